This is an optimization exercise on Yosys and OpenROAD, whose aim is small area, a short achievable clock period and few clock cycles per item, not a production implementation.
In this exercise RTL edits were held to simulation tests only and were not proved equivalent to the original.
Runs are listed by start time; runs that overlapped did not see each other's results, and the first one shown may already differ from the original design.
The series may have gaps, and a smaller design here may also do less where the tests do not look.

==> flow/foldrom0.hex <==
0000000000000000
00000000000005d0
0000000000000ba0
0000000000001170
0000000000001740
0000000000001d10
00000000000022e0
00000000000028b0
0000000000002e80
0000000000003450
0000000000003a20
0000000000003ff0
00000000000045c0
0000000000004b90
0000000000005160
0000000000005730
0000000000005d00
00000000000062d0
00000000000068a0
0000000000006e70
0000000000007440
0000000000007a10
0000000000007fe0
00000000000085b0
0000000000008b80
0000000000009150
0000000000009720
0000000000009cf0
000000000000a2c0
000000000000a890
000000000000ae60
000000000000b430
000000000000ba00
000000000000bfd0
000000000000c5a0
000000000000cb70
000000000000d140
000000000000d710
000000000000dce0
000000000000e2b0
000000000000e880
000000000000ee50
000000000000f420
000000000000f9f0
000000000000ffc0
0000000000010590
0000000000010b60
0000000000011130
0000000000011700
0000000000011cd0
00000000000122a0
0000000000012870
0000000000012e40
0000000000013410
00000000000139e0
0000000000013fb0
0000000000014580
0000000000014b50
0000000000015120
00000000000156f0
0000000000015cc0
0000000000016290
0000000000016860
0000000000016e30
0000000000017400
00000000000179d0
0000000000017fa0
0000000000018570
0000000000018b40
0000000000019110
00000000000196e0
0000000000019cb0
000000000001a280
000000000001a850
000000000001ae20
000000000001b3f0
000000000001b9c0
000000000001bf90
000000000001c560
000000000001cb30
000000000001d100
000000000001d6d0
000000000001dca0
000000000001e270
000000000001e840
000000000001ee10
000000000001f3e0
000000000001f9b0
000000000001ff80
0000000000020550
0000000000020b20
00000000000210f0
00000000000216c0
0000000000021c90
0000000000022260
0000000000022830
0000000000022e00
00000000000233d0
00000000000239a0
0000000000023f70
0000000000024540
0000000000024b10
00000000000250e0
00000000000256b0
0000000000025c80
0000000000026250
0000000000026820
0000000000026df0
00000000000273c0
0000000000027990
0000000000027f60
0000000000028530
0000000000028b00
00000000000290d0
00000000000296a0
0000000000029c70
000000000002a240
000000000002a810
000000000002ade0
000000000002b3b0
000000000002b980
000000000002bf50
000000000002c520
000000000002caf0
000000000002d0c0
000000000002d690
000000000002dc60
000000000002e230
000000000002e800
000000000002edd0
000000000002f3a0
000000000002f970
000000000002ff40
0000000000030510
0000000000030ae0
00000000000310b0
0000000000031680
0000000000031c50
0000000000032220
00000000000327f0
0000000000032dc0
0000000000033390
0000000000033960
0000000000033f30
0000000000034500
0000000000034ad0
00000000000350a0
0000000000035670
0000000000035c40
0000000000036210
00000000000367e0
0000000000036db0
0000000000037380
0000000000037950
0000000000037f20
00000000000384f0
0000000000038ac0
0000000000039090
0000000000039660
0000000000039c30
000000000003a200
000000000003a7d0
000000000003ada0
000000000003b370
000000000003b940
000000000003bf10
000000000003c4e0
000000000003cab0
000000000003d080
000000000003d650
000000000003dc20
000000000003e1f0
000000000003e7c0
000000000003ed90
000000000003f360
000000000003f930
000000000003ff00
00000000000404d0
0000000000040aa0
0000000000041070
0000000000041640
0000000000041c10
00000000000421e0
00000000000427b0
0000000000042d80
0000000000043350
0000000000043920
0000000000043ef0
00000000000444c0
0000000000044a90
0000000000045060
0000000000045630
0000000000045c00
00000000000461d0
00000000000467a0
0000000000046d70
0000000000047340
0000000000047910
0000000000047ee0
00000000000484b0
0000000000048a80
0000000000049050
0000000000049620
0000000000049bf0
000000000004a1c0
000000000004a790
000000000004ad60
000000000004b330
000000000004b900
000000000004bed0
000000000004c4a0
000000000004ca70
000000000004d040
000000000004d610
000000000004dbe0
000000000004e1b0
000000000004e780
000000000004ed50
000000000004f320
000000000004f8f0
000000000004fec0
0000000000050490
0000000000050a60
0000000000051030
0000000000051600
0000000000051bd0
00000000000521a0
0000000000052770
0000000000052d40
0000000000053310
00000000000538e0
0000000000053eb0
0000000000054480
0000000000054a50
0000000000055020
00000000000555f0
0000000000055bc0
0000000000056190
0000000000056760
0000000000056d30
0000000000057300
00000000000578d0
0000000000057ea0
0000000000058470
0000000000058a40
0000000000059010
00000000000595e0
0000000000059bb0
000000000005a180
000000000005a750
000000000005ad20
000000000005b2f0
000000000005b8c0
000000000005be90
000000000005c460
000000000005ca30
==> flow/foldrom1.hex <==
0000000000000000
000000000005d000
00000000000ba000
0000000000117000
0000000000174000
00000000001d1000
000000000022e000
000000000028b000
00000000002e8000
0000000000345000
00000000003a2000
00000000003ff000
000000000045c000
00000000004b9000
0000000000516000
0000000000573000
00000000005d0000
000000000062d000
000000000068a000
00000000006e7000
0000000000744000
00000000007a1000
00000000007fe000
000000000085b000
00000000008b8000
0000000000915000
0000000000972000
00000000009cf000
0000000000a2c000
0000000000a89000
0000000000ae6000
0000000000b43000
0000000000ba0000
0000000000bfd000
0000000000c5a000
0000000000cb7000
0000000000d14000
0000000000d71000
0000000000dce000
0000000000e2b000
0000000000e88000
0000000000ee5000
0000000000f42000
0000000000f9f000
0000000000ffc000
0000000001059000
00000000010b6000
0000000001113000
0000000001170000
00000000011cd000
000000000122a000
0000000001287000
00000000012e4000
0000000001341000
000000000139e000
00000000013fb000
0000000001458000
00000000014b5000
0000000001512000
000000000156f000
00000000015cc000
0000000001629000
0000000001686000
00000000016e3000
0000000001740000
000000000179d000
00000000017fa000
0000000001857000
00000000018b4000
0000000001911000
000000000196e000
00000000019cb000
0000000001a28000
0000000001a85000
0000000001ae2000
0000000001b3f000
0000000001b9c000
0000000001bf9000
0000000001c56000
0000000001cb3000
0000000001d10000
0000000001d6d000
0000000001dca000
0000000001e27000
0000000001e84000
0000000001ee1000
0000000001f3e000
0000000001f9b000
0000000001ff8000
0000000002055000
00000000020b2000
000000000210f000
000000000216c000
00000000021c9000
0000000002226000
0000000002283000
00000000022e0000
000000000233d000
000000000239a000
00000000023f7000
0000000002454000
00000000024b1000
000000000250e000
000000000256b000
00000000025c8000
0000000002625000
0000000002682000
00000000026df000
000000000273c000
0000000002799000
00000000027f6000
0000000002853000
00000000028b0000
000000000290d000
000000000296a000
00000000029c7000
0000000002a24000
0000000002a81000
0000000002ade000
0000000002b3b000
0000000002b98000
0000000002bf5000
0000000002c52000
0000000002caf000
0000000002d0c000
0000000002d69000
0000000002dc6000
0000000002e23000
0000000002e80000
0000000002edd000
0000000002f3a000
0000000002f97000
0000000002ff4000
0000000003051000
00000000030ae000
000000000310b000
0000000003168000
00000000031c5000
0000000003222000
000000000327f000
00000000032dc000
0000000003339000
0000000003396000
00000000033f3000
0000000003450000
00000000034ad000
000000000350a000
0000000003567000
00000000035c4000
0000000003621000
000000000367e000
00000000036db000
0000000003738000
0000000003795000
00000000037f2000
000000000384f000
00000000038ac000
0000000003909000
0000000003966000
00000000039c3000
0000000003a20000
0000000003a7d000
0000000003ada000
0000000003b37000
0000000003b94000
0000000003bf1000
0000000003c4e000
0000000003cab000
0000000003d08000
0000000003d65000
0000000003dc2000
0000000003e1f000
0000000003e7c000
0000000003ed9000
0000000003f36000
0000000003f93000
0000000003ff0000
000000000404d000
00000000040aa000
0000000004107000
0000000004164000
00000000041c1000
000000000421e000
000000000427b000
00000000042d8000
0000000004335000
0000000004392000
00000000043ef000
000000000444c000
00000000044a9000
0000000004506000
0000000004563000
00000000045c0000
000000000461d000
000000000467a000
00000000046d7000
0000000004734000
0000000004791000
00000000047ee000
000000000484b000
00000000048a8000
0000000004905000
0000000004962000
00000000049bf000
0000000004a1c000
0000000004a79000
0000000004ad6000
0000000004b33000
0000000004b90000
0000000004bed000
0000000004c4a000
0000000004ca7000
0000000004d04000
0000000004d61000
0000000004dbe000
0000000004e1b000
0000000004e78000
0000000004ed5000
0000000004f32000
0000000004f8f000
0000000004fec000
0000000005049000
00000000050a6000
0000000005103000
0000000005160000
00000000051bd000
000000000521a000
0000000005277000
00000000052d4000
0000000005331000
000000000538e000
00000000053eb000
0000000005448000
00000000054a5000
0000000005502000
000000000555f000
00000000055bc000
0000000005619000
0000000005676000
00000000056d3000
0000000005730000
000000000578d000
00000000057ea000
0000000005847000
00000000058a4000
0000000005901000
000000000595e000
00000000059bb000
0000000005a18000
0000000005a75000
0000000005ad2000
0000000005b2f000
0000000005b8c000
0000000005be9000
0000000005c46000
0000000005ca3000
==> flow/foldrom2.hex <==
0000000000000000
0000000005d00000
000000000ba00000
0000000011700000
0000000017400000
000000001d100000
0000000022e00000
0000000028b00000
000000002e800000
0000000034500000
000000003a200000
000000003ff00000
0000000045c00000
000000004b900000
0000000051600000
0000000057300000
000000005d000000
0000000062d00000
0000000068a00000
000000006e700000
0000000074400000
000000007a100000
000000007fe00000
0000000085b00000
000000008b800000
0000000091500000
0000000097200000
000000009cf00000
00000000a2c00000
00000000a8900000
00000000ae600000
00000000b4300000
00000000ba000000
00000000bfd00000
00000000c5a00000
00000000cb700000
00000000d1400000
00000000d7100000
00000000dce00000
00000000e2b00000
00000000e8800000
00000000ee500000
00000000f4200000
00000000f9f00000
00000000ffc00000
0000000105900000
000000010b600000
0000000111300000
0000000117000000
000000011cd00000
0000000122a00000
0000000128700000
000000012e400000
0000000134100000
0000000139e00000
000000013fb00000
0000000145800000
000000014b500000
0000000151200000
0000000156f00000
000000015cc00000
0000000162900000
0000000168600000
000000016e300000
0000000174000000
0000000179d00000
000000017fa00000
0000000185700000
000000018b400000
0000000191100000
0000000196e00000
000000019cb00000
00000001a2800000
00000001a8500000
00000001ae200000
00000001b3f00000
00000001b9c00000
00000001bf900000
00000001c5600000
00000001cb300000
00000001d1000000
00000001d6d00000
00000001dca00000
00000001e2700000
00000001e8400000
00000001ee100000
00000001f3e00000
00000001f9b00000
00000001ff800000
0000000205500000
000000020b200000
0000000210f00000
0000000216c00000
000000021c900000
0000000222600000
0000000228300000
000000022e000000
0000000233d00000
0000000239a00000
000000023f700000
0000000245400000
000000024b100000
0000000250e00000
0000000256b00000
000000025c800000
0000000262500000
0000000268200000
000000026df00000
0000000273c00000
0000000279900000
000000027f600000
0000000285300000
000000028b000000
0000000290d00000
0000000296a00000
000000029c700000
00000002a2400000
00000002a8100000
00000002ade00000
00000002b3b00000
00000002b9800000
00000002bf500000
00000002c5200000
00000002caf00000
00000002d0c00000
00000002d6900000
00000002dc600000
00000002e2300000
00000002e8000000
00000002edd00000
00000002f3a00000
00000002f9700000
00000002ff400000
0000000305100000
000000030ae00000
0000000310b00000
0000000316800000
000000031c500000
0000000322200000
0000000327f00000
000000032dc00000
0000000333900000
0000000339600000
000000033f300000
0000000345000000
000000034ad00000
0000000350a00000
0000000356700000
000000035c400000
0000000362100000
0000000367e00000
000000036db00000
0000000373800000
0000000379500000
000000037f200000
0000000384f00000
000000038ac00000
0000000390900000
0000000396600000
000000039c300000
00000003a2000000
00000003a7d00000
00000003ada00000
00000003b3700000
00000003b9400000
00000003bf100000
00000003c4e00000
00000003cab00000
00000003d0800000
00000003d6500000
00000003dc200000
00000003e1f00000
00000003e7c00000
00000003ed900000
00000003f3600000
00000003f9300000
00000003ff000000
0000000404d00000
000000040aa00000
0000000410700000
0000000416400000
000000041c100000
0000000421e00000
0000000427b00000
000000042d800000
0000000433500000
0000000439200000
000000043ef00000
0000000444c00000
000000044a900000
0000000450600000
0000000456300000
000000045c000000
0000000461d00000
0000000467a00000
000000046d700000
0000000473400000
0000000479100000
000000047ee00000
0000000484b00000
000000048a800000
0000000490500000
0000000496200000
000000049bf00000
00000004a1c00000
00000004a7900000
00000004ad600000
00000004b3300000
00000004b9000000
00000004bed00000
00000004c4a00000
00000004ca700000
00000004d0400000
00000004d6100000
00000004dbe00000
00000004e1b00000
00000004e7800000
00000004ed500000
00000004f3200000
00000004f8f00000
00000004fec00000
0000000504900000
000000050a600000
0000000510300000
0000000516000000
000000051bd00000
0000000521a00000
0000000527700000
000000052d400000
0000000533100000
0000000538e00000
000000053eb00000
0000000544800000
000000054a500000
0000000550200000
0000000555f00000
000000055bc00000
0000000561900000
0000000567600000
000000056d300000
0000000573000000
0000000578d00000
000000057ea00000
0000000584700000
000000058a400000
0000000590100000
0000000595e00000
000000059bb00000
00000005a1800000
00000005a7500000
00000005ad200000
00000005b2f00000
00000005b8c00000
00000005be900000
00000005c4600000
00000005ca300000
==> flow/foldrom3.hex <==
0000000000000000
00000005d0000000
0000000ba0000000
0000001170000000
0000001740000000
0000001d10000000
00000022e0000000
00000028b0000000
0000002e80000000
0000003450000000
0000003a20000000
0000003ff0000000
00000045c0000000
0000004b90000000
0000005160000000
0000005730000000
0000005d00000000
00000062d0000000
00000068a0000000
0000006e70000000
0000007440000000
0000007a10000000
0000007fe0000000
00000085b0000000
0000008b80000000
0000009150000000
0000009720000000
0000009cf0000000
000000a2c0000000
000000a890000000
000000ae60000000
000000b430000000
000000ba00000000
000000bfd0000000
000000c5a0000000
000000cb70000000
000000d140000000
000000d710000000
000000dce0000000
000000e2b0000000
000000e880000000
000000ee50000000
000000f420000000
000000f9f0000000
000000ffc0000000
0000010590000000
0000010b60000000
0000011130000000
0000011700000000
0000011cd0000000
00000122a0000000
0000012870000000
0000012e40000000
0000013410000000
00000139e0000000
0000013fb0000000
0000014580000000
0000014b50000000
0000015120000000
00000156f0000000
0000015cc0000000
0000016290000000
0000016860000000
0000016e30000000
0000017400000000
00000179d0000000
0000017fa0000000
0000018570000000
0000018b40000000
0000019110000000
00000196e0000000
0000019cb0000000
000001a280000000
000001a850000000
000001ae20000000
000001b3f0000000
000001b9c0000000
000001bf90000000
000001c560000000
000001cb30000000
000001d100000000
000001d6d0000000
000001dca0000000
000001e270000000
000001e840000000
000001ee10000000
000001f3e0000000
000001f9b0000000
000001ff80000000
0000020550000000
0000020b20000000
00000210f0000000
00000216c0000000
0000021c90000000
0000022260000000
0000022830000000
0000022e00000000
00000233d0000000
00000239a0000000
0000023f70000000
0000024540000000
0000024b10000000
00000250e0000000
00000256b0000000
0000025c80000000
0000026250000000
0000026820000000
0000026df0000000
00000273c0000000
0000027990000000
0000027f60000000
0000028530000000
0000028b00000000
00000290d0000000
00000296a0000000
0000029c70000000
000002a240000000
000002a810000000
000002ade0000000
000002b3b0000000
000002b980000000
000002bf50000000
000002c520000000
000002caf0000000
000002d0c0000000
000002d690000000
000002dc60000000
000002e230000000
000002e800000000
000002edd0000000
000002f3a0000000
000002f970000000
000002ff40000000
0000030510000000
0000030ae0000000
00000310b0000000
0000031680000000
0000031c50000000
0000032220000000
00000327f0000000
0000032dc0000000
0000033390000000
0000033960000000
0000033f30000000
0000034500000000
0000034ad0000000
00000350a0000000
0000035670000000
0000035c40000000
0000036210000000
00000367e0000000
0000036db0000000
0000037380000000
0000037950000000
0000037f20000000
00000384f0000000
0000038ac0000000
0000039090000000
0000039660000000
0000039c30000000
000003a200000000
000003a7d0000000
000003ada0000000
000003b370000000
000003b940000000
000003bf10000000
000003c4e0000000
000003cab0000000
000003d080000000
000003d650000000
000003dc20000000
000003e1f0000000
000003e7c0000000
000003ed90000000
000003f360000000
000003f930000000
000003ff00000000
00000404d0000000
0000040aa0000000
0000041070000000
0000041640000000
0000041c10000000
00000421e0000000
00000427b0000000
0000042d80000000
0000043350000000
0000043920000000
0000043ef0000000
00000444c0000000
0000044a90000000
0000045060000000
0000045630000000
0000045c00000000
00000461d0000000
00000467a0000000
0000046d70000000
0000047340000000
0000047910000000
0000047ee0000000
00000484b0000000
0000048a80000000
0000049050000000
0000049620000000
0000049bf0000000
000004a1c0000000
000004a790000000
000004ad60000000
000004b330000000
000004b900000000
000004bed0000000
000004c4a0000000
000004ca70000000
000004d040000000
000004d610000000
000004dbe0000000
000004e1b0000000
000004e780000000
000004ed50000000
000004f320000000
000004f8f0000000
000004fec0000000
0000050490000000
0000050a60000000
0000051030000000
0000051600000000
0000051bd0000000
00000521a0000000
0000052770000000
0000052d40000000
0000053310000000
00000538e0000000
0000053eb0000000
0000054480000000
0000054a50000000
0000055020000000
00000555f0000000
0000055bc0000000
0000056190000000
0000056760000000
0000056d30000000
0000057300000000
00000578d0000000
0000057ea0000000
0000058470000000
0000058a40000000
0000059010000000
00000595e0000000
0000059bb0000000
000005a180000000
000005a750000000
000005ad20000000
000005b2f0000000
000005b8c0000000
000005be90000000
000005c460000000
000005ca30000000
==> flow/foldrom4.hex <==
0000000000000000
000005d000000000
00000ba000000000
0000117000000000
0000174000000000
00001d1000000000
000022e000000000
000028b000000000
00002e8000000000
0000345000000000
00003a2000000000
00003ff000000000
000045c000000000
00004b9000000000
0000516000000000
0000573000000000
00005d0000000000
000062d000000000
000068a000000000
00006e7000000000
0000744000000000
00007a1000000000
00007fe000000000
000085b000000000
00008b8000000000
0000915000000000
0000972000000000
00009cf000000000
0000a2c000000000
0000a89000000000
0000ae6000000000
0000b43000000000
0000ba0000000000
0000bfd000000000
0000c5a000000000
0000cb7000000000
0000d14000000000
0000d71000000000
0000dce000000000
0000e2b000000000
0000e88000000000
0000ee5000000000
0000f42000000000
0000f9f000000000
0000ffc000000000
0001059000000000
00010b6000000000
0001113000000000
0001170000000000
00011cd000000000
000122a000000000
0001287000000000
00012e4000000000
0001341000000000
000139e000000000
00013fb000000000
0001458000000000
00014b5000000000
0001512000000000
000156f000000000
00015cc000000000
0001629000000000
0001686000000000
00016e3000000000
0001740000000000
000179d000000000
00017fa000000000
0001857000000000
00018b4000000000
0001911000000000
000196e000000000
00019cb000000000
0001a28000000000
0001a85000000000
0001ae2000000000
0001b3f000000000
0001b9c000000000
0001bf9000000000
0001c56000000000
0001cb3000000000
0001d10000000000
0001d6d000000000
0001dca000000000
0001e27000000000
0001e84000000000
0001ee1000000000
0001f3e000000000
0001f9b000000000
0001ff8000000000
0002055000000000
00020b2000000000
000210f000000000
000216c000000000
00021c9000000000
0002226000000000
0002283000000000
00022e0000000000
000233d000000000
000239a000000000
00023f7000000000
0002454000000000
00024b1000000000
000250e000000000
000256b000000000
00025c8000000000
0002625000000000
0002682000000000
00026df000000000
000273c000000000
0002799000000000
00027f6000000000
0002853000000000
00028b0000000000
000290d000000000
000296a000000000
00029c7000000000
0002a24000000000
0002a81000000000
0002ade000000000
0002b3b000000000
0002b98000000000
0002bf5000000000
0002c52000000000
0002caf000000000
0002d0c000000000
0002d69000000000
0002dc6000000000
0002e23000000000
0002e80000000000
0002edd000000000
0002f3a000000000
0002f97000000000
0002ff4000000000
0003051000000000
00030ae000000000
000310b000000000
0003168000000000
00031c5000000000
0003222000000000
000327f000000000
00032dc000000000
0003339000000000
0003396000000000
00033f3000000000
0003450000000000
00034ad000000000
000350a000000000
0003567000000000
00035c4000000000
0003621000000000
000367e000000000
00036db000000000
0003738000000000
0003795000000000
00037f2000000000
000384f000000000
00038ac000000000
0003909000000000
0003966000000000
00039c3000000000
0003a20000000000
0003a7d000000000
0003ada000000000
0003b37000000000
0003b94000000000
0003bf1000000000
0003c4e000000000
0003cab000000000
0003d08000000000
0003d65000000000
0003dc2000000000
0003e1f000000000
0003e7c000000000
0003ed9000000000
0003f36000000000
0003f93000000000
0003ff0000000000
000404d000000000
00040aa000000000
0004107000000000
0004164000000000
00041c1000000000
000421e000000000
000427b000000000
00042d8000000000
0004335000000000
0004392000000000
00043ef000000000
000444c000000000
00044a9000000000
0004506000000000
0004563000000000
00045c0000000000
000461d000000000
000467a000000000
00046d7000000000
0004734000000000
0004791000000000
00047ee000000000
000484b000000000
00048a8000000000
0004905000000000
0004962000000000
00049bf000000000
0004a1c000000000
0004a79000000000
0004ad6000000000
0004b33000000000
0004b90000000000
0004bed000000000
0004c4a000000000
0004ca7000000000
0004d04000000000
0004d61000000000
0004dbe000000000
0004e1b000000000
0004e78000000000
0004ed5000000000
0004f32000000000
0004f8f000000000
0004fec000000000
0005049000000000
00050a6000000000
0005103000000000
0005160000000000
00051bd000000000
000521a000000000
0005277000000000
00052d4000000000
0005331000000000
000538e000000000
00053eb000000000
0005448000000000
00054a5000000000
0005502000000000
000555f000000000
00055bc000000000
0005619000000000
0005676000000000
00056d3000000000
0005730000000000
000578d000000000
00057ea000000000
0005847000000000
00058a4000000000
0005901000000000
000595e000000000
00059bb000000000
0005a18000000000
0005a75000000000
0005ad2000000000
0005b2f000000000
0005b8c000000000
0005be9000000000
0005c46000000000
0005ca3000000000
==> flow/foldrom5.hex <==
0000000000000000
0005d00000000000
000ba00000000000
0011700000000000
0017400000000000
001d100000000000
0022e00000000000
0028b00000000000
002e800000000000
0034500000000000
003a200000000000
003ff00000000000
0045c00000000000
004b900000000000
0051600000000000
0057300000000000
005d000000000000
0062d00000000000
0068a00000000000
006e700000000000
0074400000000000
007a100000000000
007fe00000000000
0085b00000000000
008b800000000000
0091500000000000
0097200000000000
009cf00000000000
00a2c00000000000
00a8900000000000
00ae600000000000
00b4300000000000
00ba000000000000
00bfd00000000000
00c5a00000000000
00cb700000000000
00d1400000000000
00d7100000000000
00dce00000000000
00e2b00000000000
00e8800000000000
00ee500000000000
00f4200000000000
00f9f00000000000
00ffc00000000000
0105900000000000
010b600000000000
0111300000000000
0117000000000000
011cd00000000000
0122a00000000000
0128700000000000
012e400000000000
0134100000000000
0139e00000000000
013fb00000000000
0145800000000000
014b500000000000
0151200000000000
0156f00000000000
015cc00000000000
0162900000000000
0168600000000000
016e300000000000
0174000000000000
0179d00000000000
017fa00000000000
0185700000000000
018b400000000000
0191100000000000
0196e00000000000
019cb00000000000
01a2800000000000
01a8500000000000
01ae200000000000
01b3f00000000000
01b9c00000000000
01bf900000000000
01c5600000000000
01cb300000000000
01d1000000000000
01d6d00000000000
01dca00000000000
01e2700000000000
01e8400000000000
01ee100000000000
01f3e00000000000
01f9b00000000000
01ff800000000000
0205500000000000
020b200000000000
0210f00000000000
0216c00000000000
021c900000000000
0222600000000000
0228300000000000
022e000000000000
0233d00000000000
0239a00000000000
023f700000000000
0245400000000000
024b100000000000
0250e00000000000
0256b00000000000
025c800000000000
0262500000000000
0268200000000000
026df00000000000
0273c00000000000
0279900000000000
027f600000000000
0285300000000000
028b000000000000
0290d00000000000
0296a00000000000
029c700000000000
02a2400000000000
02a8100000000000
02ade00000000000
02b3b00000000000
02b9800000000000
02bf500000000000
02c5200000000000
02caf00000000000
02d0c00000000000
02d6900000000000
02dc600000000000
02e2300000000000
02e8000000000000
02edd00000000000
02f3a00000000000
02f9700000000000
02ff400000000000
0305100000000000
030ae00000000000
0310b00000000000
0316800000000000
031c500000000000
0322200000000000
0327f00000000000
032dc00000000000
0333900000000000
0339600000000000
033f300000000000
0345000000000000
034ad00000000000
0350a00000000000
0356700000000000
035c400000000000
0362100000000000
0367e00000000000
036db00000000000
0373800000000000
0379500000000000
037f200000000000
0384f00000000000
038ac00000000000
0390900000000000
0396600000000000
039c300000000000
03a2000000000000
03a7d00000000000
03ada00000000000
03b3700000000000
03b9400000000000
03bf100000000000
03c4e00000000000
03cab00000000000
03d0800000000000
03d6500000000000
03dc200000000000
03e1f00000000000
03e7c00000000000
03ed900000000000
03f3600000000000
03f9300000000000
03ff000000000000
0404d00000000000
040aa00000000000
0410700000000000
0416400000000000
041c100000000000
0421e00000000000
0427b00000000000
042d800000000000
0433500000000000
0439200000000000
043ef00000000000
0444c00000000000
044a900000000000
0450600000000000
0456300000000000
045c000000000000
0461d00000000000
0467a00000000000
046d700000000000
0473400000000000
0479100000000000
047ee00000000000
0484b00000000000
048a800000000000
0490500000000000
0496200000000000
049bf00000000000
04a1c00000000000
04a7900000000000
04ad600000000000
04b3300000000000
04b9000000000000
04bed00000000000
04c4a00000000000
04ca700000000000
04d0400000000000
04d6100000000000
04dbe00000000000
04e1b00000000000
04e7800000000000
04ed500000000000
04f3200000000000
04f8f00000000000
04fec00000000000
0504900000000000
050a600000000000
0510300000000000
0516000000000000
051bd00000000000
0521a00000000000
0527700000000000
052d400000000000
0533100000000000
0538e00000000000
053eb00000000000
0544800000000000
054a500000000000
0550200000000000
0555f00000000000
055bc00000000000
0561900000000000
0567600000000000
056d300000000000
0573000000000000
0578d00000000000
057ea00000000000
0584700000000000
058a400000000000
0590100000000000
0595e00000000000
059bb00000000000
05a1800000000000
05a7500000000000
05ad200000000000
05b2f00000000000
05b8c00000000000
05be900000000000
05c4600000000000
05ca300000000000
==> flow/foldrom6.hex <==
0000000000000000
05d0000000000000
0ba0000000000000
017000000000005d
074000000000005d
0d1000000000005d
02e00000000000ba
08b00000000000ba
0e800000000000ba
0450000000000117
0a20000000000117
0ff0000000000117
05c0000000000174
0b90000000000174
01600000000001d1
07300000000001d1
0d000000000001d1
02d000000000022e
08a000000000022e
0e7000000000022e
044000000000028b
0a1000000000028b
0fe000000000028b
05b00000000002e8
0b800000000002e8
0150000000000345
0720000000000345
0cf0000000000345
02c00000000003a2
08900000000003a2
0e600000000003a2
04300000000003ff
0a000000000003ff
0fd00000000003ff
05a000000000045c
0b7000000000045c
01400000000004b9
07100000000004b9
0ce00000000004b9
02b0000000000516
0880000000000516
0e50000000000516
0420000000000573
09f0000000000573
0fc0000000000573
05900000000005d0
0b600000000005d0
013000000000062d
070000000000062d
0cd000000000062d
02a000000000068a
087000000000068a
0e4000000000068a
04100000000006e7
09e00000000006e7
0fb00000000006e7
0580000000000744
0b50000000000744
01200000000007a1
06f00000000007a1
0cc00000000007a1
02900000000007fe
08600000000007fe
0e300000000007fe
040000000000085b
09d000000000085b
0fa000000000085b
05700000000008b8
0b400000000008b8
0110000000000915
06e0000000000915
0cb0000000000915
0280000000000972
0850000000000972
0e20000000000972
03f00000000009cf
09c00000000009cf
0f900000000009cf
0560000000000a2c
0b30000000000a2c
0100000000000a89
06d0000000000a89
0ca0000000000a89
0270000000000ae6
0840000000000ae6
0e10000000000ae6
03e0000000000b43
09b0000000000b43
0f80000000000b43
0550000000000ba0
0b20000000000ba0
00f0000000000bfd
06c0000000000bfd
0c90000000000bfd
0260000000000c5a
0830000000000c5a
0e00000000000c5a
03d0000000000cb7
09a0000000000cb7
0f70000000000cb7
0540000000000d14
0b10000000000d14
00e0000000000d71
06b0000000000d71
0c80000000000d71
0250000000000dce
0820000000000dce
0df0000000000dce
03c0000000000e2b
0990000000000e2b
0f60000000000e2b
0530000000000e88
0b00000000000e88
00d0000000000ee5
06a0000000000ee5
0c70000000000ee5
0240000000000f42
0810000000000f42
0de0000000000f42
03b0000000000f9f
0980000000000f9f
0f50000000000f9f
0520000000000ffc
0af0000000000ffc
00c0000000001059
0690000000001059
0c60000000001059
02300000000010b6
08000000000010b6
0dd00000000010b6
03a0000000001113
0970000000001113
0f40000000001113
0510000000001170
0ae0000000001170
00b00000000011cd
06800000000011cd
0c500000000011cd
022000000000122a
07f000000000122a
0dc000000000122a
0390000000001287
0960000000001287
0f30000000001287
05000000000012e4
0ad00000000012e4
00a0000000001341
0670000000001341
0c40000000001341
021000000000139e
07e000000000139e
0db000000000139e
03800000000013fb
09500000000013fb
0f200000000013fb
04f0000000001458
0ac0000000001458
00900000000014b5
06600000000014b5
0c300000000014b5
0200000000001512
07d0000000001512
0da0000000001512
037000000000156f
094000000000156f
0f1000000000156f
04e00000000015cc
0ab00000000015cc
0080000000001629
0650000000001629
0c20000000001629
01f0000000001686
07c0000000001686
0d90000000001686
03600000000016e3
09300000000016e3
0f000000000016e3
04d0000000001740
0aa0000000001740
007000000000179d
064000000000179d
0c1000000000179d
01e00000000017fa
07b00000000017fa
0d800000000017fa
0350000000001857
0920000000001857
0ef0000000001857
04c00000000018b4
0a900000000018b4
0060000000001911
0630000000001911
0c00000000001911
01d000000000196e
07a000000000196e
0d7000000000196e
03400000000019cb
09100000000019cb
0ee00000000019cb
04b0000000001a28
0a80000000001a28
0050000000001a85
0620000000001a85
0bf0000000001a85
01c0000000001ae2
0790000000001ae2
0d60000000001ae2
0330000000001b3f
0900000000001b3f
0ed0000000001b3f
04a0000000001b9c
0a70000000001b9c
0040000000001bf9
0610000000001bf9
0be0000000001bf9
01b0000000001c56
0780000000001c56
0d50000000001c56
0320000000001cb3
08f0000000001cb3
0ec0000000001cb3
0490000000001d10
0a60000000001d10
0030000000001d6d
0600000000001d6d
0bd0000000001d6d
01a0000000001dca
0770000000001dca
0d40000000001dca
0310000000001e27
08e0000000001e27
0eb0000000001e27
0480000000001e84
0a50000000001e84
0020000000001ee1
05f0000000001ee1
0bc0000000001ee1
0190000000001f3e
0760000000001f3e
0d30000000001f3e
0300000000001f9b
08d0000000001f9b
0ea0000000001f9b
0470000000001ff8
0a40000000001ff8
0010000000002055
05e0000000002055
0bb0000000002055
01800000000020b2
07500000000020b2
0d200000000020b2
02f000000000210f
08c000000000210f
0e9000000000210f
046000000000216c
0a3000000000216c
==> flow/foldrom7.hex <==
0000000000000000
00000000000021c9
0000000000004392
000000000000655b
0000000000008724
000000000000a8ed
000000000000cab6
000000000000ec7f
0000000000010e48
0000000000013011
00000000000151da
00000000000173a3
000000000001956c
000000000001b735
000000000001d8fe
000000000001fac7
0000000000021c90
0000000000023e59
0000000000026022
00000000000281eb
000000000002a3b4
000000000002c57d
000000000002e746
000000000003090f
0000000000032ad8
0000000000034ca1
0000000000036e6a
0000000000039033
000000000003b1fc
000000000003d3c5
000000000003f58e
0000000000041757
0000000000043920
0000000000045ae9
0000000000047cb2
0000000000049e7b
000000000004c044
000000000004e20d
00000000000503d6
000000000005259f
0000000000054768
0000000000056931
0000000000058afa
000000000005acc3
000000000005ce8c
000000000005f055
000000000006121e
00000000000633e7
00000000000655b0
0000000000067779
0000000000069942
000000000006bb0b
000000000006dcd4
000000000006fe9d
0000000000072066
000000000007422f
00000000000763f8
00000000000785c1
000000000007a78a
000000000007c953
000000000007eb1c
0000000000080ce5
0000000000082eae
0000000000085077
0000000000087240
0000000000089409
000000000008b5d2
000000000008d79b
000000000008f964
0000000000091b2d
0000000000093cf6
0000000000095ebf
0000000000098088
000000000009a251
000000000009c41a
000000000009e5e3
00000000000a07ac
00000000000a2975
00000000000a4b3e
00000000000a6d07
00000000000a8ed0
00000000000ab099
00000000000ad262
00000000000af42b
00000000000b15f4
00000000000b37bd
00000000000b5986
00000000000b7b4f
00000000000b9d18
00000000000bbee1
00000000000be0aa
00000000000c0273
00000000000c243c
00000000000c4605
00000000000c67ce
00000000000c8997
00000000000cab60
00000000000ccd29
00000000000ceef2
00000000000d10bb
00000000000d3284
00000000000d544d
00000000000d7616
00000000000d97df
00000000000db9a8
00000000000ddb71
00000000000dfd3a
00000000000e1f03
00000000000e40cc
00000000000e6295
00000000000e845e
00000000000ea627
00000000000ec7f0
00000000000ee9b9
00000000000f0b82
00000000000f2d4b
00000000000f4f14
00000000000f70dd
00000000000f92a6
00000000000fb46f
00000000000fd638
00000000000ff801
00000000001019ca
0000000000103b93
0000000000105d5c
0000000000107f25
000000000010a0ee
000000000010c2b7
000000000010e480
0000000000110649
0000000000112812
00000000001149db
0000000000116ba4
0000000000118d6d
000000000011af36
000000000011d0ff
000000000011f2c8
0000000000121491
000000000012365a
0000000000125823
00000000001279ec
0000000000129bb5
000000000012bd7e
000000000012df47
0000000000130110
00000000001322d9
00000000001344a2
000000000013666b
0000000000138834
000000000013a9fd
000000000013cbc6
000000000013ed8f
0000000000140f58
0000000000143121
00000000001452ea
00000000001474b3
000000000014967c
000000000014b845
000000000014da0e
000000000014fbd7
0000000000151da0
0000000000153f69
0000000000156132
00000000001582fb
000000000015a4c4
000000000015c68d
000000000015e856
0000000000160a1f
0000000000162be8
0000000000164db1
0000000000166f7a
0000000000169143
000000000016b30c
000000000016d4d5
000000000016f69e
0000000000171867
0000000000173a30
0000000000175bf9
0000000000177dc2
0000000000179f8b
000000000017c154
000000000017e31d
00000000001804e6
00000000001826af
0000000000184878
0000000000186a41
0000000000188c0a
000000000018add3
000000000018cf9c
000000000018f165
000000000019132e
00000000001934f7
00000000001956c0
0000000000197889
0000000000199a52
000000000019bc1b
000000000019dde4
000000000019ffad
00000000001a2176
00000000001a433f
00000000001a6508
00000000001a86d1
00000000001aa89a
00000000001aca63
00000000001aec2c
00000000001b0df5
00000000001b2fbe
00000000001b5187
00000000001b7350
00000000001b9519
00000000001bb6e2
00000000001bd8ab
00000000001bfa74
00000000001c1c3d
00000000001c3e06
00000000001c5fcf
00000000001c8198
00000000001ca361
00000000001cc52a
00000000001ce6f3
00000000001d08bc
00000000001d2a85
00000000001d4c4e
00000000001d6e17
00000000001d8fe0
00000000001db1a9
00000000001dd372
00000000001df53b
00000000001e1704
00000000001e38cd
00000000001e5a96
00000000001e7c5f
00000000001e9e28
00000000001ebff1
00000000001ee1ba
00000000001f0383
00000000001f254c
00000000001f4715
00000000001f68de
00000000001f8aa7
00000000001fac70
00000000001fce39
00000000001ff002
00000000002011cb
0000000000203394
000000000020555d
0000000000207726
00000000002098ef
000000000020bab8
000000000020dc81
000000000020fe4a
0000000000212013
00000000002141dc
00000000002163a5
000000000021856e
000000000021a737
==> flow/run.sh <==
#!/bin/bash
# synth_recipe.tcl (not shown) runs the flow's synth.tcl, then flattens the netlist and writes it again
# the make line also repeats each setting of config.mk as NAME=value (left out here)
make -C /OpenROAD-flow-scripts/flow DESIGN_CONFIG=/design/flow/config.mk WORK_HOME=/design/flow/orfs CLKGATE_MAP_FILE= SYNTH_SCRIPT=/design/flow/synth_recipe.tcl finish
==> flow/config.mk <==
export PLATFORM = sky130hd
export DESIGN_NAME = sqrTop
export DESIGN_NICKNAME = sqrTop
export VERILOG_FILES = /design/flow/design.v
export SDC_FILE = /design/flow/constraint.sdc
export NUM_CORES = 4
export LEC_CHECK = 0
export CAP_MARGIN = 20
export CORE_MARGIN = 2
export CORE_UTILIZATION = 40
export SLEW_MARGIN = 20
export SYNTH_MEMORY_MAX_BITS = 16384
==> flow/constraint.sdc <==
create_clock -name core_clock -period 20.0 [get_ports {clk_sq}]
set_input_delay 4.0000 -clock core_clock [delete_from_list [all_inputs] [get_ports {clk_sq}]]
set_output_delay 4.0000 -clock core_clock [all_outputs]
set_load 0.01 [all_outputs]
==> flow/design.v <==
package sqrArithPkg;
   localparam int limbW     = 16;
   localparam int numLimbs  = 4;
   localparam int chunkW    = 8;
   localparam int numChunks = 8;
   localparam int opW       = 64;
   typedef logic [limbW-1:0]     limbT;
   typedef logic [opW-1:0]       operandT;
   typedef logic [2*opW-1:0]     productT;
   typedef logic [2*limbW-1:0]   partialT;
   typedef logic [opW-1:0]       residueT;
   typedef logic [opW:0]         foldSumT;
   typedef logic [numLimbs*numLimbs*2*limbW-1:0] partialArrayT;
   typedef logic [numChunks*opW-1:0]             residueVecT;
   localparam operandT modulus = 64'h0FFF_FFFF_FFFF_FFA3;
   function automatic residueT residueOf(input int unsigned chunk, input int unsigned e);
      logic [opW:0] acc;
      acc = chunk % modulus;
      for (int i = 0; i < e; i++)
      begin
         acc = acc << 1;
         if (acc >= modulus)
         begin
            acc = acc - modulus;
         end
      end
      residueOf = acc[opW-1:0];
   endfunction
   localparam residueT overflowResidue = residueOf(1, opW);
endpackage
package sqrCtrlPkg;
   typedef enum logic [2:0]
   {
      Idle,
      Multiply,
      Accumulate,
      Lookup,
      Fold,
      FoldExtra,
      Writeback
   } sqrStateT;
   typedef struct packed
   {
      logic loadOp;
      logic capPartial;
      logic capColumn;
      logic capLookup;
      logic capFold;
      logic capExtra;
      logic writeOp;
   } phaseCtrlT;
endpackage
`timescale 1ns/1ps
module partialProductArray
(
   input  logic                      clk_sq,
   input  sqrCtrlPkg::phaseCtrlT     phase,
   input  sqrArithPkg::operandT      operand,
   output sqrArithPkg::partialArrayT partials
);
   sqrArithPkg::limbT         limbs [sqrArithPkg::numLimbs];
   sqrArithPkg::partialArrayT partialsNext;
   always_comb
   begin
      for (int l = 0; l < sqrArithPkg::numLimbs; l++)
      begin
         limbs[l] = operand[l*sqrArithPkg::limbW +: sqrArithPkg::limbW];
      end
   end
   always_comb
   begin
      for (int r = 0; r < sqrArithPkg::numLimbs; r++)
      begin
         for (int c = 0; c < sqrArithPkg::numLimbs; c++)
         begin
            partialsNext[(r*sqrArithPkg::numLimbs + c)*2*sqrArithPkg::limbW +: 2*sqrArithPkg::limbW] =
               limbs[r] * limbs[c];
         end
      end
   end
   always_ff @(posedge clk_sq)
   begin
      if (phase.capPartial)
      begin
         partials <= partialsNext;
      end
   end
endmodule
`timescale 1ns/1ps
module columnAccumulator
(
   input  logic                      clk_sq,
   input  sqrCtrlPkg::phaseCtrlT     phase,
   input  sqrArithPkg::partialArrayT partials,
   output sqrArithPkg::productT      product
);
   logic [sqrArithPkg::limbW+3:0] colSum [2*sqrArithPkg::numLimbs];
   logic [sqrArithPkg::limbW+3:0] colAcc;
   logic [3:0]                    colCarry;
   sqrArithPkg::productT          productNext;
   always_comb
   begin
      for (int k = 0; k < 2*sqrArithPkg::numLimbs; k++)
      begin
         colSum[k] = '0;
      end
      for (int r = 0; r < sqrArithPkg::numLimbs; r++)
      begin
         for (int c = 0; c < sqrArithPkg::numLimbs; c++)
         begin
            colSum[r+c] += partials[(r*sqrArithPkg::numLimbs + c)*2*sqrArithPkg::limbW
                                    +: sqrArithPkg::limbW];
            colSum[r+c+1] += partials[(r*sqrArithPkg::numLimbs + c)*2*sqrArithPkg::limbW
                                      + sqrArithPkg::limbW +: sqrArithPkg::limbW];
         end
      end
   end
   always_comb
   begin
      colCarry = '0;
      colAcc = '0;
      productNext = '0;
      for (int k = 0; k < 2*sqrArithPkg::numLimbs; k++)
      begin
         colAcc = colSum[k] + colCarry;
         productNext[k*sqrArithPkg::limbW +: sqrArithPkg::limbW] =
            colAcc[sqrArithPkg::limbW-1:0];
         colCarry = colAcc[sqrArithPkg::limbW+3:sqrArithPkg::limbW];
      end
   end
   always_ff @(posedge clk_sq)
   begin
      if (phase.capColumn)
      begin
         product <= productNext;
      end
   end
endmodule
`timescale 1ns/1ps
module foldTable
(
   input  logic                    clk_sq,
   input  sqrCtrlPkg::phaseCtrlT   phase,
   input  sqrArithPkg::operandT    highHalf,
   output sqrArithPkg::residueVecT residues
);
   sqrArithPkg::residueVecT lookupRes;
   for (genvar p = 0; p < sqrArithPkg::numChunks; p++)
   begin : chunkGen
      sqrArithPkg::residueT lut [0:2**sqrArithPkg::chunkW-1];
      if (p == 0) begin : rom0 initial $readmemh("foldrom0.hex", lut); end
      if (p == 1) begin : rom1 initial $readmemh("foldrom1.hex", lut); end
      if (p == 2) begin : rom2 initial $readmemh("foldrom2.hex", lut); end
      if (p == 3) begin : rom3 initial $readmemh("foldrom3.hex", lut); end
      if (p == 4) begin : rom4 initial $readmemh("foldrom4.hex", lut); end
      if (p == 5) begin : rom5 initial $readmemh("foldrom5.hex", lut); end
      if (p == 6) begin : rom6 initial $readmemh("foldrom6.hex", lut); end
      if (p == 7) begin : rom7 initial $readmemh("foldrom7.hex", lut); end
      assign lookupRes[p*sqrArithPkg::opW +: sqrArithPkg::opW] = lut[highHalf[p*sqrArithPkg::chunkW +: sqrArithPkg::chunkW]];
   end
   always_ff @(posedge clk_sq)
   begin
      if (phase.capLookup)
      begin
         residues <= lookupRes;
      end
   end
endmodule
`timescale 1ns/1ps
module foldReducer
(
   input  logic                    clk_sq,
   input  sqrCtrlPkg::phaseCtrlT   phase,
   input  sqrArithPkg::operandT    lowHalf,
   input  sqrArithPkg::residueVecT residues,
   output sqrArithPkg::operandT    folded,
   output logic                    foldOverflow
);
   sqrArithPkg::foldSumT foldSum;
   sqrArithPkg::foldSumT sumNext;
   sqrArithPkg::foldSumT extraNext;
   always_comb
   begin
      sumNext = {1'b0, lowHalf};
      for (int p = 0; p < sqrArithPkg::numChunks; p++)
      begin
         sumNext = sumNext + {1'b0, residues[p*sqrArithPkg::opW +: sqrArithPkg::opW]};
      end
   end
   assign extraNext = {1'b0, foldSum[sqrArithPkg::opW-1:0]}
                      + {1'b0, sqrArithPkg::overflowResidue};
   always_ff @(posedge clk_sq)
   begin
      if (phase.capFold)
      begin
         foldSum <= sumNext;
      end
      else if (phase.capExtra)
      begin
         foldSum <= extraNext;
      end
   end
   assign folded       = foldSum[sqrArithPkg::opW-1:0];
   assign foldOverflow = foldSum[sqrArithPkg::opW];
endmodule
`timescale 1ns/1ps
module operandReg
(
   input  logic                  clk_sq,
   input  sqrCtrlPkg::phaseCtrlT phase,
   input  sqrArithPkg::operandT  sqIn,
   input  sqrArithPkg::operandT  folded,
   output sqrArithPkg::operandT  operand
);
   always_ff @(posedge clk_sq)
   begin
      if (phase.loadOp)
      begin
         operand <= sqIn;
      end
      else if (phase.writeOp)
      begin
         operand <= folded;
      end
   end
endmodule
`timescale 1ns/1ps
module sqrSequencer
(
   input  logic                  clk_sq,
   input  logic                  reset_sq,
   input  logic                  start,
   input  logic                  foldOverflow,
   output sqrCtrlPkg::phaseCtrlT phase,
   output logic                  doneIter
);
   sqrCtrlPkg::sqrStateT state;
   sqrCtrlPkg::sqrStateT nextState;
   always_ff @(posedge clk_sq)
   begin
      if (reset_sq)
      begin
         state    <= sqrCtrlPkg::Idle;
         doneIter <= 1'b0;
      end
      else
      begin
         state    <= nextState;
         doneIter <= (state == sqrCtrlPkg::Writeback);
      end
   end
   always_comb
   begin
      nextState = state;
      case (state)
         sqrCtrlPkg::Idle:
         begin
            if (start)
            begin
               nextState = sqrCtrlPkg::Multiply;
            end
         end
         sqrCtrlPkg::Multiply:   nextState = sqrCtrlPkg::Accumulate;
         sqrCtrlPkg::Accumulate: nextState = sqrCtrlPkg::Lookup;
         sqrCtrlPkg::Lookup:     nextState = sqrCtrlPkg::Fold;
         sqrCtrlPkg::Fold:       nextState = sqrCtrlPkg::FoldExtra;
         sqrCtrlPkg::FoldExtra:  nextState = sqrCtrlPkg::Writeback;
         sqrCtrlPkg::Writeback:  nextState = sqrCtrlPkg::Multiply;
         default:                nextState = sqrCtrlPkg::Idle;
      endcase
   end
   always_comb
   begin
      phase            = '0;
      phase.loadOp     = (state == sqrCtrlPkg::Idle) && start;
      phase.capPartial = (state == sqrCtrlPkg::Multiply);
      phase.capColumn  = (state == sqrCtrlPkg::Accumulate);
      phase.capLookup  = (state == sqrCtrlPkg::Lookup);
      phase.capFold    = (state == sqrCtrlPkg::Fold);
      phase.capExtra   = (state == sqrCtrlPkg::FoldExtra) && foldOverflow;
      phase.writeOp    = (state == sqrCtrlPkg::Writeback);
   end
endmodule
`timescale 1ns/1ps
module sqrTop
(
   input  logic                 clk_sq,
   input  logic                 reset_sq,
   input  logic                 start,
   input  sqrArithPkg::operandT sqIn,
   output sqrArithPkg::operandT sqOut,
   output logic                 doneIter
);
   sqrCtrlPkg::phaseCtrlT     phase;
   sqrArithPkg::partialArrayT partials;
   sqrArithPkg::productT      product;
   sqrArithPkg::residueVecT   residues;
   sqrArithPkg::operandT      folded;
   logic                      foldOverflow;
   operandReg iOperandReg
   (
      .clk_sq  (clk_sq),
      .phase   (phase),
      .sqIn    (sqIn),
      .folded  (folded),
      .operand (sqOut)
   );
   partialProductArray iPartialProductArray
   (
      .clk_sq   (clk_sq),
      .phase    (phase),
      .operand  (sqOut),
      .partials (partials)
   );
   columnAccumulator iColumnAccumulator
   (
      .clk_sq   (clk_sq),
      .phase    (phase),
      .partials (partials),
      .product  (product)
   );
   foldTable iFoldTable
   (
      .clk_sq   (clk_sq),
      .phase    (phase),
      .highHalf (product[2*sqrArithPkg::opW-1:sqrArithPkg::opW]),
      .residues (residues)
   );
   foldReducer iFoldReducer
   (
      .clk_sq       (clk_sq),
      .phase        (phase),
      .lowHalf      (product[sqrArithPkg::opW-1:0]),
      .residues     (residues),
      .folded       (folded),
      .foldOverflow (foldOverflow)
   );
   sqrSequencer iSqrSequencer
   (
      .clk_sq       (clk_sq),
      .reset_sq     (reset_sq),
      .start        (start),
      .foldOverflow (foldOverflow),
      .phase        (phase),
      .doneIter     (doneIter)
   );
endmodule
==> flow_metrics.tcl, run 1 <==
set metrics [dict create \
    start_kind "register" \
    path_max_fanout 4 \
    cap_violations 0 \
    port_buffers 131 \
    die_w_um 592 \
    required_ps 20470 \
    finalSetupTns_ps 0 \
    max_freq_ghz 0.0524 \
    min_path_cells 0 \
    synth-edff-count 706 \
    ctsHoldBuffers 0 \
    first_pass_iters 9 \
    min_to "iColumnAccumulator.product[4]" \
    finClkSkew_ps 75.8 \
    io_pins 132 \
    overflow 0 \
    nets 18648 \
    synth_cells 15360 \
    rr_startpoint "iPartialProductArray.partials[17]" \
    area.growth.synth_to_final_pct 6.61 \
    ys_seq_area_share_pct 15.4 \
    syn_area_per_cell_um2 8.99 \
    ys.flop_type "edfxtp_1" \
    place_ws_ps -58.3 \
    clkLatencyLatePin_ps 780 \
    start_util_pct 40.2 \
    async_flop_share_pct 0 \
    routed-via-count 107691 \
    slowest_delay_ps 550 \
    worst_slew_pin_slew_ps 1120 \
    grt_max_degree 144 \
    hpwl_mm 336 \
    root_buffer "clkbuf_16" \
    synth_warnings 8 \
    worstSetupPathType "register to register" \
    worstHoldPathType "register to register" \
    h-tree-depth 3 \
    drtIter0Drc 10353 \
    ant_nets 0 \
    wl_per_cell_um 22.4 \
    tritoncts "built" \
    cts.clk_slew.worst_paths_ps 60 \
    gp_congestion 0.945 \
    antenna_found_initial 51 \
    fin_crit_ps 19100 \
    cp-end-kind "register" \
    drive_gt1_share_pct 4.35 \
    slew_viol_final 0 \
    ys_ff_latch 710 \
    ff2ff_path_depth 88 \
    fin_ws_ps 900 \
    final_hold_viol_count 0 \
    r2r_slack_ps 900 \
    finalSetupViolCount 0 \
    fin_crit_sh_pct 95.5 \
    grt_pass1_wl_mm 666 \
    cpMostUsedCell "a21oi_2" \
    totalWireLength_mm 440 \
    synth.net_count 19013 \
    fp-row-count 215 \
    outcome "no timing/DRC/antenna violations" \
    die_height_um 592 \
    worstPathArrival_ps 19570 \
    clock_path_buffers 3 \
    slew_headroom_pct 24.8 \
    fin_util_pct 42.9 \
    synth_area_mm2 0.138 \
    viasPerCell 5.48 \
    grt_pass1_vias 106747 \
    dieArea_mm2 0.350 \
    synthDistinctLibCells 107 \
    r2r_end "iColumnAccumulator.product[126]" \
    placed_cells 19458 \
    slowest_stage "fa_1" \
    core_area_mm2 0.343 \
    holdCritStartpoint "iPartialProductArray.partials[4]" \
    stdcell_count 19642 \
    drc_errors 0 \
    cts.sinks 710 \
    cts_buffers 87 \
    grt_usage_pct 25.2 \
]
## layout make-up
cell class              count  area (um^2)
clock buffers              97         2210
flip-flops and latches    710        21300
multi-input cells       11012       103000
well taps                4557         5700
inverters                2794        10500
repair buffers            390         3380
fillers                 33803       196000
diodes                     17         42.5
clock inverters            65          802
## worst max-delay path: cells and delay by family, from the launching register on
| family | cells | cell delay (ps) |
|---|---|---|
| DFF | 1 | 390 |
| AOI/OAI and AO/OA | 53 | 9720 |
| xor gates and xnor gates | 5 | 740 |
| adders and majority gates | 16 | 6020 |
| and+or+nand+nor | 11 | 1540 |
| buffers and inverters | 3 | 380 |
## Yosys cell counts (all sizes together) (16+ instances only)
library cell	number	share of area, %
inv	2774	7.5
fa	2098	30
nand2	1841	5.0
ha	1488	13
nor2	886	2.4
a21oi	760	2.8
clkbuf	751	2.0
edfxtp	706	15
o21ai	630	2.3
and2	615	2.8
xnor2	428	2.7
a21o	208	1.1
xor2	198	1.3
nand3	159	0.59
nor3	150	0.55
a211oi	106	0.58
nand2b	99	0.45
o211ai	94	0.51
o21bai	94	0.51
buf	92	0.27
a31oi	89	0.42
nor2b	82	0.37
o21a	79	0.43
mux2	72	0.59
and3	69	0.32
o22ai	63	0.29
mux4	50	0.82
nand4	45	0.20
o31ai	44	0.24
a221oi	38	0.26
mux2i	37	0.27
o221ai	35	0.22
o311ai	35	0.23
or2	32	0.14
a311oi	28	0.18
or3	25	0.11
a2111oi	23	0.15
nor4	23	0.11
a21boi	21	0.11
a22oi	21	0.11
a211o	20	0.13
clkinv	20	0.054
o41ai	20	0.15
nor3b	17	0.092
a31o	16	0.10
## what timing repair did
action                     CTS  global route
gates resized for setup      3            32
gates cloned                 0             0
setup buffers                0             5
pin swaps                    0            15
setup endpoints to repair    9            16
hold endpoints to repair     0             0
## layer usage
| metal | global-route usage [%] | share of wire [%] | routed length [um] |
|---|---|---|---|
| met5 | 0 | 0.045 | 198 |
| met4 | 9.88 | 4.6 | 20200 |
| met3 | 4.82 | 9.0 | 39600 |
| met2 | 38.8 | 44 | 192000 |
| met1 | 34.9 | 43 | 188000 |
## flip-flops by register name, indices dropped and copies added, names as in the netlist
register / cells
iColumnAccumulator.product: 127
iFoldReducer.foldSum: 65
iFoldTable.residues: 134
iOperandReg.operand: 64
iPartialProductArray.partials: 316
iSqrSequencer.doneIter: 1
iSqrSequencer.state: 3
## stage by stage
step / cell area, um^2 / hold WS (ps)
after floorplan: 138000 / 400
after global placement: 144000 / 401
after detailed placement: 144000 / 405
after CTS: 147000 / 417
after global routing: 147000 / 425
final: 147000 / 413
## logic make-up after synthesis
kind of cell	share of synthesized area (%)
buffers and inverters	9.91
multiplexers	1.67
AO/OA/AOI/OAI	11.7
XOR/XNOR	3.97
flip-flops	15.4
AND/OR/NAND/NOR	13.4
adder cells (fa/ha/maj)	43.9
## cell usage in the layout (no fill, tap or decap), types with 79 or more instances in the layout
master           count
inv_1             2771
fa_1              2098
nand2_1           1841
ha_1              1487
nor2_1             880
a21oi_1            732
edfxtp_1           706
and2_1             613
o21ai_0            600
xnor2_1            428
buf_4              249
a21o_1             208
xor2_1             198
nand3_1            157
nor3_1             147
clkdlybuf4s50_1    131
a211oi_1           102
nand2b_1            98
o211ai_1            94
o21bai_1            93
a31oi_1             87
clkbuf_16           87
nor2b_1             81
o21a_1              79
## worst max path at each step
| stage | start | to | depth (start not counted) |
|---|---|---|---|
| after detailed placement | iPartialProductArray.partials[17] | iColumnAccumulator.product[126] | 88 |
| after global placement | iPartialProductArray.partials[17] | iColumnAccumulator.product[124] | 88 |
| final | iPartialProductArray.partials[17] | iColumnAccumulator.product[126] | 88 |
| after CTS | iPartialProductArray.partials[17] | iColumnAccumulator.product[126] | 88 |
| after floorplan | iPartialProductArray.partials[129] | iColumnAccumulator.product[124] | 85 |
| after global routing | iPartialProductArray.partials[129] | iColumnAccumulator.product[126] | 89 |
Testbench counts, summed over its fixed seeds: cycles 9,344, items 1,536.
Power of run 1 is not shown: default switching activity piles up to over one toggle a cycle in this logic, so the estimate is an artifact.
==> run 2: too many edits to list; what changed since run 1 <==
flow/design.v: 347 -> 15975 lines; modules unchanged: 0
  sqrTop: edited, 63 -> 15922 lines, shown in part
  removed: partialProductArray, columnAccumulator, foldTable, foldReducer, operandReg, sqrSequencer
  code outside the modules changed too, not shown
==> module sqrTop, changes in run 2, first 64 of 15981 lines <==
@@ -2,62 +2,15921 @@
 (
-   input  logic                 clk_sq,
-   input  logic                 reset_sq,
-   input  logic                 start,
-   input  sqrArithPkg::operandT sqIn,
-   output sqrArithPkg::operandT sqOut,
-   output logic                 doneIter
+   input  logic        clk_sq,
+   input  logic        reset_sq,
+   input  logic        start,
+   input  logic [63:0] sqIn,
+   output logic [63:0] sqOut,
+   output logic        doneIter
 );
-   sqrCtrlPkg::phaseCtrlT     phase;
-   sqrArithPkg::partialArrayT partials;
-   sqrArithPkg::productT      product;
-   sqrArithPkg::residueVecT   residues;
-   sqrArithPkg::operandT      folded;
-   logic                      foldOverflow;
-   operandReg iOperandReg
-   (
-      .clk_sq  (clk_sq),
-      .phase   (phase),
-      .sqIn    (sqIn),
-      .folded  (folded),
-      .operand (sqOut)
-   );
-   partialProductArray iPartialProductArray
-   (
-      .clk_sq   (clk_sq),
-      .phase    (phase),
-      .operand  (sqOut),
-      .partials (partials)
-   );
-   columnAccumulator iColumnAccumulator
-   (
-      .clk_sq   (clk_sq),
-      .phase    (phase),
-      .partials (partials),
-      .product  (product)
-   );
-   foldTable iFoldTable
-   (
-      .clk_sq   (clk_sq),
-      .phase    (phase),
-      .highHalf (product[2*sqrArithPkg::opW-1:sqrArithPkg::opW]),
-      .residues (residues)
-   );
-   foldReducer iFoldReducer
-   (
-      .clk_sq       (clk_sq),
-      .phase        (phase),
-      .lowHalf      (product[sqrArithPkg::opW-1:0]),
-      .residues     (residues),
-      .folded       (folded),
-      .foldOverflow (foldOverflow)
-   );
-   sqrSequencer iSqrSequencer
-   (
-      .clk_sq       (clk_sq),
-      .reset_sq     (reset_sq),
-      .start        (start),
removed: flow/foldrom0.hex
removed: flow/foldrom1.hex
removed: flow/foldrom2.hex
removed: flow/foldrom3.hex
removed: flow/foldrom4.hex
removed: flow/foldrom5.hex
removed: flow/foldrom6.hex
removed: flow/foldrom7.hex
==> run 2 against run 1 <==
Net effect: largest cell class unchanged; non-clock buffer count fell by 101; final cell count decreased by 46%; still clean; area after synthesis shrank 44%; clock skew fell by 51 ps; critical path type unchanged; maximum frequency is 49% higher; flip-flop and latch count decreased by 644; sequential share of layout area shrank 13 points; worst setup slack better by 6300 ps; first-iteration DRC count down 35%; highest routed layer unchanged; routed wire length down 27%; die area shrank 43%.
==> flow_metrics.tcl, run 2 <==
set metrics [dict create \
    synth-edff-count 0 \
    worst_slew_pin_slew_ps 1180 \
    start_util_pct 40.4 \
    worstHoldPathType "register to register" \
    final_hold_viol_count 0 \
    synth_top_area_share_pct 64.6 \
    h-tree-depth 3 \
    first_pass_iters 6 \
    synth_warnings 1 \
    worstSetupPathType "register to register" \
    stdcell_count 10564 \
    drc_errors 0 \
    fin_crit_ps 12810 \
    hpwl_mm 238 \
    synthDistinctLibCells 69 \
    synth.net_count 11011 \
    syn_area_per_cell_um2 9.51 \
    fin_util_pct 42.7 \
    final_cell_mix "fa_1 (2,514), inv_1 (2,358), nand2_1 (1,243), and2_1 (584), nor2_1 (295)" \
    rsz0062_at_grt "false" \
    ant_nets 0 \
    largestRegisters "x (64), doneIter (1), running (1)" \
    netlist_top_cells_area "fa_1 (65%), inv_1 (11%), nand2_1 (6.0%), and2_1 (4.7%), ha_1 (3.9%)" \
    cap_violations 0 \
    largest_register_ffs 64 \
    cp-end-kind "register" \
    n_fill_cell 18767 \
    ys_seq_area_share_pct 1.70 \
    slowest_stage "dfxtp_2" \
    viasPerCell 5.54 \
    cpMostUsedCell "fa_1" \
    die_w_um 445 \
    yosys-top-cells-count "fa_1 (2,514), inv_1 (2,362), nand2_1 (1,243)" \
    dieArea_mm2 0.198 \
    synth_area_mm2 0.0779 \
    grt_pass1_wl_mm 463 \
    area.growth.synth_to_final_pct 5.64 \
    grt_usage_pct 33.0 \
    ys_ff_latch 66 \
    cts_buffers 9 \
    overflow 0 \
    port_buffers 131 \
    path_buf_inv 6 \
    antenna_found_initial 24 \
    finalSetupTns_ps 0 \
    grt_max_degree 66 \
    cts.clk_slew.worst_paths_ps 90 \
    cts_setup_buffers 0 \
    wl_per_cell_um 30.3 \
    routed-via-count 58577 \
    synth_most_common_cell "fa_1" \
    slowest_delay_ps 1100 \
    regMostFlops "x" \
    synth_cells 8190 \
    clock_path_buffers 2 \
    root_buffer "clkbuf_16" \
    tritoncts "built" \
    totalWireLength_mm 320 \
    path_delay_family "adder cells" \
    slew_viol_final 0 \
    required_ps 20320 \
    whs_ps 755 \
    nets 10844 \
    ys.flop_type "dfxtp_1" \
    layout_commonest_cell "fa_1" \
    worstPathArrival_ps 13130 \
    finClkSkew_ps 25.1 \
    outcome "no timing/DRC/antenna violations" \
    clkLatencyLatePin_ps 430 \
    drtIter0Drc 6711 \
    core_area_mm2 0.193 \
    async_flop_share_pct 0 \
    gp_congestion 1.05 \
    yosys.area.top_type "fa_1" \
    fp-row-count 161 \
    ctsHoldBuffers 0 \
    start_kind "register" \
    cts.sinks 66 \
    ctsResizeCount 0 \
    io_pins 132 \
    die_height_um 445 \
    drive_gt1_share_pct 4.05 \
    slew_headroom_pct 21.5 \
    grt_pass1_vias 65480 \
    finalSetupViolCount 0 \
    fin_crit_sh_pct 64.1 \
    max_freq_ghz 0.0780 \
    placed_cells 10538 \
    path_max_fanout 21 \
]
[run 2: changes by cell type after synthesis, sizes merged, moves of 172 or more]
cell and change:
o21ai -593, a21oi -683, a21o -172, inv -410, xnor2 -387, fa +416, edfxtp -706, clkbuf -313
ha -1248, nand2 -598, nor2 -591
[run 2: layout make-up]
type | count | area [um^2] | area share, %
repair buffers | 289 | 2550 | 3.09
diodes | 11 | 27.5 | 0.0334
clock inverters | 3 | 68.8 | 0.0836
inverters | 2375 | 8910 | 10.8
well taps | 2526 | 3160 | 3.84
multi-input cells | 5282 | 65900 | 80.1
flip-flops and latches | 66 | 1410 | 1.71
clock buffers | 12 | 278 | 0.337
[run 2: cell families after synthesis]
| kind of cell | after synthesis | share of synthesized area [%] |
|---|---|---|
| buffers and inverters | 2842 | 13.7 |
| adder cells (fa/ha/maj) | 2754 | 68.4 |
| AND/OR/NAND/NOR | 2181 | 12.6 |
| AO/OA/AOI/OAI | 223 | 2.01 |
| XOR/XNOR | 68 | 0.764 |
| flip-flops | 66 | 1.70 |
| multiplexers | 56 | 0.811 |
[run 2: metrics by stage]
step / cell area [um^2] / worst slack (ps)
after floorplan: 77900 / 9850
after global placement: 81900 / 7580
after detailed placement: 81900 / 7590
after CTS: 82300 / 7560
after global routing: 82300 / 6980
final: 82300 / 7190
[run 2: worst paths after layout]
| kind | from | to | slack (ps) | cells after the start |
|---|---|---|---|---|
| worst max-delay path | x[51] | x[61] | 7190 | 33 |
| worst min-delay path | running | x[28] | 760 | 1 |
| worst max register to register | x[51] | x[61] | 7190 | 33 |
| worst min register to register | running | x[28] | 760 | 1 |
[run 2: layer usage]
metal / GRT usage (%) / wire, um / part of all wire, %
met4: 20.4 / 25600 / 8.0
met2: 48.1 / 134000 / 42
met1: 42.4 / 115000 / 36
met3: 11.0 / 45100 / 14
met5: 0 / 106 / 0.033
Testbench counts for the RTL of run 2, summed over its fixed seeds: cycles 1,664, items 1,536.
Power of run 2 is left out for the same reason.
--- run 3: outline of the changes from run 2 ---
flow/design.v: 15975 -> 14919 lines; modules unchanged: 0
  sqrTop: edited, 15922 -> 14866 lines, shown in part
==> module sqrTop, changes in run 3, first 111 of 4095 lines <==
@@ -1934,2 +1934,65 @@
    wire c5798;
+   wire c6066;
+   wire c6068;
+   wire c6070;
+   wire c6072;
+   wire c6074;
+   wire c6076;
+   wire c6078;
+   wire c6080;
+   wire c6082;
+   wire c6084;
+   wire c6086;
+   wire c6088;
+   wire c6090;
+   wire c6092;
+   wire c6094;
+   wire c6096;
+   wire c6098;
+   wire c6100;
+   wire c6102;
+   wire c6104;
+   wire c6106;
+   wire c6108;
+   wire c6110;
+   wire c6112;
+   wire c6114;
+   wire c6116;
+   wire c6118;
+   wire c6120;
+   wire c6122;
+   wire c6124;
+   wire c6126;
+   wire c6128;
+   wire c6130;
+   wire c6132;
+   wire c6134;
+   wire c6136;
+   wire c6138;
+   wire c6140;
+   wire c6142;
+   wire c6144;
+   wire c6146;
+   wire c6148;
+   wire c6150;
+   wire c6152;
+   wire c6154;
+   wire c6156;
+   wire c6158;
+   wire c6160;
+   wire c6162;
+   wire c6164;
+   wire c6166;
+   wire c6168;
+   wire c6170;
+   wire c6172;
+   wire c6174;
+   wire c6176;
+   wire c6178;
+   wire c6180;
+   wire c6182;
+   wire c6184;
+   wire c6186;
+   wire c6188;
+   wire c6190;
    wire c6192;
@@ -2544,266 +2607,2 @@
    wire c7410;
-   wire c7412;
-   wire c7414;
-   wire c7416;
-   wire c7418;
-   wire c7420;
-   wire c7422;
-   wire c7424;
-   wire c7426;
-   wire c7428;
-   wire c7430;
-   wire c7432;
-   wire c7434;
-   wire c7436;
-   wire c7438;
-   wire c7440;
-   wire c7442;
-   wire c7444;
-   wire c7446;
-   wire c7448;
-   wire c7450;
-   wire c7452;
-   wire c7454;
-   wire c7456;
-   wire c7458;
-   wire c7460;
-   wire c7462;
-   wire c7464;
-   wire c7466;
-   wire c7468;
-   wire c7470;
-   wire c7472;
-   wire c7474;
-   wire c7476;
-   wire c7478;
-   wire c7480;
-   wire c7482;
-   wire c7484;
-   wire c7486;
-   wire c7488;
-   wire c7490;
-   wire c7492;
-   wire c7494;
-   wire c7496;
removed: flow/run.sh
==> flow/flow/run.sh (new file) <==
#!/bin/bash
# Layout flow: the standard ORFS flow (standard.sh), with two changes.
#  1. Synthesis runs the standard flow's own script, except that Yosys's synth skips its
#     early abc pass (-noabc), so extract_fa sees the adders as the RTL
#     writes them.  Registers are unchanged (same names, count and cells).
#  2. The synthesized netlist goes through flow/polarity.py, which removes
#     the inverters left between full adders (flipping self-dual adders and
#     swapping gates for their complements); then the standard flow goes on
#     from floorplan, with repair_timing aiming for extra setup slack.
set -euo pipefail
R=$PWD/orfs/results/$FLOW_PLATFORM/sqrTop/base
sed 's/yosys synth -nofsm -noshare/yosys synth -nofsm -noshare -noabc/' synth_recipe.tcl > noabc_synth.tcl
bash standard.sh SYNTH_SCRIPT=$PWD/noabc_synth.tcl $R/1_2_yosys.v > synth.log 2>&1
cp $R/1_2_yosys.v yosys_netlist.v
python3 flow/polarity.py yosys_netlist.v polarity_netlist.v > polarity.log 2>&1
cp polarity_netlist.v $R/1_2_yosys.v
export SETUP_SLACK_MARGIN=${SETUP_MARGIN:-11}
bash standard.sh SYNTH_SCRIPT=$PWD/noabc_synth.tcl > layout.log 2>&1
==> flow/flow/libfuncs.py (new file) <==
import re, itertools, os
LIB = os.path.join(os.environ.get('FLOW_HOME', '/OpenROAD-flow-scripts/flow'),
                   'platforms/sky130hd/lib/sky130_fd_sc_hd__tt_025C_1v80.lib')
def load():
    txt = open(LIB).read()
    cells = {}
    for m in re.finditer(r'\n    cell \("sky130_fd_sc_hd__(\w+)"\) \{', txt):
        start = m.end()
        nxt = txt.find('\n    cell (', start)
        body = txt[start:nxt if nxt > 0 else len(txt)]
        pins = {}
        for pm in re.finditer(r'\n        pin \("(\w+)"\) \{', body):
            seg = body[pm.end():pm.end() + 400000]
            e = re.search(r'\n        pin \(|\n        ff \(|\n        bundle', seg)
            seg2 = seg[:e.start()] if e else seg
            d = re.search(r'direction : "(\w+)"', seg2)
            f = re.search(r'\n            function : "([^"]*)"', seg2)
            pins[pm.group(1)] = (d.group(1) if d else None, f.group(1) if f else None)
        area = re.search(r'\n        area : ([\d.]+)', body)
        cells[m.group(1)] = dict(pins=pins, area=float(area.group(1)) if area else 0, seq=('ff (' in body or 'latch (' in body))
    return cells

def evalf(f, env):
    e = f.replace('!', ' not ').replace('&', ' and ').replace('|', ' or ').replace('^', ' != ')
    e = re.sub(r'\b([A-Z][A-Z0-9_]*)\b', lambda m: 'env["%s"]' % m.group(1), e)
    return bool(eval(e))

def truth(f, ins):
    return tuple(evalf(f, dict(zip(ins, v))) for v in itertools.product([False, True], repeat=len(ins)))
==> flow/flow/polarity.py (new file) <==
#!/usr/bin/env python3
"""Remove the inverters that adder extraction leaves in a sky130 netlist.

A full adder is self-dual: FA(~a, ~b, ~c) = ~FA(a, b, c).  So each full adder
may be flipped (all its pins then read and drive complements); each other
single-output gate may be swapped for its complement cell; and each 2-input
AND-type or XOR-type gate (half adders are split into one of each) may take
any input phases and drive either phase, by picking the matching cell
(and2/nand2/nor2/or2/and2b-type, xor2/xnor2).  A local search picks the
phases with the least cell area.  Registers, ports and the names of all kept
cells and nets are unchanged."""
import re, sys, os
sys.path.insert(0, os.path.dirname(os.path.abspath(__file__)))
import libfuncs

PFX = 'sky130_fd_sc_hd__'
INV = ('inv_', 'clkinv_')

def main(src, dst):
    cells = libfuncs.load()
    outpins = {c: [p for p, (d, f) in v['pins'].items() if d == 'output'] for c, v in cells.items()}
    inpins = {c: sorted(p for p, (d, f) in v['pins'].items() if d == 'input') for c, v in cells.items()}
    A = lambda c: cells[c]['area']
    tt = {}
    for c, v in cells.items():
        if v['seq'] or len(outpins[c]) != 1 or c.startswith(('lpflow', 'probe')) or len(inpins[c]) < 2:
            continue
        f = v['pins'][outpins[c][0]][1]
        if f:
            tt[c] = (tuple(inpins[c]), libfuncs.truth(f, inpins[c]))
    comp = {}
    for c, (ins, t) in tt.items():
        nt = tuple(not x for x in t)
        cands = [d for d, (i2, t2) in tt.items() if i2 == ins and t2 == nt]
        if cands:
            size = c.rsplit('_', 1)[1]
            same = [d for d in cands if d.rsplit('_', 1)[1] == size]
            comp[c] = sorted(same or cands, key=A)[0]
    # 2-input AND class: variant for (inverted a, inverted b, inverted out)
    ANDV = {(0, 0, 0): ('and2_1', 'A', 'B'), (0, 0, 1): ('nand2_1', 'A', 'B'),
            (1, 1, 0): ('nor2_1', 'A', 'B'), (1, 1, 1): ('or2_1', 'A', 'B'),
            (1, 0, 0): ('nor2b_1', 'A', 'B_N'), (0, 1, 0): ('nor2b_1', 'B_N', 'A'),
            (1, 0, 1): ('nand2b_1', 'A_N', 'B'), (0, 1, 1): ('nand2b_1', 'B', 'A_N')}
    # check the table against the library
    for (qa, qb, qo), (c, pa, pb) in ANDV.items():
        f = cells[c]['pins'][outpins[c][0]][1]
        for a in (0, 1):
            for b in (0, 1):
                env = {pa: bool(a ^ qa), pb: bool(b ^ qb)}
                assert libfuncs.evalf(f, env) == bool((a & b) ^ qo), (c, qa, qb, qo)
    ANDCLASS = {}
    for key, (c, pa, pb) in ANDV.items():
        ANDCLASS.setdefault(c, key)
    XORV = {0: 'xor2_1', 1: 'xnor2_1'}

    text = open(src).read()
    mods = re.findall(r'\bmodule\b.*?\bendmodule\b', text, re.S)
    assert len(mods) == 1, 'expected one flat module'
    mod = mods[0]
    head_end = mod.index(';') + 1
    stmts = re.findall(r'[^;]*;', mod[head_end:].replace('endmodule', ''))
    decls, insts = [], []
    ports_in, ports_out = set(), set()
    for s in stmts:
        t = s.strip()
        if not t:
            continue
        if re.match(r'(input|output|inout|wire)\b', t):
            decls.append(t)
            m = re.match(r'(input|output|inout|wire)\s*(\[(\d+):(\d+)\])?\s*(\S+)\s*;', t)
            kind, rng, msb, lsb, name = m.groups()
            names = [name] if not rng else ['%s[%d]' % (name, i) for i in range(min(int(msb), int(lsb)), max(int(msb), int(lsb)) + 1)]
            (ports_in if kind == 'input' else ports_out if kind == 'output' else set()).update(names)
            continue
        assert not t.startswith('assign'), 'assign statements not handled: ' + t[:100]
        m = re.match(r'(sky130_fd_sc_hd__\w+)\s+(\S+)\s*\((.*)\)\s*;$', t, re.S)
        assert m, t[:200]
        ct = m.group(1)[len(PFX):]
        conns = dict((p, n.strip()) for p, n in re.findall(r'\.(\w+)\(([^()]*)\)', m.group(3)))
        insts.append(dict(ct=ct, name=m.group(2), conns=conns))
    # split half adders into an xor and an and
    ninsts = []
    for ins in insts:
        if ins['ct'].startswith('ha_'):
            c = ins['conns']
            ninsts.append(dict(ct='xor2_1', name=ins['name'], conns={'A': c['A'], 'B': c['B'], 'X': c['SUM']}, ha=ins['ct'], part='x'))
            ninsts.append(dict(ct='and2_1', name=ins['name'], conns={'A': c['A'], 'B': c['B'], 'X': c['COUT']}, ha=ins['ct'], part='a'))
        else:
            ninsts.append(ins)
    insts = ninsts
    is_out = lambda ct, p: p in outpins[ct]
    driver = {}
    for idx, ins in enumerate(insts):
        for p, n in ins['conns'].items():
            if is_out(ins['ct'], p):
                driver[n] = idx
    absorb = set(idx for idx, ins in enumerate(insts)
                 if ins['ct'].startswith(INV) and ins['conns']['Y'] not in ports_out)
    def resolve(n):
        ph = 0
        while n in driver and driver[n] in absorb:
            n = insts[driver[n]]['conns']['A']
            ph ^= 1
        return n, ph
    kind = {}
    for idx, ins in enumerate(insts):
        if idx in absorb:
            continue
        ct = ins['ct']
        if ct.startswith('fa_'):
            kind[idx] = 'fa'
        elif ct in ANDCLASS and not any(n in ports_out for n in ins['conns'].values()):
            kind[idx] = 'and'
        elif ct in ('xor2_1', 'xnor2_1', 'xor2_2', 'xnor2_2', 'xor2_4', 'xnor2_4'):
            kind[idx] = 'xor'
        elif ct in comp:
            kind[idx] = 'gate'
    # each instance's input literals, as (base, phase); and/xor inputs in library-pin order A, B
    lits = {}
    loads = {}
    for idx, ins in enumerate(insts):
        if idx in absorb:
            continue
        ct = ins['ct']
        L = {}
        for p, n in ins['conns'].items():
            if is_out(ct, p):
                continue
            L[p] = resolve(n)
            loads.setdefault(L[p][0], []).append(idx)
        lits[idx] = L
    # initial phases: and/xor nodes describe their current function as
    # f(a, b) on literal inputs: normalise to a & b (or a ^ b) with inverted
    # literals folded into the literal phases.
    # p[idx] = 1: the instance's output nets carry the complement of their
    # value in the input netlist.  q0[idx]: and/xor output inversion in the
    # input netlist relative to a & b / a ^ b of the normalised literals.
    p = {idx: 0 for idx in kind}
    q0 = {}
    for idx, k in kind.items():
        ins = insts[idx]
        if k == 'and':
            qa, qb, qo = ANDCLASS[ins['ct']]
            c, pa, pb = ANDV[(qa, qb, qo)]
            la, lb = lits[idx][pa], lits[idx][pb]
            lits[idx] = {'A': (la[0], la[1] ^ qa), 'B': (lb[0], lb[1] ^ qb)}
            q0[idx] = qo
        elif k == 'xor':
            q0[idx] = 1 if ins['ct'].startswith('xnor') else 0
    def phys(b):
        d = driver.get(b)
        return p.get(d, 0) if d is not None else 0
    def mism(idx, lit):
        b, ph = lit
        return ph ^ phys(b) ^ (p[idx] if kind.get(idx) == 'fa' else 0)
    INVA = A('inv_1')
    def inv_cost(b):
        for idx in loads.get(b, []):
            if kind.get(idx) in ('and', 'xor'):
                continue
            for lit in lits[idx].values():
                if lit[0] == b and mism(idx, lit):
                    return INVA
        return 0
    def node_cost(idx):
        k = kind.get(idx)
        if k == 'and':
            qa = mism(idx, lits[idx]['A'])
            qb = mism(idx, lits[idx]['B'])
            return A(ANDV[(qa, qb, p[idx] ^ q0[idx])][0])
        if k == 'xor':
            return A('xor2_1')
        if k == 'gate':
            return A(comp[insts[idx]['ct']]) if p[idx] else A(insts[idx]['ct'])
        return 0
    outs_of = {}
    for idx, ins in enumerate(insts):
        outs_of[idx] = [n for pn, n in ins['conns'].items() if is_out(ins['ct'], pn)]
    def affected(idx):
        bases = set(outs_of[idx])
        nodes = {idx}
        if kind[idx] == 'fa':
            bases.update(l[0] for l in lits[idx].values())
        for b in list(bases):
            for l in loads.get(b, []):
                if kind.get(l) == 'and':
                    nodes.add(l)
        return bases, nodes
    aff = {idx: affected(idx) for idx in kind}
    def local(idx):
        bases, nodes = aff[idx]
        return sum(inv_cost(b) for b in bases) + sum(node_cost(n) for n in nodes)
    def total():
        return sum(inv_cost(b) for b in loads) + sum(node_cost(i) for i in kind)
    start = total()
    def greedy(rounds=40):
        for it in range(rounds):
            improved = 0
            for idx in kind:
                before = local(idx)
                p[idx] ^= 1
                if local(idx) < before - 1e-9:
                    improved += 1
                else:
                    p[idx] ^= 1
            if not improved:
                break
    greedy()
    c1 = total()
    save = dict(p)
    for idx in kind:
        if kind[idx] != 'gate':
            p[idx] ^= 1
    greedy()
    c2 = total()
    if c2 > c1:
        p.update(save)
    sys.stderr.write('polarity: cost %.0f -> %.0f (other start %.0f)\n' % (start, min(c1, c2), max(c1, c2)))
    # rebuild
    out = []
    newwires = []
    invnet = {}
    for b in loads:
        if inv_cost(b):
            nn = 'polinv_n%d' % (len(invnet) + 1)
            invnet[b] = nn
            newwires.append(nn)
            out.append(dict(ct='inv_1', name='polinv_%d' % len(invnet), conns={'A': b, 'Y': nn}))
    merged = {}
    for idx, ins in enumerate(insts):
        if idx in absorb:
            continue
        k = kind.get(idx)
        ct = ins['ct']
        if k == 'and':
            qa = mism(idx, lits[idx]['A'])
            qb = mism(idx, lits[idx]['B'])
            c, pa, pb = ANDV[(qa, qb, p[idx] ^ q0[idx])]
            outn = outs_of[idx][0]
            nc = {pa: lits[idx]['A'][0], pb: lits[idx]['B'][0], outpins[c][0]: outn}
            ni = dict(ct=c, name=ins['name'], conns=nc, ha=ins.get('ha'), part=ins.get('part'))
        elif k == 'xor':
            nc = {}
            q = p[idx] ^ q0[idx]
            for pn, lit in lits[idx].items():
                nc[pn] = lit[0]
                q ^= lit[1] ^ phys(lit[0])
            c = XORV[q]
            nc[outpins[c][0]] = outs_of[idx][0]
            ni = dict(ct=c, name=ins['name'], conns=nc, ha=ins.get('ha'), part=ins.get('part'))
        else:
            nc = {}
            for pn, n in ins['conns'].items():
                if is_out(ct, pn):
                    nc[pn] = n
                    continue
                lit = lits[idx][pn]
                nc[pn] = invnet[lit[0]] if mism(idx, lit) else lit[0]
            if k == 'gate' and p[idx]:
                nct = comp[ct]
                nc[outpins[nct][0]] = nc.pop(outpins[ct][0])
                ct = nct
            ni = dict(ct=ct, name=ins['name'], conns=nc)
        if ni.get('ha'):
            merged.setdefault(ni['name'], []).append(ni)
            if len(merged[ni['name']]) < 2:
                continue
            x, a = sorted(merged[ni['name']], key=lambda d: d['part'] != 'x')
            if x['ct'] == 'xor2_1' and a['ct'] == 'and2_1' and {x['conns']['A'], x['conns']['B']} == {a['conns']['A'], a['conns']['B']}:
                out.append(dict(ct=x['ha'], name=x['name'], conns={'A': x['conns']['A'], 'B': x['conns']['B'], 'SUM': x['conns']['X'], 'COUT': a['conns']['X']}))
            else:
                nm = x['name']
                base = nm[1:] if nm.startswith('\\') else nm
                esc = nm.startswith('\\')
                x['name'] = ('\\' if esc else '') + base + '_x'
                a['name'] = ('\\' if esc else '') + base + '_a'
                out += [x, a]
            continue
        out.append(ni)
    o = [mod[:head_end]]
    o += ['  ' + d for d in decls]
    o += ['  wire %s;' % w for w in newwires]
    esc = lambda n: n + ' ' if n.startswith('\\') else n
    for ins in out:
        o.append('  %s%s %s (%s);' % (PFX, ins['ct'], esc(ins['name']), ', '.join('.%s(%s)' % (pn, esc(n)) for pn, n in ins['conns'].items())))
    o.append('endmodule')
    open(dst, 'w').write(text.replace(mod, '\n'.join(o)))
    from collections import Counter
    cnt = Counter(i['ct'] for i in out)
    sys.stderr.write('cells: ' + ' '.join('%s:%d' % kv for kv in cnt.most_common(12)) + '\n')

if __name__ == '__main__':
    main(sys.argv[1], sys.argv[2])
==> flow/standard.sh (new file) <==
#!/bin/bash
# synth_recipe.tcl (not shown) runs the flow's synth.tcl, then flattens the netlist and writes it again
# the make line also repeats each setting of config.mk as NAME=value (left out here)
make -C /OpenROAD-flow-scripts/flow DESIGN_CONFIG=/design/flow/config.mk WORK_HOME=/design/flow/orfs CLKGATE_MAP_FILE= SYNTH_SCRIPT=/design/flow/synth_recipe.tcl "${@:-finish}"
--- a/flow/config.mk
+++ b/flow/config.mk
@@ -8,2 +8,4 @@
 export CAP_MARGIN = 20
+export CELL_PAD_IN_SITES_DETAIL_PLACEMENT = 1
+export CELL_PAD_IN_SITES_GLOBAL_PLACEMENT = 1
 export CORE_MARGIN = 2
==> run 3 against run 2 <==
Net effect: die area fell by 16%; still clean; critical path depth rose by 3; highest routed layer unchanged; final cell count fell by 17%.
==> flow_metrics.tcl, run 3 <==
set metrics [dict create \
    outcome "no timing/DRC/antenna violations" \
    gp_congestion 0.962 \
    finalSetupViolCount 0 \
    drc_errors 0 \
    grt_max_degree 48 \
    synth.net_count 8558 \
    dieArea_mm2 0.168 \
    endpoint "x[38]" \
    grt_usage_pct 43.1 \
    worstSetupPathType "register to register" \
    fin_crit_ps 10040 \
    largestRegisters "x (64), doneIter (1), running (1)" \
    finalSetupTns_ps 0 \
    slew_headroom_pct 21.4 \
    viasPerCell 6.32 \
    crit_cells 36 \
    synth_area_mm2 0.0657 \
    tritoncts "built" \
    worstPathArrival_ps 10350 \
    worstHoldPathType "register to register" \
    layout_commonest_cell "nand2_1" \
    cts.clk_slew.worst_paths_ps 70 \
    required_ps 20320 \
    ff2ff_path_depth 36 \
    h-tree-depth 3 \
    largest_register_ffs 64 \
    r2r_end "x[38]" \
    path_max_fanout 4 \
    cap_violations 0 \
    max_freq_ghz 0.0996 \
    fin_ws_ps 9960 \
    hpwl_mm 214 \
    synth_warnings 1 \
    regMostFlops "x" \
    routed-via-count 55138 \
    grt_pass1_wl_mm 495 \
    cts_buffers 9 \
    slew_viol_final 0 \
    area.growth.synth_to_final_pct 25.4 \
    core_area_mm2 0.163 \
    r2r_slack_ps 9960 \
    fin_util_pct 50.6 \
    slowest_delay_ps 700 \
    clock_path_buffers 2 \
    nets 9050 \
    finClkSkew_ps 17.5 \
    wl_per_cell_um 40.9 \
    place_ws_ps 7780 \
    die_w_um 409 \
    final_cell_mix "nand2_1 (2,074), fa_1 (1,994), fa_2 (404), buf_4 (374), inv_1 (202)" \
    slowest_stage "fa_2" \
    syn_area_per_cell_um2 10.9 \
    root_buffer "clkbuf_16" \
    ant_nets 0 \
    io_pins 132 \
    drive_gt1_share_pct 23.5 \
    start_kind "register" \
    die_height_um 409 \
    path_buf_inv 13 \
    cts.sinks 66 \
    rsz0062_at_grt "true" \
    final_hold_viol_count 0 \
    fp-row-count 148 \
    antenna_found_initial 22 \
    worst_slew_pin_slew_ps 1170 \
    overflow 0 \
    worstSetupStartpoint "x[52]" \
    path_delay_family "adder cells" \
    first_pass_iters 6 \
    start_util_pct 40.3 \
    cp-end-kind "register" \
    drtIter0Drc 6829 \
    fin_crit_sh_pct 50.2 \
    clkLatencyLatePin_ps 440 \
    totalWireLength_mm 356 \
    rr_startpoint "x[52]" \
    port_buffers 131 \
    synth_cells 6033 \
    cpMostUsedCell "fa_2" \
    grt_pass1_vias 61966 \
]
-- run 3: per-stage QoR --
| stage | cell area [um^2] | instances | hold WS (ps) |
|---|---|---|---|
| 2_1_floorplan | 67100 | 6033 | 576 |
| 3_3_place_gp | 69400 | 8037 | 680 |
| 3_5_place_dp | 69400 | 8037 | 681 |
| 4_1_cts | 81500 | 8651 | 689 |
| 5_1_grt | 82400 | 8709 | 736 |
| 6_report | 82400 | 8719 | 700 |
-- run 3: repair_timing --
| item | in CTS | in global routing |
|---|---|---|
| gates resized for setup | 1056 | 92 |
| pin swaps | 254 | 101 |
| setup buffers | 533 | 54 |
| cloned | 65 | 0 |
| hold buffers | 0 | 0 |
| setup endpoints to repair | 59 | 55 |
-- run 3: worst min path at each step --
stage,start,end,slack [ps],cells after the start
2_1_floorplan,running,x[55],580,2
3_3_place_gp,running,x[54],680,2
3_5_place_dp,running,x[54],680,2
4_1_cts,running,x[54],690,2
5_1_grt,running,x[54],740,2
6_report,running,x[54],700,2
-- run 3: area by class of cell --
cell class / count / area (um^2)
antenna: 14 / 35.0
clock buffer: 9 / 225
clock inverter: 7 / 77.6
fill: 16875 / 80500
inverter: 222 / 858
multi-input combinational: 5327 / 64600
sequential: 66 / 1570
tap: 2175 / 2720
timing repair buffer: 899 / 12300
-- run 3: metal layers --
metal,global-route usage (%),up-vias,share of wire [%]
met2,60.5,4619,42
met1,54.1,30099,35
met5,0.747,-,0.10
met4,29.8,22,8.8
met3,17.5,1306,14
li1,-,19092,-
-- run 3: tightest hold or removal path: stages, from the launching register on --
cell,delay [ps]
dfxtp_4,470
nand4_1,120
nand3_1,70
Testbench counts for the RTL of run 3, summed over its fixed seeds: cycles 1,664, items 1,536.
Power of run 3 is left out for the same reason.
==> run 4, diff against run 3 <==
--- a/flow/flow/run.sh
+++ b/flow/flow/run.sh
@@ -16,3 +16,3 @@
 cp polarity_netlist.v $R/1_2_yosys.v
-export SETUP_SLACK_MARGIN=${SETUP_MARGIN:-11}
+export SETUP_SLACK_MARGIN=${SETUP_MARGIN:-7}
 bash standard.sh SYNTH_SCRIPT=$PWD/noabc_synth.tcl > layout.log 2>&1
==> run 4 against run 3 <==
Net effect: via count fell by 12%; final cell count fell by 7.7%; core utilization fell by 7.9 points; synthesized cell count did not move; flip-flop and latch count did not move; sequential share of layout area rose by 0.27 points; global-route usage fell by 8.4 points; routed wire length fell by 20%; hold slack got worse by 56 ps; final area fell by 16%; die area did not move; critical endpoint is now x[55]; highest routed layer unchanged.
==> flow_metrics.tcl, run 4 <==
set metrics [dict create \
    clock_path_buffers 2 \
    fin_crit_ps 12610 \
    fin_crit_sh_pct 63.0 \
    first_pass_iters 5 \
    io_pins 132 \
    multi_input_area_mm2 0.0620 \
    clkLatencyLatePin_ps 430 \
    cap_violations 0 \
    port_buffers 131 \
    rr_startpoint "x[3]" \
    outcome "no timing/DRC/antenna violations" \
    grt_pass1_vias 57006 \
    h-tree-depth 3 \
    n_fill_cell 17602 \
    area.growth.synth_to_final_pct 5.79 \
    max_freq_ghz 0.0793 \
    drive_gt1_share_pct 4.31 \
    grt_usage_pct 34.7 \
    cts_setup_buffers 0 \
    worstHoldPathType "register to register" \
    die_height_um 409 \
    slew_viol_final 0 \
    r2r_end "x[55]" \
    finalSetupViolCount 0 \
    min_to "running" \
    start_util_pct 40.3 \
    ctsResizeCount 0 \
    finClkSkew_ps 14.6 \
    synth_area_mm2 0.0657 \
    routed-via-count 48476 \
    placed_cell_area_mm2 0.0693 \
    layout_commonest_cell "fa_1" \
    diodes 0 \
    tritoncts "built" \
    seq_area_mm2 0.00151 \
    grt_max_degree 66 \
    nets 8393 \
    fin_area_mm2 0.0695 \
    synth_cells 6033 \
    ff2ff_path_depth 27 \
    largest_register_ffs 64 \
    final_hold_viol_count 0 \
    antenna_found_initial 5 \
    worst_slew_pin_slew_ps 1130 \
    drc_errors 0 \
    start_kind "register" \
    core_area_mm2 0.163 \
    cts.clk_slew.worst_paths_ps 60 \
    worstSetupPathType "register to register" \
    slew_headroom_pct 24.7 \
    r2r_slack_ps 7390 \
    wl_per_cell_um 35.4 \
    cts_buffers 9 \
    ctsHoldBuffers 0 \
    cts.sinks 66 \
    worstPathArrival_ps 12890 \
    grt_pass1_wl_mm 414 \
    syn_area_per_cell_um2 10.9 \
    finalSetupTns_ps 0 \
    holdCritStartpoint "running" \
    overflow 0 \
    whs_ps 644 \
    fp-row-count 148 \
    min_path_cells 2 \
    die_w_um 409 \
    dieArea_mm2 0.168 \
    drtIter0Drc 4716 \
    root_buffer "clkbuf_16" \
    largestRegisters "x (64), doneIter (1), running (1)" \
    hpwl_mm 208 \
    synth_warnings 1 \
    path_max_fanout 34 \
    ant_nets 0 \
    worstSetupStartpoint "x[3]" \
    totalWireLength_mm 285 \
    synth.net_count 8558 \
    required_ps 20280 \
    final_cell_mix "fa_1 (2,398), nand2_1 (2,083), inv_1 (222), nor2_1 (132), clkdlybuf4s50_1 (131)" \
    viasPerCell 6.02 \
    regMostFlops "x" \
    cp-end-kind "register" \
    rsz0062_at_grt "false" \
    gp_congestion 0.956 \
]
[run 4: worst max-delay path by stage]
stage / end / slack (ps) / cells after the start
final: x[55] / 7390 / 27
after global routing: x[61] / 7050 / 27
after CTS: x[61] / 7440 / 27
after detailed placement: x[61] / 7500 / 27
after global placement: x[61] / 7540 / 26
after floorplan: x[47] / 10240 / 27
[run 4: layout make-up]
type	count	area share [%]
Clock buffer	10	0.329
Clock inverter	6	0.0828
Inverter	222	1.20
Multi-Input combinational cell	5327	89.2
Sequential cell	66	2.17
Tap cell	2175	3.91
Timing Repair Buffer	242	3.14
[run 4: metal layers]
layer	GRT usage [%]	wire length, um
met1	47.2	114000
met3	6.50	25500
met5	0	39
met2	53.9	130000
met4	16.7	16100
[run 4: critical path: stages, from the launching register on]
cell and delay, ps:
dfxtp_2 1050, buf_4 860, nand2_1 170, fa_1 530, fa_1 480, fa_1 480
fa_1 460, fa_1 450, fa_1 570, fa_1 460, nor2_1 610, inv_1 250
fa_1 510, fa_1 520, fa_1 520, fa_1 590, fa_1 450, xnor2_1 240
xor2_1 400, nand4_1 210, a21oi_2 170, a31oi_1 210, o41a_1 560, o21a_1 380
nor4_1 690, o21ai_1 270, or4b_1 220, o311ai_1 90
[run 4: metrics by stage]
step | setup slack [ps] | utilization, % | cells
4_1_cts | 7440 | 42.7 | 8048
2_1_floorplan | 10240 | - | 6033
5_1_grt | 7050 | 42.7 | 8048
6_report | 7390 | 42.7 | 8048
3_3_place_gp | 7540 | 42.5 | 8032
3_5_place_dp | 7500 | 42.5 | 8032
Power of run 4 is left out for the same reason.
==> run 5: too many edits to list; what changed since run 4 <==
flow/design.v: 14919 -> 15102 lines; modules unchanged: 0
  sqrTop: edited, 14866 -> 15049 lines, shown in part
==> module sqrTop, changes in run 5, first 39 of 2948 lines <==
@@ -42,3 +42,390 @@
    assign sqOut = x;
-   assign xNext = rowA + rowB;
+   wire [63:0] pg_g0, pg_p0;
+   assign pg_g0 = rowA & rowB;
+   assign pg_p0 = rowA ^ rowB;
+   wire pg_g1_1 = pg_g0[1] | (pg_p0[1] & pg_g0[0]);
+   wire pg_p1_1 = pg_p0[1] & pg_p0[0];
+   wire pg_g1_3 = pg_g0[3] | (pg_p0[3] & pg_g0[2]);
+   wire pg_p1_3 = pg_p0[3] & pg_p0[2];
+   wire pg_g1_5 = pg_g0[5] | (pg_p0[5] & pg_g0[4]);
+   wire pg_p1_5 = pg_p0[5] & pg_p0[4];
+   wire pg_g1_7 = pg_g0[7] | (pg_p0[7] & pg_g0[6]);
+   wire pg_p1_7 = pg_p0[7] & pg_p0[6];
+   wire pg_g1_9 = pg_g0[9] | (pg_p0[9] & pg_g0[8]);
+   wire pg_p1_9 = pg_p0[9] & pg_p0[8];
+   wire pg_g1_11 = pg_g0[11] | (pg_p0[11] & pg_g0[10]);
+   wire pg_p1_11 = pg_p0[11] & pg_p0[10];
+   wire pg_g1_13 = pg_g0[13] | (pg_p0[13] & pg_g0[12]);
+   wire pg_p1_13 = pg_p0[13] & pg_p0[12];
+   wire pg_g1_15 = pg_g0[15] | (pg_p0[15] & pg_g0[14]);
+   wire pg_p1_15 = pg_p0[15] & pg_p0[14];
+   wire pg_g1_17 = pg_g0[17] | (pg_p0[17] & pg_g0[16]);
+   wire pg_p1_17 = pg_p0[17] & pg_p0[16];
+   wire pg_g1_19 = pg_g0[19] | (pg_p0[19] & pg_g0[18]);
+   wire pg_p1_19 = pg_p0[19] & pg_p0[18];
+   wire pg_g1_21 = pg_g0[21] | (pg_p0[21] & pg_g0[20]);
+   wire pg_p1_21 = pg_p0[21] & pg_p0[20];
+   wire pg_g1_23 = pg_g0[23] | (pg_p0[23] & pg_g0[22]);
+   wire pg_p1_23 = pg_p0[23] & pg_p0[22];
+   wire pg_g1_25 = pg_g0[25] | (pg_p0[25] & pg_g0[24]);
+   wire pg_p1_25 = pg_p0[25] & pg_p0[24];
+   wire pg_g1_27 = pg_g0[27] | (pg_p0[27] & pg_g0[26]);
+   wire pg_p1_27 = pg_p0[27] & pg_p0[26];
+   wire pg_g1_29 = pg_g0[29] | (pg_p0[29] & pg_g0[28]);
+   wire pg_p1_29 = pg_p0[29] & pg_p0[28];
+   wire pg_g1_31 = pg_g0[31] | (pg_p0[31] & pg_g0[30]);
+   wire pg_p1_31 = pg_p0[31] & pg_p0[30];
+   wire pg_g1_33 = pg_g0[33] | (pg_p0[33] & pg_g0[32]);
--- a/flow/flow/run.sh
+++ b/flow/flow/run.sh
@@ -16,3 +16,3 @@
 cp polarity_netlist.v $R/1_2_yosys.v
-export SETUP_SLACK_MARGIN=${SETUP_MARGIN:-7}
+export SETUP_SLACK_MARGIN=${SETUP_MARGIN:-11}
 bash standard.sh SYNTH_SCRIPT=$PWD/noabc_synth.tcl > layout.log 2>&1
==> run 5 against run 4 <==
Net effect: first-iteration DRC count increased by 47%; still clean; via count increased by 10%; global-route usage increased by 7.7 points; maximum frequency increased by 26%; final area increased by 16%.
==> flow_metrics.tcl, run 5 <==
set metrics [dict create \
    antenna_found_initial 25 \
    totalWireLength_mm 347 \
    cts.clk_slew.worst_paths_ps 80 \
    slew_viol_final 0 \
    fin_crit_sh_pct 49.9 \
    grt_pass1_vias 59667 \
    worstPathArrival_ps 10290 \
    wl_per_cell_um 41.4 \
    drive_gt1_share_pct 23.0 \
    rsz0062_at_grt "true" \
    routed-via-count 53320 \
    die_w_um 404 \
    viasPerCell 6.36 \
    ant_nets 0 \
    slowest_delay_ps 660 \
    seq_area_mm2 0.00157 \
    slowest_stage "fa_2" \
    die_height_um 404 \
    grt_pass1_wl_mm 473 \
    grt_max_degree 43 \
    gp_congestion 0.940 \
    finClkSkew_ps 47.0 \
    outcome "no timing/DRC/antenna violations" \
    final_hold_viol_count 0 \
    largest_register_ffs 64 \
    overflow 0 \
    nets 8785 \
    root_buffer "clkbuf_16" \
    max_freq_ghz 0.100 \
    synth_area_mm2 0.0641 \
    drtIter0Drc 6922 \
    start_kind "register" \
    largestRegisters "x (64), doneIter (1), running (1)" \
    final_cell_mix "nand2_1 (2,062), fa_1 (1,973), fa_2 (436), buf_4 (364), inv_1 (202)" \
    worst_slew_pin_slew_ps 1260 \
    syn_area_per_cell_um2 11.0 \
    core_area_mm2 0.159 \
    clkLatencyLatePin_ps 470 \
    worstSetupPathType "register to register" \
    area.growth.synth_to_final_pct 25.4 \
    synth.net_count 8303 \
    fin_crit_ps 9990 \
    cpMostUsedCell "fa_2" \
    finalSetupViolCount 0 \
    synth_cells 5811 \
    clock_path_buffers 2 \
    multi_input_area_mm2 0.0625 \
    cp-end-kind "register" \
    dieArea_mm2 0.163 \
    h-tree-depth 3 \
    layout_commonest_cell "nand2_1" \
    hpwl_mm 200 \
    synth_warnings 1 \
    cap_violations 0 \
    slew_headroom_pct 15.4 \
    grt_usage_pct 42.4 \
    start_util_pct 40.4 \
    path_max_fanout 6 \
    finalSetupTns_ps 0 \
    required_ps 20310 \
    tritoncts "built" \
    regMostFlops "x" \
    cts.sinks 66 \
    worstHoldPathType "register to register" \
    drc_errors 0 \
    io_pins 132 \
    port_buffers 131 \
    n_fill_cell 16229 \
    first_pass_iters 6 \
    fp-row-count 146 \
    cts_buffers 9 \
]
[run 5: repair_timing]
item                                    4_1_cts  5_1_grt
gates cloned                                 77       10
endpoints found under the setup margin       59       53
gates resized for setup                     660      312
setup buffers                               443      125
pin swaps                                   142      226
hold buffers                                  0        0
[run 5: worst paths after layout]
kind,startpoint,slack [ps],endpoint,cells past startpoint
hold / removal,running,710,x[33],1
setup reg to reg,x[41],10010,x[57],29
setup / recovery,x[41],10010,x[57],29
hold reg to reg,running,710,x[33],1
[run 5: layout make-up]
cell class | instances | area share (%)
multi-input combinational | 5110 | 77.7
timing repair buffer | 871 | 15.5
tap | 2072 | 3.22
sequential | 66 | 1.95
inverter | 235 | 1.14
clock buffer | 10 | 0.285
clock inverter | 6 | 0.114
antenna | 18 | 0.0560
[run 5: routing by layer]
metal  global-route usage [%]  wire length [um]  vias to the layer above
met4                     29.2             31500                       16
met3                     16.7             49700                     1420
met2                     60.3            144000                     4639
li1                         -                 -                    18266
met1                     53.1            122000                    28979
met5                        0               228                        -
[run 5: critical path, delay by kind of cell, from the launching register on]
family,cells,cell delay [ps]
AO/OA/AOI/OAI,5,1120
adder cells (fa/ha/maj),13,6350
flip-flops,1,490
buffers and inverters,7,930
AND/OR/NAND/NOR,3,680
XOR/XNOR,1,250
[run 5: stage by stage]
step	area (um^2)	util, %	cells	worst slack (ps)	hold slack, ps
2_1_floorplan	66100	-	5811	11000	540
3_3_place_gp	67600	42.6	7697	7530	665
3_5_place_dp	67700	42.6	7699	8360	673
4_1_cts	78100	49.2	8235	10350	683
5_1_grt	80400	50.6	8374	9910	731
6_report	80400	50.7	8388	10010	705
Testbench counts for the RTL of run 5, summed over its fixed seeds: cycles 1,664, items 1,536.
Power of run 5 is left out for the same reason.
==> run 6, diff against run 5 <==
--- a/flow/config.mk
+++ b/flow/config.mk
@@ -11,3 +11,3 @@
 export CORE_MARGIN = 2
-export CORE_UTILIZATION = 40
+export CORE_UTILIZATION = 55
 export SLEW_MARGIN = 20
==> run 6 against run 5 <==
Net effect: final cell count fell by 6.7%; core utilization rose by 17 points; critical path depth fell by 3; synthesized cell count did not move; area after synthesis did not move; via count rose by 12%; maximum frequency fell by 6.3%.
==> flow_metrics.tcl, run 6 <==
set metrics [dict create \
    finClkSkew_ps 38.8 \
    grt_usage_pct 60.0 \
    dieArea_mm2 0.119 \
    slowest_delay_ps 770 \
    clkLatencyLatePin_ps 470 \
    regMostFlops "x" \
    grt_max_degree 44 \
    drtIter0Drc 10317 \
    die_w_um 345 \
    slowest_stage "fa_2" \
    start_util_pct 55.3 \
    grt_pass1_wl_mm 486 \
    cts_buffers 9 \
    viasPerCell 7.60 \
    synth_area_mm2 0.0641 \
    clock_path_buffers 2 \
    worstPathArrival_ps 10930 \
    worst_slew_pin_slew_ps 1150 \
    slew_headroom_pct 22.9 \
    cts.clk_slew.worst_paths_ps 80 \
    outcome "no timing/DRC/antenna violations" \
    hpwl_mm 199 \
    area.growth.synth_to_final_pct 21.8 \
    synth.net_count 8303 \
    h-tree-depth 3 \
    grt_pass1_vias 63587 \
    io_pins 132 \
    cp-end-kind "register" \
    fp-row-count 125 \
    placed_cell_area_mm2 0.0669 \
    rsz0062_at_grt "true" \
    drive_gt1_share_pct 20.0 \
    synth_warnings 1 \
    first_pass_iters 13 \
    synth_cells 5811 \
    die_height_um 345 \
    antenna_found_initial 53 \
    cap_violations 0 \
    totalWireLength_mm 373 \
    n_fill_cell 11304 \
    finalSetupTns_ps 0 \
    port_buffers 131 \
    largestRegisters "x (64), doneIter (1), running (1)" \
    worstSetupPathType "register to register" \
    start_kind "register" \
    fin_util_pct 67.4 \
    wl_per_cell_um 47.7 \
    overflow 0 \
    syn_area_per_cell_um2 11.0 \
    worstHoldPathType "register to register" \
    max_freq_ghz 0.0939 \
    largest_register_ffs 64 \
    required_ps 20280 \
    nets 8729 \
    final_hold_viol_count 0 \
    cts.sinks 66 \
    tritoncts "built" \
    drc_errors 0 \
    fin_crit_ps 10650 \
    cpMostUsedCell "fa_1" \
    ctsHoldBuffers 0 \
    final_cell_mix "fa_1 (2,114), nand2_1 (2,067), buf_4 (355), fa_2 (295), inv_1 (217)" \
    ant_nets 0 \
    fin_crit_sh_pct 53.3 \
    core_area_mm2 0.116 \
    root_buffer "clkbuf_16" \
    gp_congestion 0.974 \
    slew_viol_final 0 \
    routed-via-count 59453 \
    finalSetupViolCount 0 \
    fin_area_mm2 0.0781 \
    layout_commonest_cell "fa_1" \
    path_max_fanout 23 \
]
## run 6: path summary, 6_finish.rpt
kind / start / end / slack [ps] / cells past startpoint
max: x[63] / x[62] / 9350 / 26
min: running / x[43] / 750 / 2
max reg2reg: x[63] / x[62] / 9350 / 26
min reg2reg: running / x[43] / 750 / 2
## run 6: critical path: cells and delay by family, from the launching register on
kind / cells / cell delay [ps]
AOI/OAI and AO/OA: 3 / 1080
xor gates and xnor gates: 1 / 370
adders and majority gates: 12 / 6280
buffers and inverters: 4 / 990
DFF: 1 / 410
and+or+nand+nor: 6 / 1330
## run 6: routing by layer
| layer | vias up | GRT usage, % | part of all wire (%) |
|---|---|---|---|
| met3 | 3132 | 36.5 | 19 |
| met2 | 7539 | 79.7 | 39 |
| met1 | 30528 | 68.0 | 29 |
| li1 | 18181 | - | - |
| met5 | - | 6.28 | 0.61 |
| met4 | 73 | 49.7 | 12 |
## run 6: what timing repair did
action	4_1_cts	5_1_grt
gates resized for setup	554	244
endpoints found under the setup margin	57	56
setup buffers	421	123
pin swaps	131	136
cloned	50	9
## run 6: through the flow
step	std cells	hold WS (ps)	worst slack (ps)
4_1_cts	7634	736	10320
3_3_place_gp	7147	710	8160
6_report	7822	753	9350
2_1_floorplan	5811	540	11000
3_5_place_dp	7147	718	8160
5_1_grt	7800	772	9450
## run 6: cell type report
cell class | count | area [um^2] | area share, %
antenna | 56 | 140 | 0.179
sequential | 66 | 1560 | 2.00
clock inverter | 7 | 93.8 | 0.120
clock buffer | 9 | 225 | 0.288
multi-input combinational | 5110 | 62300 | 79.7
tap | 1524 | 1910 | 2.44
inverter | 235 | 915 | 1.17
timing repair buffer | 815 | 11000 | 14.1
Power of run 6 is left out for the same reason.
==> run 7, diff against run 6 <==
--- a/flow/flow/run.sh
+++ b/flow/flow/run.sh
@@ -16,3 +16,3 @@
 cp polarity_netlist.v $R/1_2_yosys.v
-export SETUP_SLACK_MARGIN=${SETUP_MARGIN:-11}
+export SETUP_SLACK_MARGIN=${SETUP_MARGIN:-13}
 bash standard.sh SYNTH_SCRIPT=$PWD/noabc_synth.tcl > layout.log 2>&1
--- a/flow/config.mk
+++ b/flow/config.mk
@@ -11,3 +11,3 @@
 export CORE_MARGIN = 2
-export CORE_UTILIZATION = 55
+export CORE_UTILIZATION = 40
 export SLEW_MARGIN = 20
==> run 7 against run 6 <==
Net effect: worst setup slack gained 570 ps; clock-buffer cell count unchanged; critical path depth is the same; routed wire length fell by 6.6%; clock skew decreased by 23 ps; first-iteration DRC count is 33% lower; synthesized cell count did not move; maximum frequency rose by 5.7%; core utilization decreased by 18 points; flip-flop and latch count stayed put; final cell count up 5.9%; register-to-register slack gained 570 ps.
==> flow_metrics.tcl, run 7 <==
set metrics [dict create \
    wl_per_cell_um 42.0 \
    finalSetupTns_ps 0 \
    fp-row-count 146 \
    drtIter0Drc 6923 \
    gp_congestion 0.922 \
    totalWireLength_mm 348 \
    synth_area_mm2 0.0641 \
    cts.clk_slew.worst_paths_ps 90 \
    cts.sinks 66 \
    cts_buffers 9 \
    final_hold_viol_count 0 \
    max_freq_ghz 0.0992 \
    hpwl_mm 201 \
    grt_pass1_wl_mm 464 \
    die_height_um 404 \
    overflow 0 \
    synth_warnings 1 \
    first_pass_iters 6 \
    cap_violations 0 \
    drc_errors 0 \
    grt_pass1_vias 58273 \
    routed-via-count 52695 \
    dieArea_mm2 0.163 \
    slew_viol_final 0 \
    layout_commonest_cell "fa_1" \
    tritoncts "built" \
    regMostFlops "x" \
    syn_area_per_cell_um2 11.0 \
    core_area_mm2 0.159 \
    worst_slew_pin_slew_ps 1170 \
    nets 8687 \
    finClkSkew_ps 16.1 \
    slowest_delay_ps 600 \
    viasPerCell 6.36 \
    io_pins 132 \
    h-tree-depth 3 \
    path_max_fanout 6 \
    synth_cells 5811 \
    outcome "no timing/DRC/antenna violations" \
    synth.net_count 8303 \
    root_buffer "clkbuf_16" \
    clock_path_buffers 2 \
    final_cell_mix "fa_1 (2,103), nand2_1 (2,072), buf_4 (316), fa_2 (306), inv_1 (211)" \
    fin_util_pct 49.5 \
    drive_gt1_share_pct 19.6 \
    cpMostUsedCell "fa_2" \
    worstPathArrival_ps 10370 \
    worstHoldPathType "register to register" \
    ctsHoldBuffers 0 \
    grt_usage_pct 41.8 \
    grt_max_degree 59 \
    start_util_pct 40.4 \
    slew_headroom_pct 22.0 \
    largestRegisters "x (64), doneIter (1), running (1)" \
    fin_crit_ps 10080 \
    n_fill_cell 16327 \
    ant_nets 0 \
    port_buffers 131 \
    antenna_found_initial 23 \
    required_ps 20280 \
    finalSetupViolCount 0 \
    worstSetupPathType "register to register" \
    die_w_um 404 \
    slowest_stage "fa_2" \
    fin_crit_sh_pct 50.4 \
    path_delay_family "adder cells" \
    path_buf_inv 4 \
    rsz0062_at_grt "true" \
    area.growth.synth_to_final_pct 22.6 \
    cp-end-kind "register" \
    clkLatencyLatePin_ps 430 \
    start_kind "register" \
    largest_register_ffs 64 \
]
run 7: area by class of cell:
type	instances	area, um^2	share of cell area, %
Inverter	235	915	1.16
Antenna cell	9	22.5	0.0287
Clock inverter	7	83.8	0.107
Multi-Input combinational cell	5110	62100	79.1
Clock buffer	9	225	0.287
Tap cell	2072	2590	3.30
Timing Repair Buffer	773	11000	14.0
Sequential cell	66	1560	1.99
run 7: layer usage:
metal | global-route usage (%) | wire (um) | vias up
li1 | - | - | 18044
met1 | 52.6 | 120000 | 28646
met2 | 58.4 | 142000 | 4589
met3 | 18.2 | 55600 | 1384
met4 | 27.5 | 30700 | 32
met5 | 0.149 | 340 | -
run 7: repair_timing:
item,CTS,global route
setup buffers,335,143
gates resized for setup,481,210
endpoints found under the setup margin,64,61
pin swaps,84,86
cloned,56,29
run 7: worst paths after layout:
| check | slack, ps | to | start | cells past startpoint |
|---|---|---|---|---|
| min | 670 | x[43] | running | 2 |
| max | 9920 | x[55] | x[4] | 26 |
| max reg2reg | 9920 | x[55] | x[4] | 26 |
| min reg2reg | 670 | x[43] | running | 2 |
run 7: tightest hold or removal path, delay by kind of cell, from the launching register on:
kind | cells | cell delay (ps)
AND/OR/NAND/NOR | 1 | 110
AO/OA/AOI/OAI | 1 | 50
flip-flops | 1 | 470
run 7: through the flow:
step | hold WS (ps) | std cells | setup slack [ps] | instance area [um^2]
after global routing | 684 | 8275 | 9870 | 78600
after detailed placement | 662 | 7693 | 8500 | 67900
after global placement | 656 | 7689 | 8430 | 67800
after floorplan | 540 | 5811 | 11110 | 66600
after CTS | 660 | 8100 | 10090 | 75800
final | 665 | 8281 | 9920 | 78600
Power of run 7 is left out for the same reason.
==> run 8, diff against run 7 <==
--- a/flow/config.mk
+++ b/flow/config.mk
@@ -11,3 +11,3 @@
 export CORE_MARGIN = 2
-export CORE_UTILIZATION = 40
+export CORE_UTILIZATION = 33
 export SLEW_MARGIN = 20
==> run 8 against run 7 <==
Net effect: die area grew 21%; maximum frequency grew 2.8%; non-clock buffer count grew 25; flip-flop and latch count is the same; largest cell class unchanged.
==> flow_metrics.tcl, run 8 <==
set metrics [dict create \
    synth.net_count 8303 \
    start_kind "register" \
    r2r_slack_ps 10200 \
    endpoint "x[55]" \
    cts.clk_slew.worst_paths_ps 80 \
    gp_congestion 0.934 \
    root_buffer "clkbuf_16" \
    final_cell_mix "nand2_1 (2,064), fa_1 (1,996), fa_2 (413), buf_4 (329), inv_1 (206)" \
    worstPathArrival_ps 10140 \
    crit_cells 30 \
    placed_cells 8151 \
    rr_startpoint "x[56]" \
    cts.sinks 66 \
    antenna_found_initial 23 \
    fp-row-count 161 \
    path_delay_family "adder cells" \
    multi_input_area_mm2 0.0624 \
    tritoncts "built" \
    ff2ff_path_depth 30 \
    synth_cells 5811 \
    cp-end-kind "register" \
    r2r_end "x[55]" \
    grt_max_degree 59 \
    slowest_delay_ps 690 \
    final_hold_viol_count 0 \
    core_area_mm2 0.193 \
    viasPerCell 6.00 \
    synth_area_mm2 0.0641 \
    h-tree-depth 3 \
    first_pass_iters 8 \
    largestRegisters "x (64), doneIter (1), running (1)" \
    layout_commonest_cell "nand2_1" \
    fin_util_pct 41.3 \
    synth_warnings 1 \
    finalSetupViolCount 0 \
    slew_viol_final 0 \
    die_height_um 445 \
    finClkSkew_ps 13.1 \
    syn_area_per_cell_um2 11.0 \
    cap_violations 0 \
    nets 8712 \
    slew_headroom_pct 18.7 \
    rsz0062_at_grt "true" \
    fin_crit_ps 9800 \
    slowest_stage "fa_2" \
    worstSetupStartpoint "x[56]" \
    worst_slew_pin_slew_ps 1220 \
    worstSetupPathType "register to register" \
    io_pins 132 \
    worstHoldPathType "register to register" \
    fin_crit_sh_pct 49.0 \
    hpwl_mm 202 \
    drtIter0Drc 6293 \
    outcome "no timing/DRC/antenna violations" \
    seq_area_mm2 0.00156 \
    required_ps 20330 \
    cts_buffers 9 \
    clock_path_buffers 2 \
    cpMostUsedCell "fa_2" \
    grt_pass1_wl_mm 479 \
    die_w_um 445 \
    routed-via-count 52635 \
    grt_pass1_vias 59843 \
    start_util_pct 33.3 \
    area.growth.synth_to_final_pct 24.3 \
    port_buffers 131 \
    finalSetupTns_ps 0 \
    path_buf_inv 7 \
    drc_errors 0 \
    grt_usage_pct 35.3 \
    max_freq_ghz 0.102 \
    clkLatencyLatePin_ps 440 \
    totalWireLength_mm 349 \
    ant_nets 0 \
    drive_gt1_share_pct 21.7 \
    regMostFlops "x" \
    path_max_fanout 8 \
    dieArea_mm2 0.198 \
    overflow 0 \
    largest_register_ffs 64 \
    stdcell_count 8767 \
    wl_per_cell_um 39.8 \
    n_fill_cell 20387 \
]
==> run 8: final cells by class <==
type	instances	share of cell area [%]
timing repair buffer	798	14.1
clock buffer	9	0.283
tap	2526	3.97
clock inverter	7	0.0958
multi-input combinational	5110	78.4
inverter	235	1.14
antenna	16	0.0503
sequential	66	1.96
==> run 8: how the worst min path moves through the flow <==
stage	start	endpoint	slack (ps)	cells after the start
after floorplan	running	x[42]	540	2
after global placement	running	running	610	2
after detailed placement	running	x[45]	620	2
after CTS	running	running	650	2
after global routing	running	running	680	2
final	running	running	650	2
==> run 8: layer usage <==
layer / up-vias / global-route usage [%] / part of all wire [%]
li1: 18082 / - / -
met1: 28708 / 42.5 / 34
met2: 4420 / 50.9 / 42
met3: 1397 / 14.8 / 14
met4: 28 / 25.0 / 9.0
met5: - / 0.366 / 0.15
==> run 8: through the flow <==
| step | worst slack [ps] | hold slack, ps | instance area [um^2] |
|---|---|---|---|
| global placement | 8510 | 607 | 68400 |
| floorplan | 11110 | 540 | 66600 |
| CTS | 10340 | 647 | 78200 |
| finish | 10200 | 654 | 79700 |
| detailed placement | 8520 | 623 | 68400 |
| global route | 10060 | 679 | 79600 |
==> run 8: repair_timing <==
item	4_1_cts	5_1_grt
setup endpoints to repair	64	61
gates cloned	67	4
setup buffers	444	69
gates resized for setup	645	199
hold buffers	0	0
pin swaps	167	156
==> run 8: worst min-delay path: cells and delay by family, from the launching register on <==
family	cells	cell delay (ps)
and+or+nand+nor	2	170
DFF	1	440
Power of run 8 is left out for the same reason.
==> run 9, diff against run 8 <==
--- a/flow/config.mk
+++ b/flow/config.mk
@@ -11,3 +11,3 @@
 export CORE_MARGIN = 2
-export CORE_UTILIZATION = 33
+export CORE_UTILIZATION = 25
 export SLEW_MARGIN = 20
==> run 9 against run 8 <==
Net effect: non-clock buffer count decreased by 51; critical path depth down 4; global-route usage decreased by 8.1 points; first-iteration DRC count up 12%; sequential share of layout area about the same; critical path type unchanged; highest routed layer unchanged.
==> flow_metrics.tcl, run 9 <==
set metrics [dict create \
    met3_length_mm 51.1 \
    placed_cells 8987 \
    crit_cells 26 \
    finalSetupViolCount 0 \
    final_hold_viol_count 0 \
    min_path_cells 1 \
    slew_viol_final 0 \
    path_delay_family "adder cells" \
    layout_commonest_cell "fa_1" \
    drive_gt1_share_pct 18.9 \
    required_ps 20320 \
    path_buf_inv 3 \
    tritoncts "built" \
    stdcell_count 9558 \
    cap_violations 0 \
    die_w_um 510 \
    max_freq_ghz 0.101 \
    rsz0062_at_grt "true" \
    path_max_fanout 22 \
    first_pass_iters 6 \
    drtIter0Drc 7039 \
    port_buffers 131 \
    root_buffer "clkbuf_16" \
    finClkSkew_ps 33.3 \
    finalSetupTns_ps 0 \
    seq_area_mm2 0.00156 \
    start_util_pct 25.2 \
    hpwl_mm 202 \
    cts_buffers 9 \
    clock_path_buffers 2 \
    clkLatencyLatePin_ps 450 \
    slowest_stage "fa_2" \
    met2_length_mm 154 \
    ctsHoldBuffers 0 \
    fin_area_mm2 0.0798 \
    syn_area_per_cell_um2 11.0 \
    antenna_found_initial 25 \
    top_layer "met5" \
    cts.sinks 66 \
    synth_warnings 1 \
    wl_per_cell_um 37.6 \
    synth.net_count 8303 \
    regMostFlops "x" \
    gp_congestion 0.936 \
    grt_max_degree 44 \
    fin_crit_ps 9930 \
    die_height_um 510 \
    nets 8661 \
    totalWireLength_mm 360 \
    h-tree-depth 3 \
    slowest_delay_ps 720 \
    largest_register_ffs 64 \
    wl_met1_mm 123 \
    n_fill_cell 27820 \
    grt_usage_pct 27.2 \
    core_area_mm2 0.255 \
    ff2ff_path_depth 26 \
    synth_area_mm2 0.0641 \
    fp-row-count 185 \
    grt_pass1_wl_mm 486 \
    synth_cells 5811 \
    multi_input_area_mm2 0.0621 \
    routed-via-count 53040 \
    placed_cell_area_mm2 0.0694 \
    area.growth.synth_to_final_pct 24.5 \
    ant_nets 0 \
    dieArea_mm2 0.260 \
    worstPathArrival_ps 10250 \
    whs_ps 716 \
    fin_crit_sh_pct 49.6 \
    cts.clk_slew.worst_paths_ps 90 \
    cp-end-kind "register" \
    final_cell_mix "fa_1 (2,109), nand2_1 (2,065), fa_2 (300), buf_4 (299), inv_1 (221)" \
    io_pins 132 \
    overflow 0 \
    slew_headroom_pct 28.0 \
    worstHoldPathType "register to register" \
    drc_errors 0 \
    worstSetupPathType "register to register" \
    worst_slew_pin_slew_ps 1070 \
    largestRegisters "x (64), doneIter (1), running (1)" \
    outcome "no timing/DRC/antenna violations" \
    grt_pass1_vias 59896 \
    cpMostUsedCell "fa_2" \
    start_kind "register" \
    viasPerCell 5.55 \
    r2r_slack_ps 10070 \
]
[run 9: cell count changes in the layout (fill, tap and decap cells not counted), moves of 16 or more]
| cell | delta |
|---|---|
| buf_12 | -16 |
| buf_16 | +16 |
| buf_4 | -30 |
| buf_6 | -23 |
| fa_1 | +113 |
| fa_2 | -113 |
[run 9: metrics by stage]
stage,setup slack (ps),util (%)
2_1_floorplan,11110,-
6_report,10070,31.4
3_3_place_gp,8720,27.3
4_1_cts,10260,30.7
3_5_place_dp,8680,27.3
5_1_grt,9980,31.3
[run 9: routing by layer]
metal | vias up | GRT usage [%]
li1 | 17998 | -
met1 | 28733 | 31.9
met2 | 4834 | 40.5
met3 | 1457 | 11.0
met4 | 18 | 18.7
met5 | - | 0
[run 9: repair_timing]
action | 4_1_cts | 5_1_grt
setup endpoints to repair | 65 | 61
setup buffers | 365 | 94
gates resized for setup | 545 | 137
cloned | 67 | 11
pin swaps | 122 | 93
[run 9: worst paths after layout]
check                             start    end
worst min register to register  running  x[33]
worst max register to register    x[19]  x[55]
worst min-delay path            running  x[33]
worst max-delay path              x[19]  x[55]
[run 9: area by class of cell]
| class | instances | share of cell area, % |
|---|---|---|
| antenna | 18 | 0.0564 |
| clock buffer | 9 | 0.282 |
| clock inverter | 7 | 0.0737 |
| inverter | 235 | 1.13 |
| multi-input combinational | 5110 | 77.7 |
| sequential | 66 | 1.96 |
| tap | 3366 | 5.27 |
| timing repair buffer | 747 | 13.5 |
[run 9: worst register-to-register path: stages, from the launching register on]
cell and delay, ps:
dfxtp_4 470, buf_16 260, nand2_1 160, fa_1 430
fa_2 450, fa_1 450, fa_1 550, fa_2 470
fa_1 580, fa_2 490, or2_1 260, fa_2 720
inv_2 100, fa_2 400, fa_2 370, fa_1 510
fa_2 370, fa_2 400, xor2_2 230, nand3_1 140
or3_4 470, a2111o_4 510, clkinv_8 100, o2111ai_4 220
and2_4 230, o2111a_1 220, a221o_1 250
Power of run 9 is left out for the same reason.
==> run 10, diff against run 9 <==
--- a/flow/flow/run.sh
+++ b/flow/flow/run.sh
@@ -16,3 +16,3 @@
 cp polarity_netlist.v $R/1_2_yosys.v
-export SETUP_SLACK_MARGIN=${SETUP_MARGIN:-13}
+export SETUP_SLACK_MARGIN=${SETUP_MARGIN:-15}
 bash standard.sh SYNTH_SCRIPT=$PWD/noabc_synth.tcl > layout.log 2>&1
--- a/flow/config.mk
+++ b/flow/config.mk
@@ -11,3 +11,3 @@
 export CORE_MARGIN = 2
-export CORE_UTILIZATION = 25
+export CORE_UTILIZATION = 33
 export SLEW_MARGIN = 20
==> run 10 against run 9 <==
Net effect: still clean on timing, DRC and antenna; worst setup slack improved by 20 ps; non-clock buffer count rose by 285; maximum frequency rose by 0.20%; clock-buffer cell count rose by 1; critical endpoint is now x[53].
==> flow_metrics.tcl, run 10 <==
set metrics [dict create \
    synth.net_count 8303 \
    use_met3_pct 15.2 \
    worst_slew_pin_slew_ps 1200 \
    outcome "no timing/DRC/antenna violations" \
    die_height_um 445 \
    root_buffer "clkbuf_16" \
    cts.sinks 66 \
    port_buffers 131 \
    grt_busiest_layer "met2" \
    dieArea_mm2 0.198 \
    core_area_mm2 0.193 \
    grt_usage_pct 36.4 \
    ff2ff_path_depth 26 \
    grtUsageMet1_pct 42.0 \
    regMostFlops "x" \
    first_pass_iters 5 \
    cts_buffers 9 \
    syn_area_per_cell_um2 11.0 \
    area.growth.synth_to_final_pct 29.5 \
    layout_commonest_cell "nand2_1" \
    worstPathArrival_ps 10230 \
    wl_per_cell_um 40.3 \
    min_path_cells 2 \
    slowest_delay_ps 750 \
    use_met2_pct 53.0 \
    antenna_found_initial 24 \
    slowest_stage "fa_2" \
    io_pins 132 \
    max_freq_ghz 0.101 \
    cts.clk_slew.worst_paths_ps 90 \
    worstHoldPathType "register to register" \
    fp-row-count 161 \
    path_max_fanout 15 \
    grt_max_degree 46 \
    hpwl_mm 203 \
    largest_register_ffs 64 \
    finClkSkew_ps 27.5 \
    rsz0062_at_grt "true" \
    routed-via-count 54269 \
    drive_gt1_share_pct 24.8 \
    fin_crit_ps 9910 \
    cpMostUsedCell "fa_1" \
    final_cell_mix "nand2_1 (2,066), fa_1 (2,042), buf_4 (431), fa_2 (367), inv_1 (208)" \
    drc_errors 0 \
    start_util_pct 33.3 \
    cap_violations 0 \
    finalSetupViolCount 0 \
    slew_viol_final 0 \
    ant_nets 0 \
    synth_cells 5811 \
    finalSetupTns_ps 0 \
    slew_headroom_pct 19.3 \
    final_hold_viol_count 0 \
    cp-end-kind "register" \
    grt_pass1_wl_mm 493 \
    h-tree-depth 3 \
    clkLatencyLatePin_ps 440 \
    fin_crit_sh_pct 49.5 \
    nets 8946 \
    totalWireLength_mm 363 \
    gp_congestion 0.953 \
    clock_path_buffers 2 \
    synth_warnings 1 \
    required_ps 20320 \
    worstSetupPathType "register to register" \
    largestRegisters "x (64), doneIter (1), running (1)" \
    die_w_um 445 \
    grt_pass1_vias 61542 \
    drtIter0Drc 6617 \
    viasPerCell 6.03 \
    synth_area_mm2 0.0641 \
    ctsHoldBuffers 0 \
    start_kind "register" \
    tritoncts "built" \
    overflow 0 \
]
[run 10: cell type report]
class                      instances  area [um^2]
timing repair buffer            1032        14600
sequential                        66         1570
clock buffer                      10          239
fill                           20203       110000
multi-input combinational       5110        62400
clock inverter                     6          138
tap                             2526         3160
antenna                           20         50.0
inverter                         235          905
[run 10: per-layer routing]
metal	vias up	part of all wire (%)
li1	18605	-
met3	1512	14
met4	18	10
met1	29271	33
met2	4863	43
met5	-	0.034
[run 10: metrics by stage]
stage                     area, um^2  setup slack, ps  std cells  hold WS, ps  util [%]
after floorplan                66700            11110       5811          540         -
after global placement         68500             8760       8158          662      35.5
after detailed placement       68500             8660       8158          686      35.5
after CTS                      80600            10310       8826          700      41.8
after global routing           83000            10020       8993          738      43.1
final                          83000            10090       9005          703      43.1
[run 10: worst max-delay path: cells and delay by family, from the launching register on]
kind            cells  cell delay (ps)
fa+ha+maj          12             6160
buf+inv             5              780
compound gates      4             1320
xor+xnor            1              150
flops               1              600
simple gates        4              750
[run 10: path summary, 6_finish.rpt]
path	start	endpoint	slack (ps)
setup / recovery	x[30]	x[53]	10090
hold / removal	running	running	700
setup reg to reg	x[30]	x[53]	10090
hold reg to reg	running	running	700
[run 10: repair_timing]
item | in CTS | in global routing
gates resized for setup | 1060 | 261
cloned | 81 | 10
pin swaps | 139 | 113
setup buffers | 571 | 149
endpoints found under the setup margin | 129 | 128
Power of run 10 is left out for the same reason.
==> run 11, diff against run 10 <==
--- a/flow/flow/run.sh
+++ b/flow/flow/run.sh
@@ -16,3 +16,3 @@
 cp polarity_netlist.v $R/1_2_yosys.v
-export SETUP_SLACK_MARGIN=${SETUP_MARGIN:-15}
+export SETUP_SLACK_MARGIN=${SETUP_MARGIN:-12}
 bash standard.sh SYNTH_SCRIPT=$PWD/noabc_synth.tcl > layout.log 2>&1
==> run 11 against run 10 <==
Net effect: via count down 3.4%; area after synthesis unchanged; maximum frequency is essentially flat; critical path type unchanged; largest cell class unchanged.
==> flow_metrics.tcl, run 11 <==
set metrics [dict create \
    slowest_stage "fa_2" \
    dieArea_mm2 0.198 \
    final_cell_mix "fa_1 (2,096), nand2_1 (2,056), fa_2 (313), buf_4 (287), inv_1 (211)" \
    fin_ws_ps 10100 \
    synth_area_mm2 0.0641 \
    regMostFlops "x" \
    worst_slew_pin_slew_ps 1020 \
    slew_viol_final 0 \
    path_max_fanout 6 \
    gp_congestion 0.958 \
    antenna_found_initial 28 \
    syn_area_per_cell_um2 11.0 \
    overflow 0 \
    grt_usage_pct 34.8 \
    fin_crit_sh_pct 49.5 \
    largestRegisters "x (64), doneIter (1), running (1)" \
    fin_util_pct 40.9 \
    drc_errors 0 \
    drive_gt1_share_pct 19.5 \
    outcome "no timing/DRC/antenna violations" \
    viasPerCell 6.01 \
    clkLatencyLatePin_ps 440 \
    ctsHoldBuffers 0 \
    wl_per_cell_um 39.5 \
    die_w_um 445 \
    nets 8664 \
    routed-via-count 52402 \
    hpwl_mm 204 \
    rsz0062_at_grt "true" \
    area.growth.synth_to_final_pct 22.9 \
    finalSetupViolCount 0 \
    tritoncts "built" \
    largest_register_ffs 64 \
    start_kind "register" \
    worstSetupPathType "register to register" \
    cap_violations 0 \
    grt_max_degree 51 \
    h-tree-depth 3 \
    finClkSkew_ps 22.0 \
    start_util_pct 33.3 \
    worstPathArrival_ps 10230 \
    die_height_um 445 \
    place_ws_ps 8510 \
    final_hold_viol_count 0 \
    port_buffers 131 \
    core_area_mm2 0.193 \
    clock_path_buffers 2 \
    totalWireLength_mm 344 \
    synth_warnings 1 \
    slew_headroom_pct 32.1 \
    cts.clk_slew.worst_paths_ps 80 \
    synth_cells 5811 \
    grt_pass1_vias 59240 \
    cp-end-kind "register" \
    ant_nets 0 \
    worstHoldPathType "register to register" \
    slowest_delay_ps 620 \
    layout_commonest_cell "fa_1" \
    finalSetupTns_ps 0 \
    grt_pass1_wl_mm 473 \
    fp-row-count 161 \
    fin_crit_ps 9900 \
    drtIter0Drc 6279 \
    io_pins 132 \
    cts.sinks 66 \
    max_freq_ghz 0.101 \
    cts_buffers 9 \
    root_buffer "clkbuf_16" \
    required_ps 20320 \
    synth.net_count 8303 \
    cpMostUsedCell "fa_2" \
    first_pass_iters 8 \
]
==> run 11: worst paths after layout <==
path	startpoint	endpoint	slack, ps	depth (start not counted)
worst max-delay path	x[44]	x[63]	10100	29
worst min register to register	running	x[54]	670	2
worst max register to register	x[44]	x[63]	10100	29
worst min-delay path	running	x[54]	670	2
==> run 11: layer usage <==
| metal | up-vias | GRT usage (%) | part of all wire [%] |
|---|---|---|---|
| met3 | 1419 | 13.7 | 14 |
| met4 | 34 | 24.5 | 9.0 |
| met2 | 4323 | 51.3 | 43 |
| met5 | - | 0.586 | 0.20 |
| li1 | 17985 | - | - |
| met1 | 28641 | 41.6 | 34 |
==> run 11: area by class of cell <==
cell class	count	area, um^2
inverters	235	892
multi-input cells	5110	62200
repair buffers	750	10700
clock inverters	7	58.8
diodes	14	35.0
clock buffers	9	225
well taps	2526	3160
fillers	20425	114000
flip-flops and latches	66	1570
==> run 11: timing repair <==
item | 4_1_cts | 5_1_grt
endpoints found under the hold margin | 0 | 0
setup buffers | 392 | 61
pin swaps | 118 | 106
endpoints found under the setup margin | 61 | 56
gates resized for setup | 586 | 166
cloned | 65 | 5
==> run 11: through the flow <==
step | cell area [um^2] | instances | hold WS [ps]
floorplan | 66500 | 5811 | 540
global placement | 68500 | 8164 | 657
detailed placement | 68500 | 8164 | 674
CTS | 77500 | 8637 | 663
global route | 78800 | 8709 | 686
finish | 78800 | 8717 | 668
==> run 11: critical path, delay by kind of cell (launching register included) <==
| kind | cells | cell delay (ps) |
|---|---|---|
| XOR/XNOR | 1 | 200 |
| adder cells (fa/ha/maj) | 13 | 6280 |
| multiplexers | 1 | 280 |
| buffers and inverters | 6 | 880 |
| AO/OA/AOI/OAI | 5 | 1180 |
| flip-flops | 1 | 440 |
| AND/OR/NAND/NOR | 3 | 510 |
Power of run 11 is left out for the same reason.

-- re-timing with driven ports --
No port has a modelled driver above. Below, the same layouts with a new extraction and two added sets of constraints.
Step 1, drivers: a clkbuf_16 drives clk_sq and a buf_2 each remaining input, both assumed.
Step 2 moves the port delays by t, midway between the first and last clock arrival at a register: inputs arrive t later, outputs are due t later. That takes back most of the time a late clock gives input paths.
Slacks: ideal / step 1 / step 2; pairs: ideal / step 1.
run | t, ns | setup WS [ns] | worst setup path at the end
run 1 | 0.849 | 0.900 / 0.900 / 0.900 | register to register
run 2 | 0.485 | 7.185 / 7.185 / 7.185 | register to register
run 3 | 0.506 | 9.962 / 9.962 / 9.962 | register to register
run 4 | 0.492 | 7.391 / 7.391 / 7.391 | register to register
run 5 | 0.518 | 10.013 / 10.013 / 10.013 | register to register
run 6 | 0.518 | 9.346 / 9.346 / 9.346 | register to register
run 7 | 0.494 | 9.917 / 9.917 / 9.917 | register to register
run 8 | 0.510 | 10.195 / 10.195 / 10.195 | register to register
run 9 | 0.502 | 10.072 / 10.072 / 10.072 | register to register
run 10 | 0.499 | 10.092 / 10.092 / 10.092 | register to register
run 11 | 0.503 | 10.095 / 10.095 / 10.095 | register to register
After both steps every run listed still meets setup and hold.
